Background: an optimization exercise with open tools, aiming at small area, a short achievable clock period and few clock cycles. Do not read the settings as production practice. In this exercise RTL edits were held to simulation tests only and were not proved equivalent to the original. Order is by start time. A run may have started before the one above it ended, and the first run may already hold edits. Not every run is shown, and edits may drop behaviour that the tests do not exercise.

==> flow/design.v <==
`default_nettype none
package ols_pkg;
    localparam int DEPTH  = 32;
    localparam int CNT_W  = $clog2(DEPTH + 1);
    localparam int VAL_W  = 32;
    localparam int FLD_W  = 7;
    localparam int QD     = 3;
    localparam int CAP    = QD + 1;
    typedef logic signed [VAL_W-1:0] t_value;
    typedef enum logic [1:0] {
        KIND_INSERT = 2'd0,
        KIND_DELETE = 2'd1,
        KIND_SEARCH = 2'd2
    } t_kind;
    typedef enum logic [1:0] {
        ST_OK    = 2'd0,
        ST_RANGE = 2'd1,
        ST_FULL  = 2'd2
    } t_status;
    localparam int RES_W  = 2 + 2 * CNT_W;
endpackage
`default_nettype wire
`default_nettype none
module ols_cell (
    input  wire logic               i_clk,
    input  wire logic               i_load,     
    input  wire logic               i_left,     
    input  wire logic               i_right,    
    input  wire ols_pkg::t_value    i_val,
    input  wire ols_pkg::t_value    i_ldata,
    input  wire ols_pkg::t_value    i_rdata,
    output ols_pkg::t_value         o_data,
    output logic                    o_eq
);
    ols_pkg::t_value r_data;
    logic            w_hold;
    assign w_hold = !(i_load || i_left || i_right);
    always_ff @(posedge i_clk) begin
        r_data <= ({ols_pkg::VAL_W{i_load}}  & i_val)
                | ({ols_pkg::VAL_W{i_left}}  & i_ldata)
                | ({ols_pkg::VAL_W{i_right}} & i_rdata)
                | ({ols_pkg::VAL_W{w_hold}}  & r_data);
    end
    assign o_data = r_data;
    assign o_eq   = (r_data == i_val);
endmodule
`default_nettype wire
`default_nettype none
module ols_find (
    input  wire logic [ols_pkg::DEPTH-1:0]  i_match,
    output logic      [ols_pkg::CNT_W-1:0]  o_found
);
    always_comb begin
        o_found = '0;
        for (int i = ols_pkg::DEPTH - 1; i >= 0; i--) begin
            if (i_match[i]) begin
                o_found = ols_pkg::CNT_W'(i + 1);
            end
        end
    end
endmodule
`default_nettype wire
`default_nettype none
module ordered_list_store (
    input  wire logic                       i_clk,
    input  wire logic                       i_rst_n,
    input  wire logic                       i_in_valid,
    output logic                            o_in_stall,
    input  wire logic [1:0]                 i_kind,
    input  wire logic [ols_pkg::FLD_W-1:0]  i_position,
    input  wire ols_pkg::t_value            i_value,
    output logic                            o_out_valid,
    input  wire logic                       i_out_stall,
    output logic [1:0]                      o_status,
    output logic [ols_pkg::FLD_W-1:0]       o_found_at,
    output logic [ols_pkg::FLD_W-1:0]       o_length
);
    localparam int DEPTH = ols_pkg::DEPTH;
    localparam int CNT_W = ols_pkg::CNT_W;
    localparam int FLD_W = ols_pkg::FLD_W;
    localparam int QD    = ols_pkg::QD;
    logic               r_stall;
    logic [2:0]         r_owed;       
    logic               w_acc;
    logic               w_take;
    assign o_in_stall = r_stall;
    assign w_acc      = i_rst_n && i_in_valid && !r_stall;
    logic               r_a_valid;
    logic [1:0]         r_a_kind;
    logic [FLD_W-1:0]   r_a_pos;
    ols_pkg::t_value    r_a_val;
    always_ff @(posedge i_clk) begin
        r_a_valid <= w_acc;
        r_a_kind  <= i_kind;
        r_a_pos   <= i_position;
        r_a_val   <= i_value;
    end
    logic [CNT_W-1:0]   r_count;
    logic [CNT_W-1:0]   w_count;
    logic               w_pzero;
    logic               w_full;
    logic               w_ins;
    logic               w_del;
    logic               w_srch;
    logic               w_ins_rng;
    logic               w_del_rng;
    logic               w_ins_sh;
    logic               w_del_sh;
    ols_pkg::t_status   w_a_status;
    assign w_pzero   = (r_a_pos == '0);
    assign w_full    = (r_count == CNT_W'(DEPTH));
    assign w_ins     = (r_a_kind == ols_pkg::KIND_INSERT);
    assign w_del     = (r_a_kind == ols_pkg::KIND_DELETE);
    assign w_srch    = (r_a_kind == ols_pkg::KIND_SEARCH);
    assign w_ins_rng = w_pzero || ({1'b0, r_a_pos} > {2'b0, r_count} + 8'd1);
    assign w_del_rng = w_pzero || ({1'b0, r_a_pos} > {2'b0, r_count});
    assign w_ins_sh  = r_a_valid && w_ins && !w_pzero && !w_full;
    assign w_del_sh  = r_a_valid && w_del && !w_pzero;
    always_comb begin
        w_count    = r_count;
        w_a_status = ols_pkg::ST_OK;
        if (w_ins) begin
            if (w_ins_rng) begin
                w_a_status = ols_pkg::ST_RANGE;
            end else if (w_full) begin
                w_a_status = ols_pkg::ST_FULL;
            end else begin
                w_count = r_count + 1'b1;
            end
        end else if (w_del) begin
            if (w_del_rng) begin
                w_a_status = ols_pkg::ST_RANGE;
            end else begin
                w_count = r_count - 1'b1;
            end
        end else if (!w_srch) begin
            w_a_status = ols_pkg::ST_RANGE;
        end
    end
    always_ff @(posedge i_clk) begin
        if (!i_rst_n) begin
            r_count <= '0;
        end else if (r_a_valid) begin
            r_count <= w_count;
        end
    end
    logic [DEPTH-1:0]                         w_load;
    logic [DEPTH-1:0]                         w_left;
    logic [DEPTH-1:0]                         w_right;
    logic [DEPTH-1:0]                         w_live;
    logic [DEPTH-1:0]                         w_eq;
    logic [DEPTH-1:0][ols_pkg::VAL_W-1:0]     w_data;
    always_comb begin
        for (int i = 0; i < DEPTH; i++) begin
            w_load[i]  = w_ins_sh && (r_a_pos == FLD_W'(i + 1));
            w_left[i]  = w_ins_sh && (r_a_pos <= FLD_W'(i)) && (i != 0);
            w_right[i] = w_del_sh && (r_a_pos <= FLD_W'(i + 1)) && (i != DEPTH - 1);
            w_live[i]  = w_srch && (CNT_W'(i) < r_count);
        end
    end
    for (genvar i = 0; i < DEPTH; i++) begin : g_cell
        ols_pkg::t_value w_l;
        ols_pkg::t_value w_r;
        if (i == 0) begin : g_first
            assign w_l = r_a_val;
        end else begin : g_mid_l
            assign w_l = w_data[i-1];
        end
        if (i == DEPTH - 1) begin : g_last
            assign w_r = w_data[i];
        end else begin : g_mid_r
            assign w_r = w_data[i+1];
        end
        ols_cell u_cell (
            .i_clk   (i_clk),
            .i_load  (w_load[i]),
            .i_left  (w_left[i]),
            .i_right (w_right[i]),
            .i_val   (r_a_val),
            .i_ldata (w_l),
            .i_rdata (w_r),
            .o_data  (w_data[i]),
            .o_eq    (w_eq[i])
        );
    end
    logic               r_b_valid;
    ols_pkg::t_status   r_b_status;
    logic [CNT_W-1:0]   r_b_length;
    logic [DEPTH-1:0]   r_b_match;
    logic [CNT_W-1:0]   w_found;
    logic [ols_pkg::RES_W-1:0] w_res;
    always_ff @(posedge i_clk) begin
        r_b_valid  <= i_rst_n && r_a_valid;
        r_b_status <= w_a_status;
        r_b_length <= w_count;
        r_b_match  <= w_eq & w_live;
    end
    ols_find u_find (
        .i_match (r_b_match),
        .o_found (w_found)
    );
    assign w_res = {r_b_status, w_found, r_b_length};
    logic               r_out_valid;
    logic [ols_pkg::RES_W-1:0] r_out;
    logic [QD-1:0][ols_pkg::RES_W-1:0] r_q;
    logic [QD-1:0]      r_rd;         
    logic [QD-1:0]      r_wr;         
    logic [1:0]         r_occ;        
    logic               w_out_free;
    logic               w_have;
    logic               w_qne;
    logic [ols_pkg::RES_W-1:0] w_head;
    assign w_qne      = (r_occ != 2'd0);
    assign w_out_free = !r_out_valid || !i_out_stall;
    assign w_take     = r_out_valid && !i_out_stall;
    assign w_have     = w_qne || r_b_valid;
    always_comb begin
        w_head = w_res;
        for (int k = 0; k < QD; k++) begin
            if (w_qne && r_rd[k]) begin
                w_head = r_q[k];
            end
        end
    end
    always_ff @(posedge i_clk) begin
        if (w_out_free) begin
            r_out <= w_head;
        end
        for (int k = 0; k < QD; k++) begin
            if (r_b_valid && r_wr[k]) begin
                r_q[k] <= w_res;
            end
        end
    end
    always_ff @(posedge i_clk) begin
        if (!i_rst_n) begin
            r_out_valid <= 1'b0;
            r_rd        <= QD'(1);
            r_wr        <= QD'(1);
            r_occ       <= '0;
        end else begin
            if (w_out_free) begin
                r_out_valid <= w_have;
            end
            if (w_out_free && w_have) begin
                r_rd <= {r_rd[QD-2:0], r_rd[QD-1]};
            end
            if (r_b_valid) begin
                r_wr <= {r_wr[QD-2:0], r_wr[QD-1]};
            end
            r_occ <= r_occ + 2'(r_b_valid) - 2'(w_out_free && w_have);
        end
    end
    always_ff @(posedge i_clk) begin
        if (!i_rst_n) begin
            r_owed  <= '0;
            r_stall <= 1'b0;
        end else begin
            r_owed  <= r_owed + 3'(w_acc) - 3'(w_take);
            r_stall <= ((r_owed == 3'(ols_pkg::CAP)) && !w_take)
                    || ((r_owed == 3'(ols_pkg::CAP - 1)) && w_acc && !w_take);
        end
    end
    assign o_out_valid = r_out_valid;
    assign o_status    = r_out[2*CNT_W +: 2];
    assign o_found_at  = FLD_W'(r_out[CNT_W +: CNT_W]);
    assign o_length    = FLD_W'(r_out[0 +: CNT_W]);
endmodule
`default_nettype wire
==> flow/run.sh <==
#!/bin/bash
# synth_recipe.tcl (not shown) runs the flow's synth.tcl, then flattens the netlist and writes it again
# the make line also repeats each setting of config.mk as NAME=value (left out here)
make -C /OpenROAD-flow-scripts/flow DESIGN_CONFIG=/design/flow/config.mk WORK_HOME=/design/flow/orfs CLKGATE_MAP_FILE= SYNTH_SCRIPT=/design/flow/synth_recipe.tcl finish
==> flow/config.mk <==
export PLATFORM = sky130hd
export DESIGN_NAME = ordered_list_store
export DESIGN_NICKNAME = ordered_list_store
export VERILOG_FILES = /design/flow/design.v
export SDC_FILE = /design/flow/constraint.sdc
export NUM_CORES = 4
export LEC_CHECK = 0
export CAP_MARGIN = 20
export CELL_PAD_IN_SITES_DETAIL_PLACEMENT = 1
export CELL_PAD_IN_SITES_GLOBAL_PLACEMENT = 2
export CORE_MARGIN = 2
export CORE_UTILIZATION = 35
export SLEW_MARGIN = 20
==> flow/constraint.sdc <==
create_clock -name core_clock -period 5.0 [get_ports {i_clk}]
set_input_delay 1.0000 -clock core_clock [delete_from_list [all_inputs] [get_ports {i_clk}]]
set_output_delay 1.0000 -clock core_clock [all_outputs]
set_load 0.01 [all_outputs]
==> results.cfg, run 1 <==
[routing]
drt_iter0_drc = 8890
dr_total_vias = 57500
routedWlPerCell_um = 34.3
drcViolationCount = 0
drt_first_pass_iters = 13
routed_wl_mm = 306
ant_nets = 0
avgViaCountPerCell = 6.44

[die]
design.die.area_sq_um = 174000
die_w_um = 417
initial_core_util_pct = 35.3
pin_count = 63
rows = 151
die_h_um = 417
core-area_sq_um = 169000

[cts]
hold_buffers = 0
cts_num_sinks = 1182
cts_inserted_buffers = 149
path_clk_slew_ns = 0.06
cts_root_buf = clkbuf_16
post-cts-setup-buffers = 0
clock_tree.buffer_depth = 3
post_cts_resized = 0
h-tree-depth = 4
tritoncts = built
clock_latency_ns = 0.81

[critical_path]
worst-r2r-cell-count = 11
slowest_stage = dfxtp_1
cpPeakStageDelay_ns = 0.92
worstReg2RegEnd = g_cell[30].u_cell.r_data[29]$_DFF_P_
setup.worst_path.start_class = register
r2r-start = r_a_pos[1]$_DFF_P_
crit_family = buffers and inverters
crit_type = reg -> reg
crit_fanout = 35
arrival_ns = 4.56
ff2ff_setup_slack_ns = 1.12
cp_cell_sequence = nand2_1 > nor2_2 > buf_4 > nand2_1 > buf_4 > nor2_2 > buf_4 > nor3_4 > buf_4 > nand2_1 > nand2_1
worst_ep_required_time_ns = 5.68
end_kind = register
critPathBufInv = 4

[layout]
layout.nets = 6641
final_cells = 8918
layout_common_cells = 1,704 x nand2_1, 1,094 x dfxtp_1, 658 x a222oi_1
n_fill_cell = 19200
final_common_cell = nand2_1
area_growth_pct = 13.9
layout-drive-gt1-share_pct = 10.0

[yosys]
ys_seq_elements = 1182
synth_flop_cell = dfxtp_1
yosysSeqAreaShare_pct = 40.5
syn_inst = 6743
async_flop_share_pct = 0
synth-edff-count = 56
syn-cell-area_sq_um = 59800
yosysUniqueCellTypes = 83
ys_warn_count = 3
synth_area_per_cell_sq_um = 8.86

[sta]
rsz0062_at_grt = no
timing.fmax_ghz = 0.258
fin_crit_sh_pct = 77.6
report.final.slew_viol_count = 0
slew_headroom_pct = 26.5
fin_crit_ns = 3.88
tns_ns = 0
finalSetupViolations = 0
hold_viol = 0
fin_skew_ns = 0.0270
tightest_slew_ns = 1.09

[place]
dpl.hpwl_mm = 220
gp_congestion = 0.884
place_inst = 8642
port_buffers = 60

[grt]
grt_pass1_wl_mm = 437
grt-ovfl-total = 0
grt_pass1_vias = 56200
grtUsageTotal_pct = 34.2
grt_max_degree = 65
antenna_found_initial = 13

[hold_path]
min_from = r_wr[0]$_SDFFE_PN1P_
hold_path_depth = 1
hold_end = r_wr[0]$_SDFFE_PN1P_
min_path_type = reg -> reg

[job]
max_cap_violations = 0

[outcome]
outcome = timing/DRC/antenna clean
cells in the mapped netlist (all sizes together) (4+ instances only):
cell | count | area [sq um]
mux2i | 4 | 40.0
a31oi | 5 | 31.3
or3 | 5 | 31.3
and3 | 5 | 31.3
buf | 151 | 732
xnor2 | 510 | 4470
or2 | 9 | 56.3
edfxtp | 56 | 1680
nor4 | 160 | 1020
a222oi | 658 | 6590
clkbuf | 504 | 1890
nor2 | 126 | 526
dfxtp | 1126 | 22500
nand3 | 56 | 285
nand4 | 131 | 820
ha | 20 | 250
o2111ai | 8 | 70.1
o21ai | 37 | 185
a211oi | 14 | 135
a21oi | 118 | 598
a2111oi | 8 | 70.1
nand2 | 1706 | 6410
and2 | 10 | 62.6
a211o | 4 | 43.8
a221oi | 4 | 35.0
nor4b | 4 | 56.3
a22oi | 153 | 1150
or4 | 8 | 60.1
a221o | 261 | 2610
nor3 | 71 | 429
xor2 | 517 | 4530
inv | 36 | 135
nand2b | 8 | 52.6
nor2b | 10 | 62.6
a22o | 196 | 1720
cells by family after synthesis:
| group | count (synthesis) | synth area share (%) |
|---|---|---|
| compound gates | 1497 | 22.6 |
| mux | 4 | 0.0670 |
| flops | 1182 | 40.5 |
| other cells | 1 | 0.00627 |
| xor+xnor | 1027 | 15.0 |
| fa+ha+maj | 21 | 0.452 |
| buf+inv | 694 | 4.63 |
| simple gates | 2317 | 16.7 |
routing by layer:
| metal | GRT usage, % | up-vias | share of wire [%] |
|---|---|---|---|
| met3 | 4.85 | 502 | 7.1 |
| li1 | - | 24900 | - |
| met1 | 47.9 | 29600 | 44 |
| met2 | 52.9 | 2528 | 44 |
| met5 | 0 | - | 0.012 |
| met4 | 13.3 | 6 | 4.1 |
worst max-delay path by stage:
stage                                  from                                    to  slack, ns  depth (start not counted)
floorplan           r_count[5]$_SDFFE_PN0P_               r_count[1]$_SDFFE_PN0P_       2.14                         12
global placement         r_a_pos[1]$_DFF_P_  g_cell[30].u_cell.r_data[31]$_DFF_P_       1.13                         11
detailed placement       r_a_pos[1]$_DFF_P_  g_cell[30].u_cell.r_data[26]$_DFF_P_       1.13                         11
CTS                      r_a_pos[1]$_DFF_P_  g_cell[30].u_cell.r_data[29]$_DFF_P_       1.10                         11
global route             r_a_pos[1]$_DFF_P_   g_cell[30].u_cell.r_data[6]$_DFF_P_       0.83                         11
finish                   r_a_pos[1]$_DFF_P_  g_cell[30].u_cell.r_data[29]$_DFF_P_       1.12                         11
final cells by class:
cell class | count | area (sq um) | share of cell area (%)
Clock inverter | 39 | 358 | 0.525
Tap cell | 2218 | 2780 | 4.07
Inverter | 39 | 146 | 0.215
Multi-Input combinational cell | 4868 | 33200 | 48.8
Timing Repair Buffer | 335 | 2750 | 4.04
Antenna cell | 4 | 10.0 | 0.0147
Clock buffer | 233 | 4500 | 6.61
Sequential cell | 1182 | 24300 | 35.7
flip-flops by register name, summed over array words and instances, names as in the netlist, 3 cells and up:
register	cells
r_count	6
r_wr	3
r_b_length	6
r_out	14
r_q	42
g_cell.u_cell.r_data	1024
r_b_match	32
r_a_pos	7
r_rd	3
r_a_val	32
r_owed	3
worst register-to-register path, stage by stage (launching register included):
cell	delay [ns]
dfxtp_1	0.92
nand2_1	0.56
nor2_2	0.20
buf_4	0.39
nand2_1	0.11
buf_4	0.27
nor2_2	0.18
buf_4	0.43
nor3_4	0.22
buf_4	0.32
nand2_1	0.10
nand2_1	0.05
metrics by stage:
stage / setup WS (ns) / utilization, % / area, sq um / hold slack, ns
final: 1.12 / 40.2 / 68100 / 0.456
after global routing: 0.831 / 40.2 / 68100 / 0.478
after CTS: 1.10 / 40.2 / 68100 / 0.460
after detailed placement: 1.13 / 37.3 / 63200 / 0.447
after global placement: 1.13 / 37.3 / 63200 / 0.434
after floorplan: 2.14 / - / 59800 / 0.427
Testbench counts, summed over its fixed seeds: cycles 12,024.
Power of run 1 is not shown: the default activity estimate is doubtful for this run.
==> run 2: changes to the inputs <==
--- a/flow/design.v
+++ b/flow/design.v
@@ -23,6 +23,7 @@
 `default_nettype none
 module ols_cell (
     input  wire logic               i_clk,
+    input  wire logic               i_hold,     
     input  wire logic               i_load,     
     input  wire logic               i_left,     
     input  wire logic               i_right,    
@@ -33,13 +34,11 @@
     output logic                    o_eq
 );
     ols_pkg::t_value r_data;
-    logic            w_hold;
-    assign w_hold = !(i_load || i_left || i_right);
     always_ff @(posedge i_clk) begin
         r_data <= ({ols_pkg::VAL_W{i_load}}  & i_val)
                 | ({ols_pkg::VAL_W{i_left}}  & i_ldata)
                 | ({ols_pkg::VAL_W{i_right}} & i_rdata)
-                | ({ols_pkg::VAL_W{w_hold}}  & r_data);
+                | ({ols_pkg::VAL_W{i_hold}}  & r_data);
     end
     assign o_data = r_data;
     assign o_eq   = (r_data == i_val);
@@ -85,17 +84,19 @@
     logic               w_take;
     assign o_in_stall = r_stall;
     assign w_acc      = i_rst_n && i_in_valid && !r_stall;
-    logic               r_a_valid;
-    logic [1:0]         r_a_kind;
-    logic [FLD_W-1:0]   r_a_pos;
-    ols_pkg::t_value    r_a_val;
-    always_ff @(posedge i_clk) begin
-        r_a_valid <= w_acc;
-        r_a_kind  <= i_kind;
-        r_a_pos   <= i_position;
-        r_a_val   <= i_value;
-    end
+    logic               w_op_valid;
+    logic [1:0]         w_op_kind;
+    logic [FLD_W-1:0]   w_op_pos;
+    ols_pkg::t_value    w_op_val;
+    assign w_op_valid = w_acc;
+    assign w_op_kind  = i_kind;
+    assign w_op_pos   = i_position;
+    assign w_op_val   = i_value;
     logic [CNT_W-1:0]   r_count;
+    logic [CNT_W-1:0]   r_count_p1;   
+    logic [CNT_W-1:0]   r_count_m1;   
+    logic               r_full;       
+    logic               r_full_m1;    
     logic [CNT_W-1:0]   w_count;
     logic               w_pzero;
     logic               w_full;
@@ -104,65 +105,122 @@
     logic               w_srch;
     logic               w_ins_rng;
     logic               w_del_rng;
+    logic               w_ins_ok;
+    logic               w_del_ok;
     logic               w_ins_sh;
     logic               w_del_sh;
-    ols_pkg::t_status   w_a_status;
-    assign w_pzero   = (r_a_pos == '0);
-    assign w_full    = (r_count == CNT_W'(DEPTH));
-    assign w_ins     = (r_a_kind == ols_pkg::KIND_INSERT);
-    assign w_del     = (r_a_kind == ols_pkg::KIND_DELETE);
-    assign w_srch    = (r_a_kind == ols_pkg::KIND_SEARCH);
-    assign w_ins_rng = w_pzero || ({1'b0, r_a_pos} > {2'b0, r_count} + 8'd1);
-    assign w_del_rng = w_pzero || ({1'b0, r_a_pos} > {2'b0, r_count});
-    assign w_ins_sh  = r_a_valid && w_ins && !w_pzero && !w_full;
-    assign w_del_sh  = r_a_valid && w_del && !w_pzero;
-    always_comb begin
-        w_count    = r_count;
-        w_a_status = ols_pkg::ST_OK;
+    ols_pkg::t_status   w_op_status;
+    assign w_pzero   = (w_op_pos == '0);
+    assign w_full    = r_full;
+    assign w_ins     = (w_op_kind == ols_pkg::KIND_INSERT);
+    assign w_del     = (w_op_kind == ols_pkg::KIND_DELETE);
+    assign w_srch    = (w_op_kind == ols_pkg::KIND_SEARCH);
+    assign w_ins_rng = w_pzero || (w_op_pos > FLD_W'(r_count_p1));
+    assign w_del_rng = w_pzero || (w_op_pos > FLD_W'(r_count));
+    assign w_ins_ok  = w_ins && !w_ins_rng && !w_full;
+    assign w_del_ok  = w_del && !w_del_rng;
+    assign w_ins_sh  = w_op_valid && w_ins && !w_full;
+    assign w_del_sh  = w_op_valid && w_del;
+    always_comb begin
+        w_op_status = ols_pkg::ST_OK;
         if (w_ins) begin
             if (w_ins_rng) begin
-                w_a_status = ols_pkg::ST_RANGE;
+                w_op_status = ols_pkg::ST_RANGE;
             end else if (w_full) begin
-                w_a_status = ols_pkg::ST_FULL;
-            end else begin
-                w_count = r_count + 1'b1;
+                w_op_status = ols_pkg::ST_FULL;
             end
         end else if (w_del) begin
             if (w_del_rng) begin
-                w_a_status = ols_pkg::ST_RANGE;
-            end else begin
-                w_count = r_count - 1'b1;
+                w_op_status = ols_pkg::ST_RANGE;
             end
         end else if (!w_srch) begin
-            w_a_status = ols_pkg::ST_RANGE;
-        end
-    end
+            w_op_status = ols_pkg::ST_RANGE;
+        end
+    end
+    assign w_count = w_ins_ok ? r_count_p1 : (w_del_ok ? r_count_m1 : r_count);
     always_ff @(posedge i_clk) begin
         if (!i_rst_n) begin
-            r_count <= '0;
-        end else if (r_a_valid) begin
-            r_count <= w_count;
-        end
-    end
+            r_count    <= '0;
+            r_count_p1 <= CNT_W'(1);
+            r_count_m1 <= '1;
+            r_full     <= 1'b0;
+            r_full_m1  <= 1'b0;
+        end else if (w_op_valid) begin
+            if (w_ins_ok) begin
+                r_count    <= r_count_p1;
+                r_count_p1 <= r_count_p1 + 1'b1;
+                r_count_m1 <= r_count;
+                r_full     <= r_full_m1;
+                r_full_m1  <= (r_count_p1 == CNT_W'(DEPTH - 1));
+            end else if (w_del_ok) begin
+                r_count    <= r_count_m1;
+                r_count_p1 <= r_count;
+                r_count_m1 <= r_count_m1 - 1'b1;
+                r_full     <= 1'b0;
+                r_full_m1  <= r_full;
+            end
+        end
+    end
+    logic [DEPTH-1:0]                         w_hold;
     logic [DEPTH-1:0]                         w_load;
     logic [DEPTH-1:0]                         w_left;
     logic [DEPTH-1:0]                         w_right;
     logic [DEPTH-1:0]                         w_live;
     logic [DEPTH-1:0]                         w_eq;
     logic [DEPTH-1:0][ols_pkg::VAL_W-1:0]     w_data;
+    logic [DEPTH:0]     w_le;
+    logic               w_top;
+    logic [3:0]         w_hlt;
+    logic [3:0]         w_heq;
+    logic [7:0]         w_lle;
+    always_comb begin
+        w_top = (w_op_pos[6:5] == 2'd0);
+        for (int g = 0; g < 4; g++) begin
+            w_hlt[g] = (w_op_pos[4:3] < 2'(g));
+            w_heq[g] = (w_op_pos[4:3] == 2'(g));
+        end
+        for (int k = 0; k < 8; k++) begin
+            w_lle[k] = (w_op_pos[2:0] <= 3'(k));
+        end
+        for (int j = 0; j < DEPTH; j++) begin
+            w_le[j] = !w_pzero && w_top && (w_hlt[j/8] || (w_heq[j/8] && w_lle[j%8]));
+        end
+        w_le[DEPTH] = !w_pzero && (w_top || (w_op_pos == FLD_W'(DEPTH)));
+    end
+    logic               r_s_valid;
+    logic               r_s_ins;      
+    logic               r_s_del;      
+    logic               r_s_srch;
+    logic [DEPTH:1]     r_s_le;
+    ols_pkg::t_value    r_s_val;
+    ols_pkg::t_status   r_s_status;
+    logic [CNT_W-1:0]   r_s_length;
+    always_ff @(posedge i_clk) begin
+        r_s_valid  <= i_rst_n && w_op_valid;
+        r_s_ins    <= w_ins_sh;
+        r_s_del    <= w_del_sh;
+        r_s_srch   <= w_srch;
+        r_s_le     <= w_le[DEPTH:1];
+        r_s_val    <= w_op_val;
+        r_s_status <= w_op_status;
+        r_s_length <= w_count;
+    end
+    logic [DEPTH:0]     w_s_le;
+    assign w_s_le = {r_s_le, 1'b0};
     always_comb begin
         for (int i = 0; i < DEPTH; i++) begin
-            w_load[i]  = w_ins_sh && (r_a_pos == FLD_W'(i + 1));
-            w_left[i]  = w_ins_sh && (r_a_pos <= FLD_W'(i)) && (i != 0);
-            w_right[i] = w_del_sh && (r_a_pos <= FLD_W'(i + 1)) && (i != DEPTH - 1);
-            w_live[i]  = w_srch && (CNT_W'(i) < r_count);
+            w_hold[i]  = !((r_s_ins || r_s_del) && w_s_le[i+1]);
+            w_load[i]  = r_s_ins && w_s_le[i+1] && !w_s_le[i];
+            w_left[i]  = r_s_ins && w_s_le[i];
+            w_right[i] = r_s_del && w_s_le[i+1];
+            w_live[i]  = r_s_srch && (CNT_W'(i) < r_count);
         end
     end
     for (genvar i = 0; i < DEPTH; i++) begin : g_cell
         ols_pkg::t_value w_l;
         ols_pkg::t_value w_r;
         if (i == 0) begin : g_first
-            assign w_l = r_a_val;
+            assign w_l = r_s_val;
         end else begin : g_mid_l
             assign w_l = w_data[i-1];
         end
@@ -173,10 +231,11 @@
         end
         ols_cell u_cell (
             .i_clk   (i_clk),
+            .i_hold  (w_hold[i]),
             .i_load  (w_load[i]),
             .i_left  (w_left[i]),
             .i_right (w_right[i]),
-            .i_val   (r_a_val),
+            .i_val   (r_s_val),
             .i_ldata (w_l),
             .i_rdata (w_r),
             .o_data  (w_data[i]),
@@ -190,9 +249,9 @@
     logic [CNT_W-1:0]   w_found;
     logic [ols_pkg::RES_W-1:0] w_res;
     always_ff @(posedge i_clk) begin
-        r_b_valid  <= i_rst_n && r_a_valid;
-        r_b_status <= w_a_status;
-        r_b_length <= w_count;
+        r_b_valid  <= i_rst_n && r_s_valid;
+        r_b_status <= r_s_status;
+        r_b_length <= r_s_length;
         r_b_match  <= w_eq & w_live;
     end
     ols_find u_find (
--- a/flow/config.mk
+++ b/flow/config.mk
@@ -7,7 +7,10 @@
 export LEC_CHECK = 0
 export CAP_MARGIN = 20
 export CELL_PAD_IN_SITES_DETAIL_PLACEMENT = 1
-export CELL_PAD_IN_SITES_GLOBAL_PLACEMENT = 2
+export CELL_PAD_IN_SITES_GLOBAL_PLACEMENT = 1
 export CORE_MARGIN = 2
-export CORE_UTILIZATION = 35
+export CORE_UTILIZATION = 45
+export CTS_CLUSTER_DIAMETER = 300
+export CTS_CLUSTER_SIZE = 20
+export SETUP_SLACK_MARGIN = 2.6
 export SLEW_MARGIN = 20
==> results.cfg, run 2 <==
[outcome]
outcome = timing/DRC/antenna clean

[critical_path]
crit_family = simple AND/OR/NAND/NOR gates
slowest_stage = dfxtp_4
cp_cell_sequence = buf_6 > xnor2_1 > nand4_1 > nor4_1 > nand4_1 > nor4_2
cpPeakStageDelay_ns = 0.57
end_kind = register
crit_type = reg -> reg
worst_ep_required_time_ns = 5.57
crit_fanout = 26
ff2ff_setup_slack_ns = 2.49
arrival_ns = 3.08
path_common_cell = nand4_1
critPathBufInv = 1
setup.worst_path.start_class = register

[die]
die_h_um = 372
design.die.area_sq_um = 138000
die_w_um = 372
pin_count = 63
core-area_sq_um = 134000
initial_core_util_pct = 45.5
rows = 134

[layout]
top_register = g_cell.u_cell.r_data
multiInputGateArea_sq_um = 33400
layout.nets = 6842
area_growth_pct = 11.2
layout-drive-gt1-share_pct = 10.5
fin_area_sq_um = 67600
n_fill_cell = 15200
final_cells = 8570
seq_area_sq_um = 25300
final_common_cell = nand2_1
layout_common_cells = 1,973 x nand2_1, 1,129 x dfxtp_1, 919 x a222oi_1
largestRegisters = g_cell.u_cell.r_data: 1024 flops, r_q: 42 flops
largest_register_ffs = 1024

[cts]
tritoncts = built
clock_latency_ns = 0.72
cts_num_sinks = 1230
h-tree-depth = 3
clock_tree.buffer_depth = 3
cts_root_buf = clkbuf_16
cts_inserted_buffers = 71
path_clk_slew_ns = 0.10

[routing]
ant_nets = 0
drt_first_pass_iters = 14
routedWlPerCell_um = 34.2
drcViolationCount = 0
drt_iter0_drc = 11600
routed_wl_mm = 293
avgViaCountPerCell = 6.94
dr_total_vias = 59400

[yosys]
ys_top_cells_by_area = dfxtp_1 39%, a222oi_1 15%, nand2_1 12%
synth-edff-count = 56
yosys.area.top_type = dfxtp_1
synth_common_cells = 1,975 x nand2_1, 1,174 x dfxtp_1, 919 x a222oi_1
yosysMostFrequentCell = nand2_1
yosysSeqAreaShare_pct = 41.4
synth_area_per_cell_sq_um = 8.71
syn_inst = 6983
async_flop_share_pct = 0
ys_seq_elements = 1230
synth.top_cell.area_share_pct = 38.6
ys_warn_count = 3
synth_flop_cell = dfxtp_1
yosysUniqueCellTypes = 75
syn-cell-area_sq_um = 60800

[sta]
rsz0062_at_grt = yes
tns_ns = 0
tightest_slew_ns = 1.13
report.final.slew_viol_count = 0
fin_skew_ns = 0.0294
fin_crit_sh_pct = 50.3
hold_slack_ns = 0.332
finalSetupViolations = 0
timing.fmax_ghz = 0.398
slew_headroom_pct = 24.5
hold_viol = 0
fin_crit_ns = 2.51

[grt]
grt-ovfl-total = 0
grt_pass1_vias = 57000
grt_pass1_wl_mm = 420
antenna_found_initial = 12
grt_max_degree = 57
grtUsageTotal_pct = 41.1

[place]
place_inst = 8295
port_buffers = 60
gp_congestion = 0.921
dpl.hpwl_mm = 197
post_dp_cell_area_sq_um = 63000

[hold_path]
min_path_type = reg -> reg

[job]
max_cap_violations = 0
[run 2: cell count changes in the layout (fill, tap and decap cells not counted), moves of 54 or more]
cell / previous run / this run
a22o_1: 196 / 0
a21oi_1: 108 / 50
a222oi_1: 658 / 919
a221o_1: 261 / 0
xor2_1: 517 / 602
and2_1: 10 / 64
nand2_1: 1704 / 1973
clkbuf_16: 154 / 76
xnor2_1: 510 / 425
[run 2: worst register-to-register path, stage by stage (launching register included)]
cell and delay (ns):
dfxtp_4 0.57, buf_6 0.42, xnor2_1 0.29, nand4_1 0.15, nor4_1 0.32, nand4_1 0.15
nor4_2 0.49
[run 2: final cells by class]
type                            count  area share (%)
Antenna cell                        3          0.0111
Clock buffer                       90            2.86
Clock inverter                      4          0.0555
Inverter                           63           0.366
Multi-Input combinational cell   4955            49.3
Sequential cell                  1230            37.5
Tap cell                         1768            3.27
Timing Repair Buffer              457            6.63
[run 2: worst paths after layout]
check | start | endpoint | cells past startpoint
max | r_s_val[3]$_DFF_P_ | r_b_match[26]$_DFF_P_ | 6
min | r_s_length[4]$_DFF_P_ | r_b_length[4]$_DFF_P_ | 0
max reg2reg | r_s_val[3]$_DFF_P_ | r_b_match[26]$_DFF_P_ | 6
min reg2reg | r_s_length[4]$_DFF_P_ | r_b_length[4]$_DFF_P_ | 0
[run 2: timing repair]
| action | 4_1_cts | 5_1_grt |
|---|---|---|
| resized for setup | 129 | 89 |
| hold buffers | 0 | 0 |
| pin swaps | 15 | 22 |
| setup buffers | 154 | 18 |
| gates cloned | 5 | 1 |
| endpoints found under the setup margin | 556 | 409 |
| hold endpoints to repair | 0 | 0 |
[run 2: metrics by stage]
stage / utilization [%] / setup slack (ns)
final: 50.5 / 2.49
after CTS: 50.1 / 2.58
after global placement: 47.1 / 1.00
after global routing: 50.5 / 2.48
after detailed placement: 47.1 / 0.972
after floorplan: - / 2.43
[run 2: routing by layer]
| metal | vias to the layer above | GRT usage (%) | share of wire [%] |
|---|---|---|---|
| met5 | - | 0 | 0.018 |
| met4 | 10 | 18.1 | 5.1 |
| met3 | 589 | 9.38 | 11 |
| met2 | 3589 | 61.2 | 43 |
| met1 | 30100 | 56.7 | 40 |
| li1 | 25200 | - | - |
[run 2: cell families after synthesis]
logic type	count (synthesis)	synth area share (%)
AND/OR/NAND/NOR	2612	18.3
XOR/XNOR	1029	14.8
flip-flops	1230	41.4
multiplexers	19	0.315
adder cells (fa/ha/maj)	19	0.403
buffers and inverters	801	5.46
other	1	0.00617
AO/OA/AOI/OAI	1272	19.2
Testbench counts for the RTL of run 2, summed over its fixed seeds: cycles 12,024.
Power of run 2 is not shown: the default activity estimate is doubtful for this run.
==> run 3: changes to the inputs <==
--- a/flow/design.v
+++ b/flow/design.v
@@ -49,13 +49,23 @@
     input  wire logic [ols_pkg::DEPTH-1:0]  i_match,
     output logic      [ols_pkg::CNT_W-1:0]  o_found
 );
+    localparam int LVL = $clog2(ols_pkg::DEPTH);
+    logic [LVL:0][ols_pkg::DEPTH-1:0]                     w_hit;
+    logic [LVL:0][ols_pkg::DEPTH-1:0][ols_pkg::CNT_W-1:0] w_pos;
     always_comb begin
-        o_found = '0;
-        for (int i = ols_pkg::DEPTH - 1; i >= 0; i--) begin
-            if (i_match[i]) begin
-                o_found = ols_pkg::CNT_W'(i + 1);
+        w_hit = '0;
+        w_pos = '0;
+        for (int i = 0; i < ols_pkg::DEPTH; i++) begin
+            w_hit[0][i] = i_match[i];
+            w_pos[0][i] = i_match[i] ? ols_pkg::CNT_W'(i + 1) : '0;
+        end
+        for (int l = 1; l <= LVL; l++) begin
+            for (int n = 0; n < (ols_pkg::DEPTH >> l); n++) begin
+                w_hit[l][n] = w_hit[l-1][2*n] || w_hit[l-1][2*n+1];
+                w_pos[l][n] = w_hit[l-1][2*n] ? w_pos[l-1][2*n] : w_pos[l-1][2*n+1];
             end
         end
+        o_found = w_pos[LVL][0];
     end
 endmodule
 `default_nettype wire
@@ -168,30 +178,29 @@
     logic [DEPTH-1:0]                         w_live;
     logic [DEPTH-1:0]                         w_eq;
     logic [DEPTH-1:0][ols_pkg::VAL_W-1:0]     w_data;
-    logic [DEPTH:0]     w_le;
-    logic               w_top;
-    logic [3:0]         w_hlt;
-    logic [3:0]         w_heq;
-    logic [7:0]         w_lle;
+    logic [4:0]         w_pm1;
+    logic               w_pin;
+    logic [3:0]         w_hlt1;
+    logic [3:0]         w_heq1;
+    logic [7:0]         w_lle1;
     always_comb begin
-        w_top = (w_op_pos[6:5] == 2'd0);
+        w_pm1 = 5'(w_op_pos - 1'b1);
+        w_pin = !w_pzero && (w_op_pos <= FLD_W'(DEPTH));
         for (int g = 0; g < 4; g++) begin
-            w_hlt[g] = (w_op_pos[4:3] < 2'(g));
-            w_heq[g] = (w_op_pos[4:3] == 2'(g));
+            w_hlt1[g] = w_pin && (w_pm1[4:3] < 2'(g));
+            w_heq1[g] = w_pin && (w_pm1[4:3] == 2'(g));
         end
         for (int k = 0; k < 8; k++) begin
-            w_lle[k] = (w_op_pos[2:0] <= 3'(k));
+            w_lle1[k] = (w_pm1[2:0] <= 3'(k));
         end
-        for (int j = 0; j < DEPTH; j++) begin
-            w_le[j] = !w_pzero && w_top && (w_hlt[j/8] || (w_heq[j/8] && w_lle[j%8]));
-        end
-        w_le[DEPTH] = !w_pzero && (w_top || (w_op_pos == FLD_W'(DEPTH)));
     end
     logic               r_s_valid;
     logic               r_s_ins;      
     logic               r_s_del;      
     logic               r_s_srch;
-    logic [DEPTH:1]     r_s_le;
+    logic [3:0]         r_s_hlt;      
+    logic [3:0]         r_s_heq;      
+    logic [7:0]         r_s_lle;      
     ols_pkg::t_value    r_s_val;
     ols_pkg::t_status   r_s_status;
     logic [CNT_W-1:0]   r_s_length;
@@ -200,13 +209,20 @@
         r_s_ins    <= w_ins_sh;
         r_s_del    <= w_del_sh;
         r_s_srch   <= w_srch;
-        r_s_le     <= w_le[DEPTH:1];
+        r_s_hlt    <= w_hlt1;
+        r_s_heq    <= w_heq1;
+        r_s_lle    <= w_lle1;
         r_s_val    <= w_op_val;
         r_s_status <= w_op_status;
         r_s_length <= w_count;
     end
     logic [DEPTH:0]     w_s_le;
-    assign w_s_le = {r_s_le, 1'b0};
+    always_comb begin
+        w_s_le[0] = 1'b0;
+        for (int j = 1; j <= DEPTH; j++) begin
+            w_s_le[j] = r_s_hlt[(j-1)/8] || (r_s_heq[(j-1)/8] && r_s_lle[(j-1)%8]);
+        end
+    end
     always_comb begin
         for (int i = 0; i < DEPTH; i++) begin
             w_hold[i]  = !((r_s_ins || r_s_del) && w_s_le[i+1]);
==> flow/flow/run.sh (new file) <==
#!/bin/bash
# The standard ORFS layout (standard.sh, standard synthesis unchanged) with two changes:
#  - the port buffers are sky130_fd_sc_hd__buf_4 instead of the delay cell buffer_ports picks
#    by default, so the paths from the inputs and to the outputs are not slowed by them;
#  - timing repair may resize a cell to one of another footprint (MATCH_CELL_FOOTPRINT 0).
# make's full output goes to standard.log here; ORFS keeps each step's log under orfs/logs/.
set -euo pipefail
bash standard.sh MATCH_CELL_FOOTPRINT=0 "BUFFER_PORTS_ARGS=-buffer_cell sky130_fd_sc_hd__buf_4" finish > standard.log 2>&1
==> flow/standard.sh (new file) <==
#!/bin/bash
# synth_recipe.tcl (not shown) runs the flow's synth.tcl, then flattens the netlist and writes it again
# the make line also repeats each setting of config.mk as NAME=value (left out here)
make -C /OpenROAD-flow-scripts/flow DESIGN_CONFIG=/design/flow/config.mk WORK_HOME=/design/flow/orfs CLKGATE_MAP_FILE= SYNTH_SCRIPT=/design/flow/synth_recipe.tcl "${@:-finish}"
removed: flow/run.sh
==> results.cfg, run 3 <==
[outcome]
outcome = timing/DRC/antenna clean

[yosys]
synth-edff-count = 56
yosysMostFrequentCell = nand2_1
syn-cell-area_sq_um = 60900
ys_seq_elements = 1212
syn_inst = 6983
ys_warn_count = 3
synth_common_cells = 1,736 x nand2_1, 1,156 x dfxtp_1, 700 x a22oi_1
async_flop_share_pct = 0
yosysUniqueCellTypes = 74
yosysSeqAreaShare_pct = 40.8
synth_flop_cell = dfxtp_1
ys_top_cells_by_area = dfxtp_1 38%, a222oi_1 11%, nand2_1 11%
synth.top_cell.area_share_pct = 38.0
yosys.area.top_type = dfxtp_1
synth_area_per_cell_sq_um = 8.72

[cts]
h-tree-depth = 3
hold_buffers = 0
cts_num_sinks = 1212
clock_latency_ns = 0.73
tritoncts = built
clock_tree.buffer_depth = 3
cts_inserted_buffers = 70
cts_root_buf = clkbuf_16
path_clk_slew_ns = 0.10

[critical_path]
crit_type = reg -> reg
crit_fanout = 4
arrival_ns = 3.13
worst_ep_required_time_ns = 5.62
slowest_stage = or4_4
critPathBufInv = 1
setup.worst_path.start_class = register
crit_family = simple AND/OR/NAND/NOR gates
path_common_cell = nor4_4
end_kind = register
cp_cell_sequence = buf_4 > xor2_1 > nor4_4 > nand4_1 > or4_4 > nor4_4
cpPeakStageDelay_ns = 0.57

[layout]
layout_common_cells = 1,732 x nand2_1, 1,109 x dfxtp_1, 700 x a22oi_1
layout-drive-gt1-share_pct = 11.7
top_register = g_cell.u_cell.r_data
layout.nets = 6848
seq_area_sq_um = 25000
multiInputGateArea_sq_um = 33900
finish.utilization_pct = 50.7
final_common_cell = nand2_1
largest_register_ffs = 1024
largestRegisters = g_cell.u_cell.r_data: 1024 flops, r_q: 42 flops
n_fill_cell = 15200
area_growth_pct = 11.5

[routing]
routed_wl_mm = 294
drt_iter0_drc = 10700
ant_nets = 0
drcViolationCount = 0
avgViaCountPerCell = 6.95
drt_first_pass_iters = 14
routedWlPerCell_um = 34.4
dr_total_vias = 59500

[die]
die_h_um = 372
initial_core_util_pct = 45.5
pin_count = 63
die_w_um = 372
rows = 134
design.die.area_sq_um = 138000
core-area_sq_um = 134000

[place]
port_buffers = 60
dpl.hpwl_mm = 189
gp_congestion = 0.911

[hold_path]
min_path_type = reg -> reg

[grt]
met3_usage_pct = 9.20
busiest_layer = met2
use_met1_pct = 55.6
grt_pass1_wl_mm = 418
grt_max_degree = 36
grtUsageTotal_pct = 40.9
use_met2_pct = 62.8
grt-ovfl-total = 0
antenna_found_initial = 6
grt_pass1_vias = 57100

[sta]
fin_crit_sh_pct = 50.3
timing.fmax_ghz = 0.398
fin_crit_ns = 2.51
hold_viol = 0
rsz0062_at_grt = yes
tns_ns = 0
tightest_slew_ns = 1.29
fin_skew_ns = 0.0383
slew_headroom_pct = 13.6
report.final.slew_viol_count = 0
finalSetupViolations = 0

[job]
max_cap_violations = 0
[run 3: changes by cell type after synthesis, sizes merged, moves of 15 or more]
| cell | change |
|---|---|
| and2 | -38 |
| xor2 | +24 |
| a21oi | +15 |
| a222oi | -261 |
| clkbuf | -24 |
| nor2b | +27 |
| a22oi | +522 |
| buf | +20 |
| dfxtp | -18 |
| nand2 | -239 |
| xnor2 | -20 |
[run 3: final cells by class]
class | count | share of cell area (%)
clock buffers | 87 | 2.77
diodes | 2 | 0.00738
flip-flops and latches | 1212 | 36.8
inverters | 64 | 0.384
clock inverters | 5 | 0.0646
repair buffers | 449 | 6.76
multi-input cells | 4982 | 49.9
well taps | 1768 | 3.26
[run 3: cells by family (layout without fill, tap and decap cells)]
| group | Yosys count | after routing | share of synthesized area [%] |
|---|---|---|---|
| XOR/XNOR | 1033 | 1033 | 14.9 |
| buffers and inverters | 798 | 605 | 5.49 |
| other | 1 | 4 | 0.00616 |
| AO/OA/AOI/OAI | 1557 | 1557 | 21.6 |
| AND/OR/NAND/NOR | 2347 | 2355 | 16.6 |
| multiplexers | 11 | 11 | 0.189 |
| adder cells (fa/ha/maj) | 24 | 24 | 0.506 |
| flip-flops | 1212 | 1212 | 40.8 |
[run 3: metrics by stage]
step	worst slack, ns	cell area, sq um	cells	hold slack, ns
CTS	2.37	66900	8526	0.333
global route	2.50	67800	8567	0.342
finish	2.49	67800	8569	0.336
global placement	1.24	62600	8268	0.318
detailed placement	1.62	62700	8268	0.318
floorplan	2.42	61100	6984	0.310
[run 3: path summary, 6_finish.rpt]
kind	slack, ns	endpoint	startpoint	cells after the start
worst min register to register	0.34	r_b_status[1]$_DFF_P_	r_s_status[1]$_SDFF_PP0_	0
worst max register to register	2.49	r_b_match[31]$_DFF_P_	r_s_val[19]$_DFF_P_	6
worst max-delay path	2.49	r_b_match[31]$_DFF_P_	r_s_val[19]$_DFF_P_	6
worst min-delay path	0.34	r_b_status[1]$_DFF_P_	r_s_status[1]$_SDFF_PP0_	0
[run 3: timing repair]
action                     4_1_cts  5_1_grt
pin swaps                       10       31
resized for setup               93      107
setup endpoints to repair      813      518
setup buffers                  162       33
gates cloned                     4        8
[run 3: layer usage]
metal	part of all wire (%)	vias to the layer above
met3	11	633
met5	0.0044	-
met4	4.6	2
li1	-	25200
met1	40	30300
met2	44	3434
Testbench counts for the RTL of run 3, summed over its fixed seeds: cycles 12,024.
Power of run 3 is not shown: the default activity estimate is doubtful for this run.
==> run 4: changes to the inputs <==
--- a/flow/design.v
+++ b/flow/design.v
@@ -197,7 +197,7 @@
     logic               r_s_valid;
     logic               r_s_ins;      
     logic               r_s_del;      
-    logic               r_s_srch;
+    logic [DEPTH-1:0]   r_s_live;     
     logic [3:0]         r_s_hlt;      
     logic [3:0]         r_s_heq;      
     logic [7:0]         r_s_lle;      
@@ -208,7 +208,9 @@
         r_s_valid  <= i_rst_n && w_op_valid;
         r_s_ins    <= w_ins_sh;
         r_s_del    <= w_del_sh;
-        r_s_srch   <= w_srch;
+        for (int i = 0; i < DEPTH; i++) begin
+            r_s_live[i] <= w_srch && (CNT_W'(i) < r_count);
+        end
         r_s_hlt    <= w_hlt1;
         r_s_heq    <= w_heq1;
         r_s_lle    <= w_lle1;
@@ -229,7 +231,7 @@
             w_load[i]  = r_s_ins && w_s_le[i+1] && !w_s_le[i];
             w_left[i]  = r_s_ins && w_s_le[i];
             w_right[i] = r_s_del && w_s_le[i+1];
-            w_live[i]  = r_s_srch && (CNT_W'(i) < r_count);
+            w_live[i]  = r_s_live[i];
         end
     end
     for (genvar i = 0; i < DEPTH; i++) begin : g_cell
--- a/flow/config.mk
+++ b/flow/config.mk
@@ -12,5 +12,5 @@
 export CORE_UTILIZATION = 45
 export CTS_CLUSTER_DIAMETER = 300
 export CTS_CLUSTER_SIZE = 20
-export SETUP_SLACK_MARGIN = 2.6
+export SETUP_SLACK_MARGIN = 2.65
 export SLEW_MARGIN = 20
==> results.cfg, run 4 <==
[die]
rows = 135
core-area_sq_um = 136000
design.die.area_sq_um = 140000
die_h_um = 374
initial_core_util_pct = 45.4
die_w_um = 374
pin_count = 63

[sta]
report.final.slew_viol_count = 0
fin_crit_sh_pct = 47.7
finalSetupViolations = 0
fin_crit_ns = 2.38
hold_viol = 0
tns_ns = 0
rsz0062_at_grt = yes
fin_skew_ns = 0.0359
tightest_slew_ns = 1.18
timing.fmax_ghz = 0.419
slew_headroom_pct = 21.0

[outcome]
outcome = timing/DRC/antenna clean

[layout]
layout_common_cells = 1,695 x nand2_1, 1,137 x dfxtp_1, 850 x xnor2_1
final_common_cell = nand2_1
layout-drive-gt1-share_pct = 12.5
fin_area_sq_um = 69200
layout.nets = 6962
largestRegisters = g_cell.u_cell.r_data: 1024 flops, r_q: 42 flops
area_growth_pct = 12.5
largest_register_ffs = 1024
top_register = g_cell.u_cell.r_data

[critical_path]
end_kind = register
crit_path_start = r_s_val[6]$_DFF_P_
slowest_stage = nor4_1
crit_fanout = 30
cp_cell_sequence = buf_6 > buf_16 > xor2_1 > nor4_1 > nand4_1 > nor4_2
crit_type = reg -> reg
worst_ep_required_time_ns = 5.60
setup.worst_path.start_class = register
crit_family = simple AND/OR/NAND/NOR gates
cpPeakStageDelay_ns = 0.65
critPathBufInv = 2
r2r-start = r_s_val[6]$_DFF_P_
arrival_ns = 2.99

[cts]
tritoncts = built
cts_num_sinks = 1243
cts_inserted_buffers = 72
clock_tree.buffer_depth = 3
cts_root_buf = clkbuf_16
path_clk_slew_ns = 0.09
h-tree-depth = 3
clock_latency_ns = 0.72

[hold_path]
min_from = r_s_length[3]$_DFF_P_
min_path_type = reg -> reg

[yosys]
ys_seq_elements = 1243
synth-edff-count = 56
ys_top_cells_by_area = dfxtp_1 39%, xnor2_1 12%, nand2_1 10%
ys_warn_count = 3
syn-cell-area_sq_um = 61500
yosys.area.top_type = dfxtp_1
synth.top_cell.area_share_pct = 38.6
yosysSeqAreaShare_pct = 41.4
yosysMostFrequentCell = nand2_1
synth_flop_cell = dfxtp_1
synth_common_cells = 1,701 x nand2_1, 1,187 x dfxtp_1, 857 x xnor2_1
syn_inst = 7041
async_flop_share_pct = 0
yosysUniqueCellTypes = 73
synth_area_per_cell_sq_um = 8.74

[routing]
avgViaCountPerCell = 6.88
drt_first_pass_iters = 10
routedWlPerCell_um = 34.3
ant_nets = 0
drcViolationCount = 0
drt_iter0_drc = 10300
routed_wl_mm = 299
dr_total_vias = 59900

[grt]
grt_pass1_vias = 57700
grtUsageTotal_pct = 40.9
met3_usage_pct = 9.20
grt-ovfl-total = 0
use_met2_pct = 63.3
antenna_found_initial = 10
use_met1_pct = 54.4
grt_pass1_wl_mm = 425
busiest_layer = met2
grt_max_degree = 49

[place]
port_buffers = 60
gp_congestion = 0.913
post_dp_cell_area_sq_um = 63600
dpl.hpwl_mm = 194

[job]
max_cap_violations = 0
[run 4: cell count changes after synthesis, sizes merged, moves of 23 or more]
cell | before | now
a22oi | 700 | 749
dfxtp | 1156 | 1187
nor3 | 45 | 18
nand3 | 34 | 59
a222oi | 658 | 635
xnor2 | 407 | 857
nand4 | 133 | 217
a21oi | 72 | 95
xor2 | 626 | 171
nand2 | 1736 | 1702
nor4 | 173 | 110
[run 4: routing by layer]
layer / vias to the layer above / wire [um]
li1: 25500 / -
met1: 30400 / 120000
met2: 3335 / 132000
met3: 624 / 31200
met4: 12 / 15500
met5: - / 89
[run 4: stage by stage]
step                      util, %  instances  hold slack (ns)  setup slack [ns]
final                        51.0       8710            0.313              2.62
after global routing         51.0       8707            0.324              2.55
after CTS                    50.4       8658            0.313              2.57
after detailed placement     46.9       8366            0.313              1.79
after global placement       46.9       8366            0.311              1.81
after floorplan                 -       7042            0.310              2.53
[run 4: repair_timing]
item | 4_1_cts | 5_1_grt
gates resized for setup | 90 | 106
setup buffers | 178 | 43
hold buffers | 0 | 0
gates cloned | 8 | 5
setup endpoints to repair | 751 | 346
pin swaps | 6 | 37
[run 4: worst register-to-register path, delay by kind of cell (launching register included)]
family                    cells  cell delay (ns)
and+or+nand+nor               3             1.22
DFF                           1             0.45
buffers and inverters         2             0.43
xor gates and xnor gates      1             0.18
[run 4: logic make-up (layout without fill, tap and decap cells)]
logic type / Yosys count / in the layout / synth area share, %
mux: 7 / 7 / 0.118
simple gates: 2333 / 2343 / 16.4
flops: 1243 / 1243 / 41.4
fa+ha+maj: 24 / 24 / 0.500
compound gates: 1594 / 1594 / 21.5
other cells: 1 / 6 / 0.00610
xor+xnor: 1028 / 1028 / 14.6
buf+inv: 811 / 684 / 5.49
[run 4: area by class of cell]
type	instances	area [sq um]
repair inverters	1	5.00
multi-input cells	4998	33900
fillers	15400	66400
clock buffers	102	1960
flip-flops and latches	1243	25600
repair buffers	501	5090
diodes	4	10.0
clock inverters	4	53.8
well taps	1781	2230
inverters	76	363
[run 4: path summary, 6_finish.rpt]
check                                to  slack (ns)  cells past startpoint
setup / recovery  r_b_match[26]$_DFF_P_        2.62                      6
hold reg to reg   r_b_length[3]$_DFF_P_        0.31                      0
hold / removal    r_b_length[3]$_DFF_P_        0.31                      0
setup reg to reg  r_b_match[26]$_DFF_P_        2.62                      6
Testbench counts for the RTL of run 4, summed over its fixed seeds: cycles 12,024.
Power of run 4 is not shown: the default activity estimate is doubtful for this run.
==> run 5: changes to the inputs <==
==> flow/run.sh (new file) <==
#!/bin/bash
# synth_recipe.tcl (not shown) runs the flow's synth.tcl, then flattens the netlist and writes it again
# the make line also repeats each setting of config.mk as NAME=value (left out here)
make -C /OpenROAD-flow-scripts/flow DESIGN_CONFIG=/design/flow/config.mk WORK_HOME=/design/flow/orfs CLKGATE_MAP_FILE= SYNTH_SCRIPT=/design/flow/synth_recipe.tcl finish
--- a/flow/config.mk
+++ b/flow/config.mk
@@ -12,5 +12,5 @@
 export CORE_UTILIZATION = 45
 export CTS_CLUSTER_DIAMETER = 300
 export CTS_CLUSTER_SIZE = 20
-export SETUP_SLACK_MARGIN = 2.65
+export SETUP_SLACK_MARGIN = 2.6
 export SLEW_MARGIN = 20
removed: flow/flow/run.sh
removed: flow/standard.sh
==> results.cfg, run 5 <==
[grt]
use_met1_pct = 53.8
grt-ovfl-total = 0
antenna_found_initial = 15
use_met2_pct = 63.4
grt_pass1_vias = 57500
busiest_layer = met2
met3_usage_pct = 8.01
grtUsageTotal_pct = 40.1
grt_max_degree = 41
grt_pass1_wl_mm = 419

[routing]
avgViaCountPerCell = 6.84
drt_iter0_drc = 10200
routedWlPerCell_um = 33.8
dr_total_vias = 59500
ant_nets = 0
drcViolationCount = 0
drt_first_pass_iters = 14
routed_wl_mm = 294

[layout]
final_common_cell = nand2_1
n_fill_cell = 15500
largestRegisters = g_cell.u_cell.r_data: 1024 flops, r_q: 42 flops
area_growth_pct = 12.3
layout_common_cells = 1,695 x nand2_1, 1,136 x dfxtp_1, 845 x xnor2_1
largest_register_ffs = 1024
layout-drive-gt1-share_pct = 11.9
top_register = g_cell.u_cell.r_data
layout.nets = 6958

[cts]
h-tree-depth = 3
tritoncts = built
path_clk_slew_ns = 0.09
cts_num_sinks = 1243
clock_tree.buffer_depth = 3
cts_inserted_buffers = 72
cts_root_buf = clkbuf_16
clock_latency_ns = 0.73
hold_buffers = 0

[critical_path]
crit_path_start = r_s_val[1]$_DFF_P_
end_kind = register
cp-endpoint = r_b_match[25]$_DFF_P_
crit_fanout = 18
worstReg2RegEnd = r_b_match[25]$_DFF_P_
arrival_ns = 3.07
ff2ff_setup_slack_ns = 2.52
worst_ep_required_time_ns = 5.60
worst-r2r-cell-count = 7
crit_type = reg -> reg
r2r-start = r_s_val[1]$_DFF_P_
setup.worst_path.start_class = register

[yosys]
ys_top_cells_by_area = dfxtp_1 39%, xnor2_1 12%, nand2_1 10%
yosysSeqAreaShare_pct = 41.4
synth_common_cells = 1,701 x nand2_1, 1,187 x dfxtp_1, 857 x xnor2_1
synth_area_per_cell_sq_um = 8.74
yosys.area.top_type = dfxtp_1
yosysUniqueCellTypes = 73
synth_flop_cell = dfxtp_1
ys_warn_count = 3
synth-edff-count = 56
syn-cell-area_sq_um = 61500
ys_seq_elements = 1243
synth.top_cell.area_share_pct = 38.6
yosysMostFrequentCell = nand2_1
async_flop_share_pct = 0
syn_inst = 7041

[hold_path]
min_path_type = reg -> reg
hold_path_depth = 0

[sta]
fin_crit_ns = 2.48
tns_ns = 0
finalSetupViolations = 0
fin_skew_ns = 0.0320
report.final.slew_viol_count = 0
hold_viol = 0
fin_crit_sh_pct = 49.5
tightest_slew_ns = 1.02
rsz0062_at_grt = yes
timing.fmax_ghz = 0.404
slew_headroom_pct = 32.1

[place]
dpl.hpwl_mm = 194
gp_congestion = 0.908
port_buffers = 60

[job]
max_cap_violations = 0

[die]
initial_core_util_pct = 45.4
pin_count = 63
die_h_um = 374
design.die.area_sq_um = 140000
die_w_um = 374
rows = 135
core-area_sq_um = 136000

[outcome]
outcome = timing/DRC/antenna clean
==> run 5: changes by cell type in the layout (fill, tap and decap cells not counted), sizes merged, moves of 3 or more <==
cell and change:
clkdlybuf4s15 +4, dlymetal6s2s +3, buf -44, inv +5, clkinvlp -3, nor2 -4, clkdlybuf4s50 +34
==> run 5: area by class of cell <==
| class | instances | area, sq um | share of cell area (%) |
|---|---|---|---|
| multi-input combinational | 4995 | 34000 | 49.2 |
| antenna | 3 | 7.51 | 0.0109 |
| sequential | 1243 | 25600 | 37.1 |
| inverter | 76 | 325 | 0.471 |
| tap | 1781 | 2230 | 3.22 |
| timing repair buffer | 501 | 4940 | 7.15 |
| clock buffer | 98 | 1920 | 2.78 |
| clock inverter | 7 | 98.8 | 0.143 |
==> run 5: critical path, cell delays in order, from the launching register on <==
cell and delay, ns:
dfxtp_4 0.46, buf_12 0.21, buf_16 0.19, xnor2_1 0.15
nand4_1 0.20, nor4_2 0.50, nand4_1 0.18, nor4_2 0.43
==> run 5: cell families (layout without fill, tap and decap cells) <==
family / count (synthesis) / in the layout / share of synthesized area, %
xor+xnor: 1028 / 1028 / 14.6
buf+inv: 811 / 682 / 5.49
fa+ha+maj: 24 / 24 / 0.500
other cells: 1 / 5 / 0.00610
flops: 1243 / 1243 / 41.4
mux: 7 / 7 / 0.118
compound gates: 1594 / 1594 / 21.5
simple gates: 2333 / 2340 / 16.4
==> run 5: timing repair <==
action,CTS,global route
setup endpoints to repair,730,418
gates resized for setup,162,109
hold endpoints to repair,0,0
gates cloned,4,5
setup buffers,169,32
pin swaps,8,25
==> run 5: how the worst min path moves through the flow <==
| stage | start | to | slack [ns] |
|---|---|---|---|
| after global placement | r_s_length[4]$_DFF_P_ | r_b_length[4]$_DFF_P_ | 0.32 |
| after CTS | r_s_length[4]$_DFF_P_ | r_b_length[4]$_DFF_P_ | 0.33 |
| after global routing | r_s_length[3]$_DFF_P_ | r_b_length[3]$_DFF_P_ | 0.34 |
| final | r_s_length[3]$_DFF_P_ | r_b_length[3]$_DFF_P_ | 0.33 |
| after detailed placement | r_s_length[4]$_DFF_P_ | r_b_length[4]$_DFF_P_ | 0.31 |
| after floorplan | r_s_length[0]$_DFF_P_ | r_b_length[0]$_DFF_P_ | 0.31 |
==> run 5: per-stage QoR <==
step	cells	worst slack, ns	utilization (%)	instance area [sq um]	hold WS, ns
finish	8704	2.52	51.0	69100	0.331
global route	8701	2.50	50.9	69100	0.337
CTS	8663	2.53	50.4	68300	0.334
detailed placement	8385	1.09	47.0	63800	0.313
global placement	8385	1.15	47.0	63800	0.316
floorplan	7042	2.52	-	61800	0.310
==> run 5: per-layer routing <==
layer / part of all wire (%) / up-vias / wire [um]
met5: 0.029 / - / 85
met4: 4.6 / 12 / 13700
met3: 9.8 / 585 / 28800
met2: 45 / 3151 / 132000
met1: 41 / 30300 / 119000
li1: - / 25500 / -
Power of run 5 is not shown: the default activity estimate is doubtful for this run.
==> run 6: changes to the inputs <==
==> flow/flow/run.sh (new file) <==
#!/bin/bash
# The standard ORFS layout (standard.sh, standard synthesis unchanged) with two changes:
#  - the port buffers are sky130_fd_sc_hd__buf_4 instead of the delay cell buffer_ports picks
#    by default, so the paths from the inputs and to the outputs are not slowed by them;
#  - timing repair may resize a cell to one of another footprint (MATCH_CELL_FOOTPRINT 0).
# make's full output goes to standard.log here; ORFS keeps each step's log under orfs/logs/.
set -euo pipefail
bash standard.sh MATCH_CELL_FOOTPRINT=0 "BUFFER_PORTS_ARGS=-buffer_cell sky130_fd_sc_hd__buf_4" finish > standard.log 2>&1
==> flow/standard.sh (new file) <==
#!/bin/bash
# synth_recipe.tcl (not shown) runs the flow's synth.tcl, then flattens the netlist and writes it again
# the make line also repeats each setting of config.mk as NAME=value (left out here)
make -C /OpenROAD-flow-scripts/flow DESIGN_CONFIG=/design/flow/config.mk WORK_HOME=/design/flow/orfs CLKGATE_MAP_FILE= SYNTH_SCRIPT=/design/flow/synth_recipe.tcl "${@:-finish}"
--- a/flow/config.mk
+++ b/flow/config.mk
@@ -5,12 +5,12 @@
 export SDC_FILE = /design/flow/constraint.sdc
 export NUM_CORES = 4
 export LEC_CHECK = 0
-export CAP_MARGIN = 20
+export CAP_MARGIN = 10
 export CELL_PAD_IN_SITES_DETAIL_PLACEMENT = 1
 export CELL_PAD_IN_SITES_GLOBAL_PLACEMENT = 1
 export CORE_MARGIN = 2
 export CORE_UTILIZATION = 45
 export CTS_CLUSTER_DIAMETER = 300
 export CTS_CLUSTER_SIZE = 20
-export SETUP_SLACK_MARGIN = 2.6
-export SLEW_MARGIN = 20
+export SETUP_SLACK_MARGIN = 2.65
+export SLEW_MARGIN = 10
removed: flow/run.sh
==> results.cfg, run 6 <==
[yosys]
yosys.area.top_type = dfxtp_1
yosysMostFrequentCell = nand2_1
ys_warn_count = 3
synth.top_cell.area_share_pct = 38.6
async_flop_share_pct = 0
synth_area_per_cell_sq_um = 8.74
ys_seq_elements = 1243
ys_top_cells_by_area = dfxtp_1 39%, xnor2_1 12%, nand2_1 10%
yosysUniqueCellTypes = 73
synth_flop_cell = dfxtp_1
synth-edff-count = 56
synth_common_cells = 1,701 x nand2_1, 1,187 x dfxtp_1, 857 x xnor2_1
yosysSeqAreaShare_pct = 41.4
syn-cell-area_sq_um = 61500
syn_inst = 7041

[layout]
multiInputGateArea_sq_um = 33900
largestRegisters = g_cell.u_cell.r_data: 1024 flops, r_q: 42 flops
layout_common_cells = 1,694 x nand2_1, 1,135 x dfxtp_1, 850 x xnor2_1
n_fill_cell = 15500
final_cells = 8686
layout.nets = 6936
layout-drive-gt1-share_pct = 12.1
seq_area_sq_um = 25600
area_growth_pct = 12.2
top_register = g_cell.u_cell.r_data
largest_register_ffs = 1024
final_common_cell = nand2_1

[sta]
rsz0062_at_grt = yes
fin_ws_ns = 2.61
finalSetupViolations = 0
fin_crit_sh_pct = 47.7
slew_headroom_pct = 24.1
tightest_slew_ns = 1.14
hold_slack_ns = 0.325
fin_skew_ns = 0.0357
timing.fmax_ghz = 0.419
hold_viol = 0
tns_ns = 0
report.final.slew_viol_count = 0
fin_crit_ns = 2.39

[routing]
drcViolationCount = 0
drt_iter0_drc = 10300
routedWlPerCell_um = 34.1
dr_total_vias = 59500
avgViaCountPerCell = 6.85
routed_wl_mm = 296
ant_nets = 0
drt_first_pass_iters = 15

[grt]
grtUsageTotal_pct = 40.7
use_met2_pct = 62.9
grt_max_degree = 49
use_met1_pct = 53.6
met3_usage_pct = 9.96
grt_pass1_wl_mm = 424
busiest_layer = met2
antenna_found_initial = 13
grt-ovfl-total = 0
grt_pass1_vias = 57800

[place]
dpl.hpwl_mm = 194
post-place-ws_ns = 1.80
port_buffers = 60
place_inst = 8366
gp_congestion = 0.913

[critical_path]
path_common_cell = nand4_1
worstReg2RegEnd = r_b_match[6]$_DFF_P_
crit_family = simple AND/OR/NAND/NOR gates
setup.worst_path.start_class = register
end_kind = register
crit_type = reg -> reg
cpPeakStageDelay_ns = 0.45
cp_cell_sequence = buf_4 > xnor2_1 > nand4_1 > nor4_1 > nand4_1 > nor4_2
slowest_stage = nor4_1
worst-r2r-cell-count = 6
r2r-start = r_s_val[31]$_DFF_P_
worst_ep_required_time_ns = 5.59
crit_fanout = 6
arrival_ns = 2.98
ff2ff_setup_slack_ns = 2.61
critPathBufInv = 1

[cts]
clock_latency_ns = 0.72
cts_inserted_buffers = 72
tritoncts = built
cts_root_buf = clkbuf_16
path_clk_slew_ns = 0.09
clock_tree.buffer_depth = 3
hold_buffers = 0
cts_num_sinks = 1243
h-tree-depth = 3

[job]
max_cap_violations = 0

[hold_path]
min_from = r_s_length[3]$_DFF_P_
min_path_type = reg -> reg
hold_path_depth = 0
hold_end = r_b_length[3]$_DFF_P_

[die]
pin_count = 63
die_h_um = 374
core-area_sq_um = 136000
rows = 135
design.die.area_sq_um = 140000
die_w_um = 374
initial_core_util_pct = 45.4

[outcome]
outcome = timing/DRC/antenna clean
==> run 6: cell counts after synthesis <==
No cell type changed its count.
==> run 6: area by class of cell <==
cell class,count,share of cell area [%]
Multi-Input combinational cell,4997,49.1
Sequential cell,1243,37.1
Timing Repair Buffer,476,7.09
Tap cell,1781,3.23
Clock buffer,102,2.84
Inverter,76,0.520
Clock inverter,4,0.0780
Antenna cell,6,0.0218
Timing Repair inverter,1,0.00725
==> run 6: worst max-delay path by stage <==
| stage | start | end | slack (ns) | depth (start not counted) |
|---|---|---|---|---|
| after floorplan | i_position[1] | r_count_p1[0]$_SDFFE_PN1P_ | 2.53 | 10 |
| after global placement | i_rst_n | r_owed[2]$_SDFF_PN0_ | 1.81 | 11 |
| after detailed placement | i_position[3] | r_count_p1[0]$_SDFFE_PN1P_ | 1.80 | 7 |
| after CTS | r_out[3]$_DFFE_PP_ | o_length[3] | 2.58 | 1 |
| after global routing | r_out[3]$_DFFE_PP_ | o_length[3] | 2.57 | 1 |
| final | r_s_val[31]$_DFF_P_ | r_b_match[6]$_DFF_P_ | 2.61 | 6 |
==> run 6: stage by stage <==
stage,cell area (sq um),util (%)
floorplan,61800,-
global placement,63600,46.9
detailed placement,63600,46.9
CTS,68300,50.4
global route,69000,50.9
finish,69000,50.9
==> run 6: logic make-up after synthesis <==
kind of cell               share of synthesized area [%]
AOI/OAI and AO/OA                                   21.5
xor gates and xnor gates                            14.6
adders and majority gates                          0.500
buffers and inverters                               5.49
DFF                                                 41.4
muxes                                              0.118
other                                            0.00610
and+or+nand+nor                                     16.4
==> run 6: layer usage <==
| metal | share of wire [%] | vias to the layer above | wire length, um |
|---|---|---|---|
| li1 | - | 25400 | - |
| met1 | 40 | 30200 | 118000 |
| met2 | 44 | 3255 | 131000 |
| met3 | 11 | 569 | 31800 |
| met4 | 5.1 | 12 | 15200 |
| met5 | 0.026 | - | 76 |
==> run 6: what timing repair did <==
| item | in CTS | in global routing |
|---|---|---|
| setup endpoints to repair | 793 | 360 |
| gates resized for setup | 89 | 90 |
| gates cloned | 9 | 3 |
| setup buffers | 171 | 25 |
| endpoints found under the hold margin | 0 | 0 |
| pin swaps | 6 | 17 |
Power of run 6 is not shown: the default activity estimate is doubtful for this run.
==> run 7: changes to the inputs <==
--- a/flow/config.mk
+++ b/flow/config.mk
@@ -5,12 +5,12 @@
 export SDC_FILE = /design/flow/constraint.sdc
 export NUM_CORES = 4
 export LEC_CHECK = 0
-export CAP_MARGIN = 10
+export CAP_MARGIN = 20
 export CELL_PAD_IN_SITES_DETAIL_PLACEMENT = 1
 export CELL_PAD_IN_SITES_GLOBAL_PLACEMENT = 1
 export CORE_MARGIN = 2
 export CORE_UTILIZATION = 45
 export CTS_CLUSTER_DIAMETER = 300
 export CTS_CLUSTER_SIZE = 20
-export SETUP_SLACK_MARGIN = 2.65
-export SLEW_MARGIN = 10
+export SETUP_SLACK_MARGIN = 2.72
+export SLEW_MARGIN = 20
==> results.cfg, run 7 <==
[layout]
area_growth_pct = 12.5
layout-drive-gt1-share_pct = 12.6
largestRegisters = g_cell.u_cell.r_data: 1024 flops, r_q: 42 flops
top_register = g_cell.u_cell.r_data
fin_area_sq_um = 69200
n_fill_cell = 15400
layout_common_cells = 1,693 x nand2_1, 1,129 x dfxtp_1, 850 x xnor2_1
final_common_cell = nand2_1
multiInputGateArea_sq_um = 34000
layout.nets = 6965
largest_register_ffs = 1024
seq_area_sq_um = 25600

[grt]
grt_pass1_wl_mm = 434
use_met2_pct = 64.0
grtUsageTotal_pct = 42.0
busiest_layer = met2
met3_usage_pct = 9.95
grt_pass1_vias = 58300
grt-ovfl-total = 0
antenna_found_initial = 11
use_met1_pct = 55.2
grt_max_degree = 44

[outcome]
outcome = timing/DRC/antenna clean

[sta]
rsz0062_at_grt = yes
fin_ws_ns = 2.65
tightest_slew_ns = 1.05
report.final.slew_viol_count = 0
fin_crit_sh_pct = 47.0
fin_crit_ns = 2.35
hold_slack_ns = 0.335
finalSetupViolations = 0
tns_ns = 0
slew_headroom_pct = 29.7
hold_viol = 0
fin_skew_ns = 0.0309
timing.fmax_ghz = 0.425

[critical_path]
cpPeakStageDelay_ns = 0.40
end_kind = register
crit_path_start = r_count[5]$_SDFFE_PN0P_
cp_cell_sequence = clkinvlp_4 > buf_6 > ha_4 > and4b_1 > nand4_1 > o21ai_2 > a22oi_4 > nor2_4 > mux2_2
slowest_stage = dfxtp_4
worst_ep_required_time_ns = 5.61
worst-r2r-cell-count = 9
setup.worst_path.start_class = register
crit_fanout = 5
crit_type = reg -> reg
r2r-start = r_count[5]$_SDFFE_PN0P_
arrival_ns = 2.96
cp-endpoint = r_count_m1[1]$_SDFFE_PN1P_
ff2ff_setup_slack_ns = 2.65
worstReg2RegEnd = r_count_m1[1]$_SDFFE_PN1P_

[yosys]
syn_inst = 7041
yosysSeqAreaShare_pct = 41.4
synth.top_cell.area_share_pct = 38.6
synth.area.mux_share_pct = 0.118
ys_seq_elements = 1243
synth_area_per_cell_sq_um = 8.74
syn-cell-area_sq_um = 61500
synth_xor_area_share_pct = 14.6
yosys.area.top_type = dfxtp_1
synth_compound_area_share_pct = 21.5
yosysUniqueCellTypes = 73
synth-edff-count = 56
synthSimpleGateAreaFrac_pct = 16.4
ys_top_cells_by_area = dfxtp_1 39%, xnor2_1 12%, nand2_1 10%
ys_warn_count = 3
yosysMostFrequentCell = nand2_1
synth_flop_cell = dfxtp_1
synth_fa_ha_area_share_pct = 0.500
async_flop_share_pct = 0
synth_comb_area_leader = compound AO/OA/AOI/OAI gates
synth_common_cells = 1,701 x nand2_1, 1,187 x dfxtp_1, 857 x xnor2_1

[cts]
cts_num_sinks = 1243
cts_root_buf = clkbuf_16
path_clk_slew_ns = 0.11
cts_inserted_buffers = 72
tritoncts = built
clock_latency_ns = 0.71
clock_tree.buffer_depth = 3
h-tree-depth = 3

[routing]
avgViaCountPerCell = 6.92
drt_first_pass_iters = 11
ant_nets = 0
drcViolationCount = 0
routed_wl_mm = 306
drt_iter0_drc = 10400
dr_total_vias = 60200
routedWlPerCell_um = 35.2

[place]
gp_congestion = 0.912
dpl.hpwl_mm = 196
post_dp_cell_area_sq_um = 63700
post-place-ws_ns = 1.74
port_buffers = 60

[die]
initial_core_util_pct = 45.4
die_w_um = 374
pin_count = 63
die_h_um = 374
rows = 135
core-area_sq_um = 136000
design.die.area_sq_um = 140000

[hold_path]
min_path_type = reg -> reg

[job]
max_cap_violations = 0
run 7: cell counts after synthesis:
No cell type changed its count.
run 7: final cells by class:
class	count	area share [%]
antenna	2	0.00723
clock buffer	102	2.80
clock inverter	1	0.0289
inverter	76	0.524
multi-input combinational	5002	49.1
sequential	1243	37.0
tap	1781	3.22
timing repair buffer	500	7.31
timing repair inverter	1	0.00723
run 7: cell families after synthesis:
group / count (synthesis)
multiplexers: 7
buffers and inverters: 811
flip-flops: 1243
adder cells (fa/ha/maj): 24
AND/OR/NAND/NOR: 2333
XOR/XNOR: 1028
AO/OA/AOI/OAI: 1594
other: 1
run 7: worst min path at each step:
stage | to | cells past startpoint | slack, ns | start
4_1_cts | r_b_length[4]$_DFF_P_ | 0 | 0.33 | r_s_length[4]$_DFF_P_
3_3_place_gp | r_b_length[4]$_DFF_P_ | 0 | 0.31 | r_s_length[4]$_DFF_P_
2_1_floorplan | r_b_length[0]$_DFF_P_ | 0 | 0.31 | r_s_length[0]$_DFF_P_
5_1_grt | r_b_length[4]$_DFF_P_ | 0 | 0.34 | r_s_length[4]$_DFF_P_
3_5_place_dp | r_b_length[4]$_DFF_P_ | 0 | 0.31 | r_s_length[4]$_DFF_P_
6_report | r_b_length[4]$_DFF_P_ | 0 | 0.34 | r_s_length[4]$_DFF_P_
run 7: through the flow:
stage,instances,util [%]
floorplan,7042,-
global placement,8387,47.0
detailed placement,8387,47.0
CTS,8683,50.6
global route,8706,51.0
finish,8708,51.0
run 7: worst max-delay path: cells and delay by family (launching register included):
kind / cells / cell delay (ns)
fa+ha+maj: 1 / 0.27
simple gates: 3 / 0.65
mux: 1 / 0.36
flops: 1 / 0.40
buf+inv: 2 / 0.25
compound gates: 2 / 0.34
run 7: what timing repair did:
action | 4_1_cts | 5_1_grt
cloned | 11 | 5
hold buffers | 0 | 0
setup endpoints to repair | 1032 | 594
setup buffers | 182 | 18
gates resized for setup | 133 | 97
pin swaps | 25 | 30
run 7: layer usage:
metal  wire length [um]  share of wire (%)
met1             121000                 40
met2             133000                 43
met3              32900                 11
met4              19400                6.3
met5                 76              0.025
Power of run 7 is not shown: the default activity estimate is doubtful for this run.

-- port drivers added, routing unchanged --
No port has a modelled driver above. Below, the same layouts with a new extraction and two added sets of constraints.
Step 1 sets driving cells, clkbuf_16 on the clock port and buf_2 on the other inputs (assumed; they add their load-dependent delay and slew).
Step 2 also shifts input and output timing later by t, the mid clock arrival at the registers, as if the neighbouring blocks saw the same clock.
Slacks: no drivers / after step 1 / after step 2; pairs: no drivers / after step 1.
run | t, ns | setup slack, ns | worst setup path at the end | latest minus earliest clock arrival (ns) | slew at the worst register clock pin (ns)
run 1 | 0.885 | 1.121 / 1.121 / 1.121 | register to register | 0.029 / 0.029 | 0.06 / 0.06
run 2 | 0.784 | 2.487 / 2.487 / 1.910 | input to register | 0.034 / 0.033 | 0.10 / 0.10
run 3 | 0.791 | 2.485 / 2.485 / 2.002 | input to register | 0.039 / 0.038 | 0.10 / 0.10
run 4 | 0.778 | 2.616 / 2.555 / 1.961 | input to register | 0.038 / 0.038 | 0.10 / 0.10
run 5 | 0.797 | 2.525 / 2.456 / 1.942 | input to register | 0.035 / 0.035 | 0.10 / 0.10
run 6 | 0.788 | 2.614 / 2.544 / 2.013 | input to register | 0.036 / 0.037 | 0.10 / 0.10
run 7 | 0.778 | 2.649 / 2.567 / 1.960 | input to register | 0.035 / 0.035 | 0.11 / 0.11
After both steps setup and hold are still met in every run listed. The setup slack of run 7, which loses most, moves by -0.082 ns with the drivers and by -0.689 ns with both steps.
